Context: an optimization exercise on an open-source flow, tuned for small area. The choices shown serve that exercise and are no tape-out recipe.
RTL that was checked went through simulation tests only; none was proved equivalent to the original.
Order is by start time. A run may have started before the one above it ended, and the first run may already hold edits.
Not every run is shown, and edits may drop behaviour that the tests do not exercise.
No functional check of the RTL was part of runs 5 to 7.
Power and IR drop assume default switching activity.

[flow/design.v]
module reg_file #(
  parameter int XLEN = 32,
  parameter int NREG = 32
) (
  input  logic            Clock,
  input  logic            nReset,
  input  logic            Wreg,
  input  logic [4:0]      rd,
  input  logic [XLEN-1:0] Wdata,
  input  logic [4:0]      rs1,
  input  logic [4:0]      rs2,
  input  logic            use_rs1,
  input  logic            use_rs2,
  input  logic            issue_valid,
  input  logic            issue_wreg,
  input  logic [4:0]      issue_rd,
  input  logic            flush,
  output logic [XLEN-1:0] rdata1,
  output logic [XLEN-1:0] rdata2,
  output logic            stall,
  output logic            pending_any
);
  logic [XLEN-1:0] regs [NREG];
  logic [1:0]      pend [NREG];
  logic       retire;
  logic       issue_fire;
  logic [1:0] pend_rs1;
  logic [1:0] pend_rs2;
  logic [1:0] pend_rd;
  logic       hazard1;
  logic       hazard2;
  logic       dest_full;
  logic       any;
  assign retire   = Wreg && (rd != 5'd0);
  assign pend_rs1 = pend[rs1];
  assign pend_rs2 = pend[rs2];
  assign pend_rd  = pend[issue_rd];
  always_comb begin
    rdata1 = '0;
    if (rs1 != 5'd0)
      rdata1 = (retire && rd == rs1) ? Wdata : regs[rs1];
  end
  always_comb begin
    rdata2 = '0;
    if (rs2 != 5'd0)
      rdata2 = (retire && rd == rs2) ? Wdata : regs[rs2];
  end
  assign hazard1 = use_rs1 && (rs1 != 5'd0) && (pend_rs1 != 2'd0) &&
                   !(retire && rd == rs1 && pend_rs1 == 2'd1);
  assign hazard2 = use_rs2 && (rs2 != 5'd0) && (pend_rs2 != 2'd0) &&
                   !(retire && rd == rs2 && pend_rs2 == 2'd1);
  assign dest_full = issue_wreg && (issue_rd != 5'd0) && (pend_rd == 2'd3);
  assign stall      = issue_valid && !flush && (hazard1 || hazard2 || dest_full);
  assign issue_fire = issue_valid && !stall && issue_wreg &&
                      (issue_rd != 5'd0);
  always_ff @(posedge Clock or negedge nReset) begin
    if (!nReset) begin
      for (int r = 0; r < NREG; r++) begin
        regs[r] <= '0;
        pend[r] <= 2'd0;
      end
    end else begin
      if (retire)
        regs[rd] <= Wdata;
      for (int r = 1; r < NREG; r++) begin
        if (flush)
          pend[r] <= 2'd0;
        else if (issue_fire && issue_rd == 5'(r) && !(retire && rd == 5'(r)))
          pend[r] <= pend[r] + 2'd1;
        else if (retire && rd == 5'(r) && !(issue_fire && issue_rd == 5'(r)) &&
                 pend[r] != 2'd0)
          pend[r] <= pend[r] - 2'd1;
      end
    end
  end
  always_comb begin
    any = 1'b0;
    for (int r = 1; r < NREG; r++)
      any = any | (pend[r] != 2'd0);
  end
  assign pending_any = any;
endmodule
[flow/run.sh]
#!/bin/bash
# synth_recipe.tcl (not shown) runs the flow's synth.tcl, then flattens the netlist and writes it again
# the make line also repeats each setting of config.mk as NAME=value (left out here)
make -C /OpenROAD-flow-scripts/flow DESIGN_CONFIG=/design/flow/config.mk WORK_HOME=/design/flow/orfs CLKGATE_MAP_FILE= SYNTH_SCRIPT=/design/flow/synth_recipe.tcl finish
[flow/config.mk]
export PLATFORM = sky130hd
export DESIGN_NAME = reg_file
export DESIGN_NICKNAME = reg_file
export VERILOG_FILES = /design/flow/design.v
export SDC_FILE = /design/flow/constraint.sdc
export NUM_CORES = 4
export LEC_CHECK = 0
export CAP_MARGIN = 20
export CORE_MARGIN = 2
export CORE_UTILIZATION = 40
export SLEW_MARGIN = 20
[flow/constraint.sdc]
create_clock -name core_clock -period 8.0 [get_ports {Clock}]
set_input_delay 1.6000 -clock core_clock [delete_from_list [all_inputs] [get_ports {Clock}]]
set_output_delay 1.6000 -clock core_clock [all_outputs]
set_load 0.01 [all_outputs]
==> results.sh, run 1 <==
export IMPL_status="finished clean"
export IMPL_fp_dieH_um=373
export IMPL_postCtsHoldBufs=0
export IMPL_hold_depth=2
export IMPL_clockBufferDepth=3
export IMPL_io_pins=126
export IMPL_track_usage=0.397
export IMPL_finalHoldViolations=0
export IMPL_setup_viol=0
export IMPL_grt_pass1_wl_um=393000
export IMPL_vias=53200
export IMPL_gp_congestion=1.01
export IMPL_hold_end="regs[19][31]$_DFFE_PN0P_"
export IMPL_placedCellCount=7061
export IMPL_maxSlewViolCount=0
export IMPL_initial_utilization=0.402
export IMPL_path_max_fanout=17
export IMPL_worst_slack_ns=0.532
export IMPL_syn_area_mm2=0.0544
export IMPL_synth_edff_count=0
export IMPL_fin_cells=7287
export IMPL_synthFlopType="dfrtp_1"
export IMPL_fmax_ghz=0.134
export IMPL_tritoncts="done"
export IMPL_layout_nets=5459
export IMPL_htreeDepth=3
export IMPL_total_power_mw=15.3
export IMPL_dieArea_mm2=0.139
export IMPL_synth_seq_cells=1054
export IMPL_rsz0062_at_grt="no"
export IMPL_criticalPathCategory="input pin to output pin"
export IMPL_post_route_min_period_ns=7.47
export IMPL_detail_route_antenna_nets=0
export IMPL_syn_to_final_growth_pct=16.4
export IMPL_routedWlPerCell_um=39.1
export IMPL_mostFrequentLayoutCells="nand2_1 (1055), dfrtp_1 (1054), mux2_2 (719)"
export IMPL_cts_root_buf="clkbuf_16"
export IMPL_r2r_end="pend[29][1]$_DFFE_PN0P_"
export IMPL_start_kind="input pin"
export IMPL_insertion_delay_ns=0.78
export IMPL_grt_max_degree=177
export IMPL_die_w_um=373
export IMPL_finalWirelength_um=285000
export IMPL_post_cts_setup_buffers=0
export IMPL_ir_worst_vdd_mv=0.184
export IMPL_cts_buffers=115
export IMPL_final_setup_tns_ns=0
export IMPL_ys_seq_area_frac=0.485
export IMPL_yosysWarnings=3
export IMPL_cts_sinks=1054
export IMPL_worstRegToRegCells=10
export IMPL_antenna_found_initial=9
export IMPL_cp_required_ns=6.40
export IMPL_first_global_vias=49500
export IMPL_drc=0
export IMPL_io_buffer_count=125
export IMPL_rows=135
export IMPL_drive_gt1_frac=0.240
export IMPL_hpwl_um=164000
export IMPL_max_slew_margin_rel=0.141
export IMPL_period_share=0.933
export IMPL_leakagePower_nw=28.2
export IMPL_core_area_mm2=0.135
export IMPL_async_flop_share=1.00
export IMPL_post_cts_resize_count=0
export IMPL_viasPerCell=7.30
export IMPL_r2r_start="pend[30][0]$_DFFE_PN0P_"
export IMPL_syn_inst=5387
export IMPL_hold_start="regs[19][31]$_DFFE_PN0P_"
export IMPL_finClkSkew_ns=0.00881
export IMPL_end_kind="output pin"
export IMPL_hold_class="register to register"
export IMPL_gr_total_overflow=0
export IMPL_r2r_slack_ns=4.12
export IMPL_cts_clk_slew_worst_paths_ns=0.07
export IMPL_drtPass1Iterations=14
export IMPL_critPathArrivalTime_ns=5.87
export IMPL_final_common_cell="nand2_1"
export IMPL_pwr_density_cell_mw_per_mm2=242
export IMPL_drv_cap=0
export IMPL_pre_cts_ws_ns=0.851
export IMPL_syn_area_per_cell_um2=10.1
export IMPL_worst_slew_pin_slew_ns=1.29
export IMPL_initialDrtViolationCount=11200
export IMPL_ys_types=73
synthesized netlist by cell type, types with 8 or more instances:
cell type	number	area, um2
nor3_1	108	541
nor4_1	48	300
nor3b_1	10	75.1
mux2i_1	19	190
and2_1	14	87.6
xnor2_1	12	105
o211ai_1	10	75.1
a31oi_1	38	238
a211oi_1	24	180
or3_1	12	75.1
nand4_1	108	676
o21ai_0	36	180
nand3b_1	16	120
nor2_1	225	845
a2111oi_0	9	78.8
nor2b_1	13	81.3
inv_1	17	63.8
buf_1	26	97.6
and3_1	17	106
nand2_1	1082	4060
dfrtp_1	1054	26400
mux2_2	719	8100
a311oi_1	8	70.1
a22o_1	122	1070
buf_2	20	100
nand2b_1	13	81.3
a21oi_1	87	435
a22oi_1	691	5190
a222oi_1	62	621
a221oi_1	128	1120
clkbuf_1	442	1660
nand3_1	102	510
or2_2	11	68.8
flip-flops by register name, summed over array words and instances (netlist names):
name / cells
pend: 62
regs: 992
layer usage:
metal,track usage,wire [um],part of all wire
met1,0.514,104000,0.37
met2,0.537,111000,0.39
met3,0.168,44800,0.16
met4,0.263,24500,0.086
met5,0,80,0.00028
worst max-delay path by stage:
stage / slack, ns / endpoint / cells past startpoint / startpoint
after global routing: 0.62 / rdata2[30] / 8 / rd[2]
after floorplan: 2.77 / rdata1[23] / 9 / rs1[1]
after global placement: 0.81 / rdata2[31] / 8 / rd[2]
after detailed placement: 0.85 / rdata1[20] / 11 / rs1[3]
final: 0.53 / rdata1[31] / 9 / rs1[2]
after CTS: 0.83 / rdata1[20] / 11 / rs1[3]
logic make-up after synthesis:
family,synth area share
flops,0.485
simple gates,0.146
compound gates,0.175
xor+xnor,0.00290
mux,0.154
buf+inv,0.0364
report_power, final:
part | leakage, nW | switching [mW] | internal (mW)
Sequential | 13.6 | 1.05 | 6.30
Clock | 2.02 | 2.42 | 3.42
Combinational | 12.5 | 1.12 | 1.01
stage by stage:
| stage | hold WS, ns | cell area, um2 | utilization |
|---|---|---|---|
| after floorplan | 0.467 | 54400 | - |
| after global placement | 0.485 | 59100 | 0.437 |
| after detailed placement | 0.492 | 59100 | 0.438 |
| after CTS | 0.507 | 63200 | 0.468 |
| after global routing | 0.527 | 63300 | 0.468 |
| final | 0.512 | 63300 | 0.468 |
worst max-delay path: stages:
cell and delay [ns]:
clkdlybuf4s50_1 0.82, or3b_1 0.61, nor2_4 0.89, buf_4 0.43, a22oi_1 0.11, nand4_1 0.12
nor3_1 0.08, a21oi_1 0.46, clkdlybuf4s50_1 0.66
area by class of cell:
cell class                      instances  area, um2
Tap cell                             1781       2230
Sequential cell                      1054      26400
Clock inverter                         51        739
Antenna cell                            8       20.0
Clock buffer                          165       3370
Multi-Input combinational cell       3820      26800
Fill cell                           12500      71800
Inverter                               19       71.3
Timing Repair Buffer                  389       3720
==> run 2: changes to the inputs <==
==> flow/design.v (replaced) <==
module reg_file #(
  parameter int XLEN = 32,
  parameter int NREG = 32
) (
  input  logic            Clock,
  input  logic            nReset,
  input  logic            Wreg,
  input  logic [4:0]      rd,
  input  logic [XLEN-1:0] Wdata,
  input  logic [4:0]      rs1,
  input  logic [4:0]      rs2,
  input  logic            use_rs1,
  input  logic            use_rs2,
  input  logic            issue_valid,
  input  logic            issue_wreg,
  input  logic [4:0]      issue_rd,
  input  logic            flush,
  output logic [XLEN-1:0] rdata1,
  output logic [XLEN-1:0] rdata2,
  output logic            stall,
  output logic            pending_any
);
  logic [XLEN-1:0] regs [1:NREG-1];
  logic [NREG-1:1] valid;
  logic [1:0]      pend [1:NREG-1];
  logic            retire;
  logic [NREG-1:1] wdec;    
  logic [NREG-1:1] keep;    
  logic [NREG-1:1] dec1;    
  logic [NREG-1:1] dec2;    
  logic [NREG-1:1] deci;    
  logic [NREG-1:1] rsel;    
  logic [NREG-1:1] sel1, sel2;
  logic            byp1, byp2;
  assign retire = Wreg && (rd != 5'd0);
  always_comb begin
    for (int r = 1; r < NREG; r++) begin
      wdec[r] = retire && (rd == 5'(r));
      keep[r] = !wdec[r];
      dec1[r] = (rs1 == 5'(r));
      dec2[r] = (rs2 == 5'(r));
      deci[r] = (issue_rd == 5'(r));
      rsel[r] = valid[r] && keep[r];
      sel1[r] = dec1[r] && rsel[r];
      sel2[r] = dec2[r] && rsel[r];
    end
  end
  assign byp1 = retire && (rd == rs1);
  assign byp2 = retire && (rd == rs2);
  for (genvar b = 0; b < XLEN; b++) begin : g_rbit
    logic [NREG-1:0] col;
    always_comb begin
      col[0] = Wdata[b];
      for (int r = 1; r < NREG; r++)
        col[r] = regs[r][b];
    end
    reg_file_mux32 u_rd1 (.sel({sel1, byp1}), .d(col), .y(rdata1[b]));
    reg_file_mux32 u_rd2 (.sel({sel2, byp2}), .d(col), .y(rdata2[b]));
  end
  logic [XLEN-1:0] regs_d [1:NREG-1];
  for (genvar r = 1; r < NREG; r++) begin : g_word
    for (genvar b = 0; b < XLEN; b++) begin : g_bit
      reg_file_hold u_hold (
        .w(Wdata[b]), .we(wdec[r]), .keep(keep[r]), .q(regs[r][b]), .d(regs_d[r][b]));
    end
  end
  always_ff @(posedge Clock) begin
    for (int r = 1; r < NREG; r++)
      regs[r] <= regs_d[r];
  end
  always_ff @(posedge Clock or negedge nReset) begin
    if (!nReset)
      valid <= '0;
    else
      valid <= valid | wdec;
  end
  logic [NREG-1:1] hz;      
  logic [NREG-1:1] full;    
  logic [NREG-1:1] ifire;   
  logic [1:0]      pend_d [1:NREG-1];
  logic            any1, any2, anyi;
  logic            issue_fire;
  for (genvar r = 1; r < NREG; r++) begin : g_pend
    reg_file_pend u_pend (
      .p(pend[r]), .inc(ifire[r]), .dec(wdec[r]), .flush(flush),
      .n(pend_d[r]), .hz(hz[r]), .full(full[r]));
  end
  reg_file_mux32 u_hz1 (.sel({dec1, 1'b0}), .d({hz, 1'b0}), .y(any1));
  reg_file_mux32 u_hz2 (.sel({dec2, 1'b0}), .d({hz, 1'b0}), .y(any2));
  reg_file_mux32 u_full (.sel({deci, 1'b0}), .d({full, 1'b0}), .y(anyi));
  assign stall      = issue_valid && !flush &&
                      ((use_rs1 && any1) || (use_rs2 && any2) || (issue_wreg && anyi));
  assign issue_fire = issue_valid && !stall && issue_wreg;
  always_comb begin
    for (int r = 1; r < NREG; r++)
      ifire[r] = issue_fire && deci[r];
  end
  always_ff @(posedge Clock or negedge nReset) begin
    if (!nReset) begin
      for (int r = 1; r < NREG; r++)
        pend[r] <= 2'd0;
    end else begin
      for (int r = 1; r < NREG; r++)
        pend[r] <= pend_d[r];
    end
  end
  always_comb begin
    pending_any = 1'b0;
    for (int r = 1; r < NREG; r++)
      pending_any = pending_any | (pend[r] != 2'd0);
  end
endmodule
module reg_file_hold (
  input  logic w,
  input  logic we,
  input  logic keep,
  input  logic q,
  output logic d
);
  assign d = (w & we) | (q & keep);
endmodule
module reg_file_mux32 (
  input  logic [31:0] sel,
  input  logic [31:0] d,
  output logic        y
);
  logic [10:0] g;
  for (genvar k = 0; k < 10; k++) begin : g_aoi
    reg_file_aoi222 u_aoi (.a(sel[3*k +: 3]), .b(d[3*k +: 3]), .y(g[k]));
  end
  reg_file_aoi222 u_aoi_last (.a({1'b0, sel[31:30]}), .b({1'b0, d[31:30]}), .y(g[10]));
  assign y = ~&g;
endmodule
module reg_file_aoi222 (
  input  logic [2:0] a,
  input  logic [2:0] b,
  output logic       y
);
  assign y = ~|(a & b);
endmodule
module reg_file_pend (
  input  logic [1:0] p,
  input  logic       inc,
  input  logic       dec,
  input  logic       flush,
  output logic [1:0] n,
  output logic       hz,
  output logic       full
);
  logic up, down;
  assign up   = inc && !dec;
  assign down = dec && !inc && (p != 2'd0);
  assign n[0] = !flush && (p[0] ^ (up || down));
  assign n[1] = !flush && (up ? (p[1] || p[0]) : down ? (p[1] && p[0]) : p[1]);
  assign hz   = (p != 2'd0) && !(dec && p == 2'd1);
  assign full = (p == 2'd3);
endmodule
--- a/flow/config.mk
+++ b/flow/config.mk
@@ -10,2 +10,4 @@
 export CORE_UTILIZATION = 40
 export SLEW_MARGIN = 20
+export SYNTH_HIERARCHICAL = 1
+export SYNTH_MINIMUM_KEEP_SIZE = 0
==> results.sh, run 2 <==
export IMPL_criticalPathCategory="input pin to output pin"
export IMPL_maxSlewViolCount=0
export IMPL_synth_top_cells_by_area="dfxtp_1 (44%), a22o_1 (19%), a222oi_1 (16%), dfrtp_1 (5.2%), nand4_1 (2.0%)"
export IMPL_worst_slack_ns=0.351
export IMPL_synth_commonest_cells="a22o_1 (992), dfxtp_1 (992), a222oi_1 (738)"
export IMPL_core_area_mm2=0.111
export IMPL_pre_cts_ws_ns=0.695
export IMPL_synth_seq_cells=1085
export IMPL_syn_area_mm2=0.0449
export IMPL_post_route_min_period_ns=7.65
export IMPL_postCtsHoldBufs=0
export IMPL_cts_clk_slew_worst_paths_ns=0.07
export IMPL_pwr_share_comb=0.128
export IMPL_cts_sinks=1085
export IMPL_cts_root_buf="clkbuf_16"
export IMPL_largest_register_ffs=992
export IMPL_syn_inst=3955
export IMPL_drc=0
export IMPL_hold_start="valid[18]$_DFF_PN0_"
export IMPL_finalHoldViolations=0
export IMPL_clkPwrFrac=0.381
export IMPL_ys_types=43
export IMPL_hold_depth=1
export IMPL_viasPerCell=7.70
export IMPL_regMostFlops="regs"
export IMPL_final_setup_tns_ns=0
export IMPL_first_global_vias=43400
export IMPL_max_slew_margin_rel=0.108
export IMPL_initial_utilization=0.404
export IMPL_insertion_delay_ns=0.71
export IMPL_vias=46300
export IMPL_drv_cap=0
export IMPL_worstRegToRegCells=11
export IMPL_setup_viol=0
export IMPL_synth_edff_count=0
export IMPL_ys_seq_area_frac=0.494
export IMPL_yosysTopAreaCellShare=0.443
export IMPL_worst_slew_pin_slew_ns=1.33
export IMPL_grt_pass1_wl_um=316000
export IMPL_die_w_um=339
export IMPL_yosysTopAreaCell="dfxtp_1"
export IMPL_fin_cells=6012
export IMPL_io_pins=126
export IMPL_layout_nets=4479
export IMPL_fmax_ghz=0.131
export IMPL_cp_required_ns=6.40
export IMPL_rows=122
export IMPL_start_kind="input pin"
export IMPL_async_flop_share=0.0857
export IMPL_detail_route_antenna_nets=0
export IMPL_pwr_density_cell_mw_per_mm2=274
export IMPL_post_cts_setup_buffers=0
export IMPL_drive_gt1_frac=0.132
export IMPL_mostFrequentLayoutCells="a22o_1 (992), dfxtp_1 (992), a222oi_1 (738)"
export IMPL_fp_dieH_um=339
export IMPL_htreeDepth=3
export IMPL_period_share=0.956
export IMPL_hpwl_um=133000
export IMPL_io_buffer_count=125
export IMPL_cts_buffers=113
export IMPL_initialDrtViolationCount=10900
export IMPL_end_kind="output pin"
export IMPL_antenna_found_initial=23
export IMPL_largest_registers="regs x992, pend x62, valid x31"
export IMPL_ir_worst_vdd_mv=0.174
export IMPL_tritoncts="done"
export IMPL_switching_share=0.275
export IMPL_post_cts_resize_count=0
export IMPL_dieArea_mm2=0.115
export IMPL_p_int_mw=10.7
export IMPL_syn_to_final_growth_pct=20.1
export IMPL_hold_end="valid[18]$_DFF_PN0_"
export IMPL_r2r_start="pend[17][0]$_DFF_PN0_"
export IMPL_hold_class="register to register"
export IMPL_track_usage=0.373
export IMPL_grt_max_degree=64
export IMPL_routedWlPerCell_um=37.7
export IMPL_status="finished clean"
export IMPL_r2r_slack_ns=3.82
export IMPL_rsz0062_at_grt="no"
export IMPL_synthFlopType="dfxtp_1"
export IMPL_gp_congestion=0.975
export IMPL_clockBufferDepth=3
export IMPL_finalCoreUtilization=0.486
export IMPL_seq_power_share=0.491
export IMPL_syn_area_per_cell_um2=11.3
export IMPL_drtPass1Iterations=15
export IMPL_p_sw_mw=4.06
export IMPL_path_max_fanout=21
export IMPL_placedCellCount=5792
export IMPL_yosysWarnings=13
export IMPL_r2r_end="pend[4][0]$_DFF_PN0_"
export IMPL_finalWirelength_um=227000
export IMPL_finClkSkew_ns=0.0146
export IMPL_gr_total_overflow=0
export IMPL_leakagePower_nw=21.6
export IMPL_whs_ns=0.461
export IMPL_critPathArrivalTime_ns=6.05
==> run 2: cell count changes after synthesis, sizes merged, moves of 57 or more <==
cell | before | now
nor2 | 225 | 140
dfrtp | 1054 | 93
dfxtp | 0 | 992
o21ai | 36 | 93
a222oi | 62 | 738
a221oi | 128 | 31
clkbuf | 442 | 16
conb | 0 | 68
or3 | 13 | 70
nand2 | 1083 | 27
a22o | 122 | 992
mux2 | 724 | 0
a22oi | 691 | 0
==> run 2: metrics by stage <==
stage / area [um2] / power (mW)
global placement: 49900 / 9.05
floorplan: 45100 / 8.22
global route: 53900 / 15.2
CTS: 53900 / 14.6
finish: 53900 / 14.8
detailed placement: 49900 / 9.10
==> run 2: power by group through the flow <==
stage	sequential, mW	combinational [mW]	clock, mW
after detailed placement	7.27	1.83	0
after floorplan	7.08	1.14	0
after global routing	7.34	1.98	5.85
final	7.24	1.89	5.62
after CTS	7.19	1.83	5.63
after global placement	7.27	1.78	0
==> run 2: how the worst max path moves through the flow <==
stage                     startpoint    endpoint  slack, ns  depth (start not counted)
after global placement         rd[3]       stall       0.69                         13
after detailed placement       rd[3]  rdata1[21]       0.69                          9
after CTS                      rd[3]  rdata1[21]       0.68                          9
after global routing           rd[2]  rdata1[17]       0.37                          9
after floorplan                rd[2]       stall       1.17                         13
final                          rd[2]   rdata2[6]       0.35                          9
==> run 2: final cells by class <==
type	instances	area, um2
Tap cell	1488	1860
Multi-Input combinational cell	2830	22900
Clock inverter	49	551
Timing Repair Buffer	327	2730
Inverter	62	233
Antenna cell	9	22.5
Fill cell	10000	57100
Sequential cell	1085	22200
Clock buffer	162	3390
==> run 2: metal layers <==
layer,up-vias,track usage,share of wire
met5,-,0,0.00051
met2,4371,0.506,0.39
met1,22500,0.477,0.37
li1,18500,-,-
met3,885,0.147,0.16
met4,18,0.265,0.081
==> run 2: logic make-up after synthesis <==
kind of cell           synth area share
flip-flops                        0.494
XOR/XNOR                        0.00800
AO/OA/AOI/OAI                     0.388
other                           0.00569
AND/OR/NAND/NOR                  0.0930
buffers and inverters            0.0107
==> run 2: Yosys stat by module (local to each module, per instance) <==
module / flops+latches / cell area, um2 / copies in the design / cells
reg_file_pend: 0 / 76.3 / 31 / 11
reg_file_aoi222: 0 / 10.0 / 737 / 1
reg_file: 1085 / 24600 / 1 / 1550
reg_file_mux32: 0 / 27.5 / 67 / 5
reg_file_hold: 0 / 8.76 / 992 / 1
==> run 2: critical path, stage by stage <==
cell and delay (ns):
clkdlybuf4s50_1 0.59, nand2_1 0.68, o21ai_0 0.31, nor3_2 1.05
buf_4 0.50, a222oi_1 0.15, nand4_1 0.36, or3_1 0.22
clkdlybuf4s50_1 0.54
==> run 3: changes to the inputs <==
==> flow/design.v (replaced) <==
module reg_file #(
  parameter int XLEN = 32,
  parameter int NREG = 32
) (
  input  logic            Clock,
  input  logic            nReset,
  input  logic            Wreg,
  input  logic [4:0]      rd,
  input  logic [XLEN-1:0] Wdata,
  input  logic [4:0]      rs1,
  input  logic [4:0]      rs2,
  input  logic            use_rs1,
  input  logic            use_rs2,
  input  logic            issue_valid,
  input  logic            issue_wreg,
  input  logic [4:0]      issue_rd,
  input  logic            flush,
  output logic [XLEN-1:0] rdata1,
  output logic [XLEN-1:0] rdata2,
  output logic            stall,
  output logic            pending_any
);
  logic [XLEN-1:0] regs [1:NREG-1];
  logic [NREG-1:1] valid;
  logic [1:0]      pend [1:NREG-1];
  logic            retire;
  logic [NREG-1:1] wdec;    
  logic [NREG-1:1] keep;    
  logic [NREG-1:1] dec1;    
  logic [NREG-1:1] dec2;    
  logic [NREG-1:1] deci;    
  logic [NREG-1:1] valid_d;
  logic [NREG-1:1] sel1, sel2;
  assign retire = Wreg && (rd != 5'd0);
  always_comb begin
    for (int r = 1; r < NREG; r++) begin
      wdec[r]    = retire && (rd == 5'(r));
      keep[r]    = !wdec[r];
      dec1[r]    = (rs1 == 5'(r));
      dec2[r]    = (rs2 == 5'(r));
      deci[r]    = (issue_rd == 5'(r));
      valid_d[r] = valid[r] || wdec[r];
      sel1[r]    = dec1[r] && valid_d[r];
      sel2[r]    = dec2[r] && valid_d[r];
    end
  end
  logic [XLEN-1:0] regs_d [1:NREG-1];
  for (genvar r = 1; r < NREG; r++) begin : g_word
    for (genvar b = 0; b < XLEN; b++) begin : g_bit
      reg_file_hold u_hold (
        .w(Wdata[b]), .we(wdec[r]), .keep(keep[r]), .q(regs[r][b]), .d(regs_d[r][b]));
    end
  end
  always_ff @(posedge Clock) begin
    for (int r = 1; r < NREG; r++)
      regs[r] <= regs_d[r];
  end
  for (genvar b = 0; b < XLEN; b++) begin : g_rbit
    logic [NREG-2:0] col;
    always_comb begin
      for (int r = 1; r < NREG; r++)
        col[r-1] = regs_d[r][b];
    end
    reg_file_mux #(.N(NREG-1)) u_rd1 (.sel(sel1), .d(col), .y(rdata1[b]));
    reg_file_mux #(.N(NREG-1)) u_rd2 (.sel(sel2), .d(col), .y(rdata2[b]));
  end
  always_ff @(posedge Clock or negedge nReset) begin
    if (!nReset)
      valid <= '0;
    else
      valid <= valid_d;
  end
  logic [NREG-1:1] hz;      
  logic [NREG-1:1] full;    
  logic [NREG-1:1] up;      
  logic [NREG-1:1] down;    
  logic [1:0]      pend_d [1:NREG-1];
  logic            any1, any2, anyi;
  logic            issue_fire, same, fire_only, retire_only;
  for (genvar r = 1; r < NREG; r++) begin : g_pend
    reg_file_pend u_pend (
      .p(pend[r]), .up(up[r]), .down(down[r]), .keep(keep[r]), .flush(flush),
      .n(pend_d[r]), .hz(hz[r]), .full(full[r]));
  end
  reg_file_mux #(.N(NREG-1)) u_hz1 (.sel(dec1), .d(hz), .y(any1));
  reg_file_mux #(.N(NREG-1)) u_hz2 (.sel(dec2), .d(hz), .y(any2));
  reg_file_mux #(.N(NREG-1)) u_full (.sel(deci), .d(full), .y(anyi));
  assign stall      = issue_valid && !flush &&
                      ((use_rs1 && any1) || (use_rs2 && any2) || (issue_wreg && anyi));
  assign issue_fire = issue_valid && !stall && issue_wreg;
  assign same        = issue_fire && retire && (issue_rd == rd);
  assign fire_only   = issue_fire && !same;
  assign retire_only = retire && !same;
  always_comb begin
    for (int r = 1; r < NREG; r++) begin
      up[r]   = fire_only && deci[r];
      down[r] = retire_only && (rd == 5'(r));
    end
  end
  always_ff @(posedge Clock or negedge nReset) begin
    if (!nReset) begin
      for (int r = 1; r < NREG; r++)
        pend[r] <= 2'd0;
    end else begin
      for (int r = 1; r < NREG; r++)
        pend[r] <= pend_d[r];
    end
  end
  always_comb begin
    pending_any = 1'b0;
    for (int r = 1; r < NREG; r++)
      pending_any = pending_any | (pend[r] != 2'd0);
  end
endmodule
module reg_file_hold (
  input  logic w,
  input  logic we,
  input  logic keep,
  input  logic q,
  output logic d
);
  assign d = (w & we) | (q & keep);
endmodule
module reg_file_mux #(
  parameter int N = 32
) (
  input  logic [N-1:0] sel,
  input  logic [N-1:0] d,
  output logic         y
);
  localparam int NG = N / 3;
  localparam int NR = N % 3;
  localparam int NT = NG + (NR != 0 ? 1 : 0);
  logic [NT-1:0] g;
  for (genvar k = 0; k < NG; k++) begin : g_aoi
    reg_file_aoi222 u_aoi (.a(sel[3*k +: 3]), .b(d[3*k +: 3]), .y(g[k]));
  end
  if (NR == 2) begin : g_r2
    reg_file_aoi22 u_aoi (.a(sel[N-1 -: 2]), .b(d[N-1 -: 2]), .y(g[NG]));
  end else if (NR == 1) begin : g_r1
    reg_file_nand2 u_nand (.a(sel[N-1]), .b(d[N-1]), .y(g[NG]));
  end
  reg_file_nand #(.N(NT)) u_or (.a(g), .y(y));
endmodule
module reg_file_aoi222 (
  input  logic [2:0] a,
  input  logic [2:0] b,
  output logic       y
);
  assign y = ~|(a & b);
endmodule
module reg_file_aoi22 (
  input  logic [1:0] a,
  input  logic [1:0] b,
  output logic       y
);
  assign y = ~|(a & b);
endmodule
module reg_file_nand2 (
  input  logic a,
  input  logic b,
  output logic y
);
  assign y = ~(a & b);
endmodule
module reg_file_nand #(
  parameter int N = 11
) (
  input  logic [N-1:0] a,
  output logic         y
);
  assign y = ~&a;
endmodule
module reg_file_pend (
  input  logic [1:0] p,
  input  logic       up,
  input  logic       down,
  input  logic       keep,
  input  logic       flush,
  output logic [1:0] n,
  output logic       hz,
  output logic       full
);
  assign n[1] = !flush && (p[0] ? (p[1] || up) : (p[1] && !down));
  assign n[0] = !flush && (p[0] ? !(up || down) : (up || (down && p[1])));
  assign hz   = p[1] || (p[0] && keep);
  assign full = p[1] && p[0];
endmodule
==> flow/flow/run.sh (new file) <==
#!/bin/bash
# Own layout flow: the standard flow (standard.sh), with two changes made
# through ORFS's own variables:
#  - ports are buffered with sky130_fd_sc_hd__buf_1 instead of the default
#    choice (a delay cell);
#  - clock tree synthesis uses clkbuf_8 with smaller sink clusters and does
#    not insert dummy loads.
# The full output of the run goes to flow_make.log in the work folder; ORFS
# writes each step's log under orfs/logs/.
set -euo pipefail
export BUFFER_PORTS_ARGS="-buffer_cell sky130_fd_sc_hd__buf_1"
export CTS_ARGS="-sink_clustering_enable -repair_clock_nets -dont_use_dummy_load -buf_list sky130_fd_sc_hd__clkbuf_8 -sink_clustering_size 14 -sink_clustering_max_diameter 50"
bash standard.sh finish > flow_make.log 2>&1
==> flow/standard.sh (new file) <==
#!/bin/bash
# synth_recipe.tcl (not shown) runs the flow's synth.tcl, then flattens the netlist and writes it again
# the make line also repeats each setting of config.mk as NAME=value (left out here)
make -C /OpenROAD-flow-scripts/flow DESIGN_CONFIG=/design/flow/config.mk WORK_HOME=/design/flow/orfs CLKGATE_MAP_FILE= SYNTH_SCRIPT=/design/flow/synth_recipe.tcl "${@:-finish}"
--- a/flow/config.mk
+++ b/flow/config.mk
@@ -6,8 +6,8 @@
 export NUM_CORES = 4
 export LEC_CHECK = 0
-export CAP_MARGIN = 20
+export CAP_MARGIN = 0
 export CORE_MARGIN = 2
-export CORE_UTILIZATION = 40
-export SLEW_MARGIN = 20
+export CORE_UTILIZATION = 50
+export SLEW_MARGIN = 0
 export SYNTH_HIERARCHICAL = 1
 export SYNTH_MINIMUM_KEEP_SIZE = 0
removed: flow/run.sh
==> results.sh, run 3 <==
export IMPL_async_flop_share=0.0857
export IMPL_die_w_um=298
export IMPL_finClkSkew_ns=0.0788
export IMPL_finalWirelength_um=221000
export IMPL_synth_top_cells_by_area="dfxtp_1 (46%), a22o_1 (20%), a222oi_1 (15%), dfrtp_1 (5.4%), nand4_1 (2.0%)"
export IMPL_grt_pass1_wl_um=312000
export IMPL_ir_worst_vdd_mv=0.146
export IMPL_cts_root_buf="clkbuf_8"
export IMPL_regMostFlops="regs"
export IMPL_ys_types=34
export IMPL_seq_area_mm2=0.0222
export IMPL_period_share=0.966
export IMPL_path_max_fanout=35
export IMPL_htreeDepth=3
export IMPL_yosysTopAreaCellShare=0.458
export IMPL_initialDrtViolationCount=9963
export IMPL_syn_to_final_growth_pct=11.5
export IMPL_grt_max_degree=72
export IMPL_final_setup_tns_ns=0
export IMPL_ys_seq_area_frac=0.512
export IMPL_detail_route_antenna_nets=0
export IMPL_cts_buffers=116
export IMPL_post_cts_resize_count=0
export IMPL_setup_viol=0
export IMPL_finalHoldViolations=0
export IMPL_cts_clk_slew_worst_paths_ns=0.05
export IMPL_viasPerCell=8.43
export IMPL_synth_commonest_cells="a22o_1 (992), dfxtp_1 (992), a222oi_1 (671)"
export IMPL_first_global_vias=44500
export IMPL_syn_inst=3878
export IMPL_initial_utilization=0.502
export IMPL_rsz0062_at_grt="no"
export IMPL_status="finished clean"
export IMPL_start_kind="input pin"
export IMPL_io_buffer_count=125
export IMPL_post_route_min_period_ns=7.73
export IMPL_postCtsHoldBufs=0
export IMPL_dpl_cell_area_mm2=0.0467
export IMPL_core_area_mm2=0.0863
export IMPL_end_kind="output pin"
export IMPL_clockBufferDepth=3
export IMPL_fmax_ghz=0.129
export IMPL_maxSlewViolCount=0
export IMPL_stdcell_area_mm2=0.0483
export IMPL_drive_gt1_frac=0.111
export IMPL_cp_required_ns=6.40
export IMPL_yosysWarnings=13
export IMPL_layout_nets=4297
export IMPL_max_slew_margin_rel=0.256
export IMPL_synth_seq_cells=1085
export IMPL_critPathArrivalTime_ns=6.13
export IMPL_io_pins=126
export IMPL_drc=0
export IMPL_worst_slew_pin_slew_ns=1.12
export IMPL_tritoncts="done"
export IMPL_track_usage=0.473
export IMPL_routedWlPerCell_um=40.9
export IMPL_syn_area_per_cell_um2=11.2
export IMPL_nFillCells=7223
export IMPL_yosysTopAreaCell="dfxtp_1"
export IMPL_gr_total_overflow=0
export IMPL_insertion_delay_ns=0.81
export IMPL_hpwl_um=125000
export IMPL_leakagePower_nw=19.4
export IMPL_rows=108
export IMPL_dieArea_mm2=0.0891
export IMPL_gp_congestion=0.975
export IMPL_post_cts_setup_buffers=0
export IMPL_cts_sinks=1085
export IMPL_synthFlopType="dfxtp_1"
export IMPL_fin_cells=5395
export IMPL_multi_input_area_mm2=0.0210
export IMPL_fp_dieH_um=298
export IMPL_antenna_found_initial=14
export IMPL_largest_registers="regs x992, pend x62, valid x31"
export IMPL_mostFrequentLayoutCells="a22o_1 (992), dfxtp_1 (992), a222oi_1 (671)"
export IMPL_placedCellCount=5274
export IMPL_drtPass1Iterations=14
export IMPL_hold_class="register to register"
export IMPL_syn_area_mm2=0.0434
export IMPL_synth_edff_count=0
export IMPL_criticalPathCategory="input pin to output pin"
export IMPL_vias=45500
export IMPL_largest_register_ffs=992
export IMPL_pwr_density_cell_mw_per_mm2=252
export IMPL_drv_cap=0
run 3: path summary, 6_finish.rpt:
kind	slack, ns	cells past startpoint	endpoint	start
worst max register to register	3.81	12	pend[27][0]$_DFF_PN0_	pend[1][0]$_DFF_PN0_
worst max-delay path	0.27	13	rdata2[15]	rd[1]
worst min register to register	0.48	2	valid[10]$_DFF_PN0_	valid[10]$_DFF_PN0_
min in group asynchronous	0.93	1	pend[7][1]$_DFF_PN0_	nReset
max in group asynchronous	5.89	2	valid[4]$_DFF_PN0_	nReset
worst min-delay path	0.48	2	valid[10]$_DFF_PN0_	valid[10]$_DFF_PN0_
run 3: logic make-up after synthesis:
group / count (synthesis) / synth area share
compound gates: 1821 / 0.378
flops: 1085 / 0.512
simple gates: 827 / 0.0967
buf+inv: 140 / 0.0124
xor+xnor: 5 / 0.00101
run 3: per-stage QoR:
step / power, mW / hold slack, ns / util / setup slack [ns]
after global placement: 8.84 / 0.452 / 0.541 / 0.897
after global routing: 12.5 / 0.500 / 0.560 / 0.317
after CTS: 12.0 / 0.481 / 0.560 / 0.753
final: 12.2 / 0.481 / 0.560 / 0.271
after detailed placement: 8.98 / 0.465 / 0.541 / 0.766
after floorplan: 8.20 / 0.424 / - / 0.796
run 3: final cells by class:
cell class	instances	share of cell area
multi-input combinational	2653	0.435
tap	1155	0.0299
sequential	1085	0.459
clock buffer	116	0.0330
timing repair buffer	288	0.0352
antenna	5	0.000259
inverter	93	0.00722
run 3: modules after synthesis, one instance, submodules excluded, excerpt:
module	cells inside	flip-flops and latches	copies in the design	area, um2
reg_file_aoi222	1	0	670	10.0
reg_file_hold	1	0	992	8.76
reg_file_nand2	1	0	67	3.75
reg_file_pend	10	0	31	55.1
reg_file	1571	1085	1	24400
run 3: per-layer routing:
layer | vias up | routed length (um) | global-route usage
met5 | - | 134 | 0.0116
met4 | 13 | 19800 | 0.355
met3 | 1210 | 33500 | 0.165
met2 | 4563 | 90300 | 0.680
met1 | 21900 | 77100 | 0.583
li1 | 17800 | - | -
run 3: critical path: stages:
cell      delay (ns)
buf_1           0.28
nand2b_1        0.19
nor2_1          0.12
nand2_2         0.09
buf_4           0.55
inv_2           0.60
nor2_1          0.39
nor3_2          0.07
buf_4           0.37
a222oi_1        0.40
nand4_1         0.66
or3_1           0.59
buf_1           0.14
run 3: where the power goes:
part           total (mW)  switching (mW)  internal (mW)
registers            6.68           0.271           6.41
clock network        3.17            1.89           1.28
logic                2.31            1.41          0.904
==> run 4: changes to the inputs <==
--- a/flow/config.mk
+++ b/flow/config.mk
@@ -6,8 +6,8 @@
 export NUM_CORES = 4
 export LEC_CHECK = 0
-export CAP_MARGIN = 0
+export CAP_MARGIN = 10
 export CORE_MARGIN = 2
 export CORE_UTILIZATION = 50
-export SLEW_MARGIN = 0
+export SLEW_MARGIN = 10
 export SYNTH_HIERARCHICAL = 1
 export SYNTH_MINIMUM_KEEP_SIZE = 0
==> results.sh, run 4 <==
export IMPL_status="finished clean"
export IMPL_hpwl_um=125000
export IMPL_whs_ns=0.481
export IMPL_core_area_mm2=0.0863
export IMPL_rows=108
export IMPL_postCtsHoldBufs=0
export IMPL_hold_start="valid[10]$_DFF_PN0_"
export IMPL_post_cts_setup_buffers=0
export IMPL_layout_nets=4297
export IMPL_synth_compound_area_frac=0.378
export IMPL_finClkSkew_ns=0.0788
export IMPL_leakagePower_nw=19.4
export IMPL_hold_class="register to register"
export IMPL_end_kind="output pin"
export IMPL_placedCellCount=5274
export IMPL_drc=0
export IMPL_critPathArrivalTime_ns=6.13
export IMPL_track_usage=0.473
export IMPL_syn_area_mm2=0.0434
export IMPL_synth_comb_area_leader="compound AO/OA/AOI/OAI gates"
export IMPL_yosysWarnings=13
export IMPL_worstPathCellList="buf_1 -> nand2b_1 -> nor2_1 -> nand2_2 -> buf_4 -> inv_2 -> nor2_1 -> nor3_2 -> buf_4 -> a222oi_1 -> nand4_1 -> or3_1 -> buf_1"
export IMPL_hold_end="valid[10]$_DFF_PN0_"
export IMPL_synth_edff_count=0
export IMPL_ir_worst_vdd_mv=0.146
export IMPL_detail_route_antenna_nets=0
export IMPL_post_route_min_period_ns=7.73
export IMPL_synthMuxAreaShare=0
export IMPL_fmax_ghz=0.129
export IMPL_viasPerCell=8.43
export IMPL_cts_root_buf="clkbuf_8"
export IMPL_initial_utilization=0.502
export IMPL_total_power_mw=12.2
export IMPL_cts_clk_slew_worst_paths_ns=0.05
export IMPL_yosysTopAreaCellShare=0.458
export IMPL_regMostFlops="regs"
export IMPL_maxSlewViolCount=0
export IMPL_synth_top_cells_by_area="dfxtp_1 (46%), a22o_1 (20%), a222oi_1 (15%), dfrtp_1 (5.4%), nand4_1 (2.0%)"
export IMPL_synth_commonest_cells="a22o_1 (992), dfxtp_1 (992), a222oi_1 (671)"
export IMPL_io_buffer_count=125
export IMPL_io_pins=126
export IMPL_r2r_end="pend[27][0]$_DFF_PN0_"
export IMPL_worst_slack_ns=0.271
export IMPL_final_setup_tns_ns=0
export IMPL_setup_viol=0
export IMPL_grt_max_degree=72
export IMPL_synth_fa_ha_area_frac=0
export IMPL_r2r_start="pend[1][0]$_DFF_PN0_"
export IMPL_synthFlopType="dfxtp_1"
export IMPL_critPathTopFamily="simple AND/OR/NAND/NOR gates"
export IMPL_dieArea_mm2=0.0891
export IMPL_initialDrtViolationCount=9963
export IMPL_dpl_cell_area_mm2=0.0467
export IMPL_worstRegToRegCells=12
export IMPL_routedWlPerCell_um=40.9
export IMPL_drv_cap=0
export IMPL_path_max_fanout=35
export IMPL_cp_required_ns=6.40
export IMPL_drive_gt1_frac=0.111
export IMPL_finalCoreUtilization=0.560
export IMPL_cpPeakStageDelay_ns=0.66
export IMPL_yosysTopAreaCell="dfxtp_1"
export IMPL_die_w_um=298
export IMPL_finalHoldViolations=0
export IMPL_syn_area_per_cell_um2=11.2
export IMPL_max_slew_margin_rel=0.256
export IMPL_pre_cts_ws_ns=0.766
export IMPL_pwr_density_cell_mw_per_mm2=252
export IMPL_stdcell_area_mm2=0.0483
export IMPL_grt_pass1_wl_um=312000
export IMPL_finalWirelength_um=221000
export IMPL_ys_types=34
export IMPL_cts_buffers=116
export IMPL_antenna_found_initial=14
export IMPL_rsz0062_at_grt="no"
export IMPL_criticalPathCategory="input pin to output pin"
export IMPL_nFillCells=7223
export IMPL_largest_registers="regs x992, pend x62, valid x31"
export IMPL_hold_depth=2
export IMPL_synthSimpleGateAreaFrac=0.0967
export IMPL_cts_sinks=1085
export IMPL_seq_area_mm2=0.0222
export IMPL_insertion_delay_ns=0.81
export IMPL_async_flop_share=0.0857
export IMPL_worst_slew_pin_slew_ns=1.12
export IMPL_multi_input_area_mm2=0.0210
export IMPL_gr_total_overflow=0
export IMPL_ys_seq_area_frac=0.512
export IMPL_crit_buf_inv=5
export IMPL_clockBufferDepth=3
export IMPL_tritoncts="done"
export IMPL_synth_seq_cells=1085
export IMPL_start_kind="input pin"
export IMPL_htreeDepth=3
export IMPL_fp_dieH_um=298
export IMPL_gp_congestion=0.975
export IMPL_post_cts_resize_count=0
export IMPL_drtPass1Iterations=14
export IMPL_period_share=0.966
export IMPL_r2r_slack_ns=3.81
export IMPL_largest_register_ffs=992
export IMPL_syn_inst=3878
export IMPL_synthXorXnorAreaFrac=0.00101
export IMPL_fin_cells=5395
export IMPL_syn_to_final_growth_pct=11.5
export IMPL_vias=45500
export IMPL_first_global_vias=44500
export IMPL_mostFrequentLayoutCells="a22o_1 (992), dfxtp_1 (992), a222oi_1 (671)"
export IMPL_crit_path_top_delay_cell="nand4_1"
-- run 4: cell counts in the layout (fill, tap and decap cells not counted) --
No cell type changed its count.
-- run 4: worst max-delay path by stage --
| stage | startpoint | end | slack (ns) | depth (start not counted) |
|---|---|---|---|---|
| after floorplan | rd[3] | rdata1[0] | 0.80 | 9 |
| after global placement | rd[2] | rdata2[20] | 0.90 | 13 |
| after detailed placement | rd[1] | rdata1[15] | 0.77 | 13 |
| after CTS | rd[1] | rdata1[26] | 0.75 | 13 |
| after global routing | rd[1] | rdata2[15] | 0.32 | 13 |
| final | rd[1] | rdata2[15] | 0.27 | 13 |
-- run 4: where the power goes --
group          leakage [nW]  internal [mW]  total, mW  switching, mW
Clock                 0.834           1.28       3.17           1.89
Combinational          9.12          0.904       2.31           1.41
Sequential             9.48           6.41       6.68          0.271
-- run 4: logic make-up after synthesis --
group	after synthesis
buf+inv	140
simple gates	827
xor+xnor	5
compound gates	1821
flops	1085
-- run 4: layer usage --
| layer | GRT usage | vias up | wire length, um |
|---|---|---|---|
| met4 | 0.355 | 13 | 19800 |
| li1 | - | 17800 | - |
| met2 | 0.680 | 4563 | 90300 |
| met3 | 0.165 | 1210 | 33500 |
| met1 | 0.583 | 21900 | 77100 |
| met5 | 0.0116 | - | 134 |
-- run 4: final cells by class --
| cell class | instances | share of cell area |
|---|---|---|
| Clock buffer | 116 | 0.0330 |
| Timing Repair Buffer | 288 | 0.0352 |
| Sequential cell | 1085 | 0.459 |
| Inverter | 93 | 0.00722 |
| Tap cell | 1155 | 0.0299 |
| Multi-Input combinational cell | 2653 | 0.435 |
| Antenna cell | 5 | 0.000259 |
-- run 4: modules after synthesis (local to each module, per instance), excerpt --
module / cells inside / cell area (um2)
reg_file: 1571 / 24400
reg_file_nand2: 1 / 3.75
reg_file_aoi222: 1 / 10.0
reg_file_pend: 10 / 55.1
reg_file_hold: 1 / 8.76
-- run 4: tightest hold or removal path, cell delays in order, from the launching register on --
cell,delay (ns)
dfrtp_1,0.32
nor2_1,0.07
inv_1,0.05
==> run 5: changes to the inputs <==
--- a/flow/design.v
+++ b/flow/design.v
@@ -72,5 +72,6 @@
   end
   logic [NREG-1:1] hz;      
-  logic [NREG-1:1] full;    
+  logic [NREG-1:1] deci_p1;   
+  logic [NREG-1:1] pend_p0;   
   logic [NREG-1:1] up;      
   logic [NREG-1:1] down;    
@@ -81,9 +82,11 @@
     reg_file_pend u_pend (
       .p(pend[r]), .up(up[r]), .down(down[r]), .keep(keep[r]), .flush(flush),
-      .n(pend_d[r]), .hz(hz[r]), .full(full[r]));
+      .n(pend_d[r]), .hz(hz[r]));
+    assign deci_p1[r] = deci[r] && pend[r][1];
+    assign pend_p0[r] = pend[r][0];
   end
   reg_file_mux #(.N(NREG-1)) u_hz1 (.sel(dec1), .d(hz), .y(any1));
   reg_file_mux #(.N(NREG-1)) u_hz2 (.sel(dec2), .d(hz), .y(any2));
-  reg_file_mux #(.N(NREG-1)) u_full (.sel(deci), .d(full), .y(anyi));
+  reg_file_mux #(.N(NREG-1)) u_full (.sel(deci_p1), .d(pend_p0), .y(anyi));
   assign stall      = issue_valid && !flush &&
                       ((use_rs1 && any1) || (use_rs2 && any2) || (issue_wreg && anyi));
@@ -179,10 +182,8 @@
   input  logic       flush,
   output logic [1:0] n,
-  output logic       hz,
-  output logic       full
+  output logic       hz
 );
   assign n[1] = !flush && (p[0] ? (p[1] || up) : (p[1] && !down));
   assign n[0] = !flush && (p[0] ? !(up || down) : (up || (down && p[1])));
   assign hz   = p[1] || (p[0] && keep);
-  assign full = p[1] && p[0];
 endmodule
==> flow/flow/run.sh (replaced) <==
#!/bin/bash
# Own layout flow: the standard flow (standard.sh), with two changes made
# through ORFS's own variables:
#  - ports are buffered with sky130_fd_sc_hd__buf_1 instead of the default
#    choice (a delay cell);
#  - clock tree synthesis uses clkbuf_4 with small sink clusters and does not
#    insert dummy loads.
# The full output of the run goes to flow_make.log in the work folder; ORFS
# writes each step's log under orfs/logs/.
set -euo pipefail
export BUFFER_PORTS_ARGS="-buffer_cell sky130_fd_sc_hd__buf_1"
export CTS_ARGS="-sink_clustering_enable -repair_clock_nets -dont_use_dummy_load -buf_list sky130_fd_sc_hd__clkbuf_4 -sink_clustering_size 8 -sink_clustering_max_diameter 40"
bash standard.sh finish > flow_make.log 2>&1
--- a/flow/config.mk
+++ b/flow/config.mk
@@ -6,8 +6,9 @@
 export NUM_CORES = 4
 export LEC_CHECK = 0
-export CAP_MARGIN = 10
+export CAP_MARGIN = 0
 export CORE_MARGIN = 2
 export CORE_UTILIZATION = 50
-export SLEW_MARGIN = 10
+export PLACE_DENSITY = 0.75
+export SLEW_MARGIN = 0
 export SYNTH_HIERARCHICAL = 1
 export SYNTH_MINIMUM_KEEP_SIZE = 0
==> results.sh, run 5 <==
export IMPL_largest_registers="regs x992, pend x62, valid x31"
export IMPL_largest_register_ffs=992
export IMPL_synth_top_cells_by_area="dfxtp_1 (45%), a22o_1 (20%), a222oi_1 (15%), dfrtp_1 (5.3%), nand4_1 (2.0%)"
export IMPL_crit_path_top_delay_cell="or3_1"
export IMPL_post_cts_setup_buffers=0
export IMPL_insertion_delay_ns=1.06
export IMPL_setup_viol=0
export IMPL_clockBufferDepth=3
export IMPL_initialDrtViolationCount=11300
export IMPL_finalWirelength_um=192000
export IMPL_crit_buf_inv=5
export IMPL_rows=108
export IMPL_core_area_mm2=0.0868
export IMPL_finalCoreUtilization=0.558
export IMPL_die_w_um=300
export IMPL_io_buffer_count=125
export IMPL_cpPeakStageDelay_ns=0.59
export IMPL_pwr_density_cell_mw_per_mm2=243
export IMPL_synth_edff_count=0
export IMPL_syn_to_final_growth_pct=10.6
export IMPL_path_max_fanout=34
export IMPL_nFillCells=7425
export IMPL_maxSlewViolCount=0
export IMPL_whs_ns=0.487
export IMPL_tritoncts="done"
export IMPL_hold_class="input pin to asynchronous set/reset pin"
export IMPL_post_cts_resize_count=0
export IMPL_syn_area_per_cell_um2=11.2
export IMPL_wl_met2_um=74800
export IMPL_syn_area_mm2=0.0438
export IMPL_fmax_ghz=0.140
export IMPL_critPathArrivalTime_ns=5.53
export IMPL_yosysWarnings=13
export IMPL_viasPerCell=8.21
export IMPL_finClkSkew_ns=0.0607
export IMPL_mostFrequentLayoutCells="a22o_1 (992), dfxtp_1 (992), a222oi_1 (671)"
export IMPL_hpwl_um=111000
export IMPL_antenna_found_initial=10
export IMPL_drtPass1Iterations=14
export IMPL_worstRegToRegCells=11
export IMPL_met3_length_um=33700
export IMPL_drive_gt1_frac=0.114
export IMPL_final_setup_tns_ns=0
export IMPL_status="finished clean"
export IMPL_io_pins=126
export IMPL_synthFlopType="dfxtp_1"
export IMPL_grt_max_degree=96
export IMPL_fp_dieH_um=300
export IMPL_max_slew_margin_rel=0.105
export IMPL_leakagePower_nw=19.5
export IMPL_detail_route_antenna_nets=0
export IMPL_cp_required_ns=6.40
export IMPL_routedWlPerCell_um=35.2
export IMPL_worst_slack_ns=0.866
export IMPL_end_kind="output pin"
export IMPL_first_global_vias=41800
export IMPL_htreeDepth=4
export IMPL_worst_slew_pin_slew_ns=1.34
export IMPL_grt_pass1_wl_um=276000
export IMPL_criticalPathCategory="input pin to output pin"
export IMPL_routed_top_layer="met5"
export IMPL_cts_buffers=163
export IMPL_pre_cts_ws_ns=1.27
export IMPL_cts_clk_slew_worst_paths_ns=0.09
export IMPL_async_flop_share=0.0857
export IMPL_finalHoldViolations=0
export IMPL_dieArea_mm2=0.0900
export IMPL_cts_sinks=1085
export IMPL_vias=44900
export IMPL_yosysTopAreaCellShare=0.454
export IMPL_ys_types=46
export IMPL_postCtsHoldBufs=0
export IMPL_multi_input_area_mm2=0.0213
export IMPL_rsz0062_at_grt="no"
export IMPL_track_usage=0.405
export IMPL_worstPathCellList="buf_1 -> nor4b_2 -> nand2_2 -> buf_4 -> inv_1 -> buf_4 -> a22o_1 -> a222oi_1 -> nand4_1 -> or3_1 -> buf_1"
export IMPL_gr_total_overflow=0
export IMPL_synth_commonest_cells="a22o_1 (992), dfxtp_1 (992), a222oi_1 (671)"
export IMPL_critPathTopFamily="buffers and inverters"
export IMPL_syn_inst=3905
export IMPL_seq_area_mm2=0.0222
export IMPL_initial_utilization=0.505
export IMPL_start_kind="input pin"
export IMPL_crit_cells=11
export IMPL_drv_cap=0
export IMPL_ir_worst_vdd_mv=0.140
export IMPL_wl_met1_um=67900
export IMPL_gp_congestion=1.03
export IMPL_yosysTopAreaCell="dfxtp_1"
export IMPL_ys_seq_area_frac=0.507
export IMPL_drc=0
export IMPL_synth_seq_cells=1085
export IMPL_period_share=0.892
export IMPL_regMostFlops="regs"
export IMPL_layout_nets=4367
export IMPL_post_route_min_period_ns=7.13
export IMPL_cts_root_buf="clkbuf_4"
==> run 5: logic make-up after synthesis <==
logic type | after synthesis | share of synthesized area
AO/OA/AOI/OAI | 1914 | 0.390
flip-flops | 1085 | 0.507
AND/OR/NAND/NOR | 733 | 0.0868
buffers and inverters | 166 | 0.0150
XOR/XNOR | 7 | 0.00140
==> run 5: final cells by class <==
type	count	share of cell area
sequential	1085	0.458
multi-input combinational	2654	0.441
clock buffer	163	0.0253
timing repair buffer	310	0.0385
antenna	4	0.000207
tap	1155	0.0298
inverter	93	0.00721
==> run 5: power by group <==
part / internal [mW] / switching (mW)
clock network: 0.932 / 1.86
registers: 6.41 / 0.259
logic: 0.913 / 1.40
==> run 5: worst paths after layout <==
check | from | end | slack [ns]
worst max-delay path | rd[3] | rdata2[16] | 0.87
worst min register to register | valid[29]$_DFF_PN0_ | valid[29]$_DFF_PN0_ | 0.49
max in group asynchronous | nReset | pend[18][0]$_DFF_PN0_ | 6.22
worst min-delay path | nReset | pend[9][1]$_DFF_PN0_ | 0.49
min in group core_clock | valid[29]$_DFF_PN0_ | valid[29]$_DFF_PN0_ | 0.49
worst max register to register | pend[16][0]$_DFF_PN0_ | pend[31][0]$_DFF_PN0_ | 4.34
==> run 5: metal layers <==
layer,vias to the layer above,GRT usage
met5,-,0
met4,12,0.285
met3,1039,0.155
met2,4819,0.547
met1,20900,0.527
li1,18200,-
==> run 5: stage by stage <==
stage | area, um2 | total power, mW | instances
2_1_floorplan | 43800 | 8.23 | 3905
3_3_place_gp | 47200 | 8.88 | 5297
3_5_place_dp | 47200 | 8.96 | 5297
4_1_cts | 48400 | 11.6 | 5460
5_1_grt | 48400 | 12.2 | 5462
6_report | 48400 | 11.8 | 5464
==> run 5: per-module statistics from Yosys (local to each module, per instance), a selection <==
module	cells	flops+latches	area, um2	times used
reg_file_pend	9	0	47.5	31
reg_file_aoi222	1	0	10.0	670
reg_file	1629	1085	25100	1
reg_file_nand2	1	0	3.75	67
reg_file_hold	1	0	8.76	992
==> run 6: changes to the inputs <==
--- a/flow/design.v
+++ b/flow/design.v
@@ -31,16 +31,36 @@
   logic [NREG-1:1] deci;    
   logic [NREG-1:1] valid_d;
-  logic [NREG-1:1] sel1, sel2;
+  logic [NREG-1:1] wdec_n;
+  logic [NREG-1:1] sel1, sel2, sel1_n, sel2_n;
+  logic [3:0] w_hi, s1_hi, s2_hi;
+  logic [7:0] w_lo, s1_lo, s2_lo;
   assign retire = Wreg && (rd != 5'd0);
   always_comb begin
+    for (int k = 0; k < 4; k++) begin
+      w_hi[k]  = Wreg && (rd[4:3] == 2'(k));
+      s1_hi[k] = (rs1[4:3] == 2'(k));
+      s2_hi[k] = (rs2[4:3] == 2'(k));
+    end
+    for (int j = 0; j < 8; j++) begin
+      w_lo[j]  = (rd[2:0] == 3'(j));
+      s1_lo[j] = (rs1[2:0] == 3'(j));
+      s2_lo[j] = (rs2[2:0] == 3'(j));
+    end
+  end
+  for (genvar r = 1; r < NREG; r++) begin : g_dec
+    reg_file_nand2 u_keep (.a(w_hi[r / 8]), .b(w_lo[r % 8]), .y(keep[r]));
+    reg_file_nand2 u_wen  (.a(w_hi[r / 8]), .b(w_lo[r % 8]), .y(wdec_n[r]));
+    reg_file_inv   u_we   (.a(wdec_n[r]), .y(wdec[r]));
+    reg_file_nand3 u_sel1 (.a(s1_hi[r / 8]), .b(s1_lo[r % 8]), .c(valid_d[r]), .y(sel1_n[r]));
+    reg_file_nand3 u_sel2 (.a(s2_hi[r / 8]), .b(s2_lo[r % 8]), .c(valid_d[r]), .y(sel2_n[r]));
+    reg_file_inv   u_s1   (.a(sel1_n[r]), .y(sel1[r]));
+    reg_file_inv   u_s2   (.a(sel2_n[r]), .y(sel2[r]));
+  end
+  always_comb begin
     for (int r = 1; r < NREG; r++) begin
-      wdec[r]    = retire && (rd == 5'(r));
-      keep[r]    = !wdec[r];
-      dec1[r]    = (rs1 == 5'(r));
-      dec2[r]    = (rs2 == 5'(r));
+      dec1[r]    = s1_hi[r / 8] && s1_lo[r % 8];
+      dec2[r]    = s2_hi[r / 8] && s2_lo[r % 8];
       deci[r]    = (issue_rd == 5'(r));
-      valid_d[r] = valid[r] || wdec[r];
-      sel1[r]    = dec1[r] && valid_d[r];
-      sel2[r]    = dec2[r] && valid_d[r];
+      valid_d[r] = valid[r] || (w_hi[r / 8] && w_lo[r % 8]);
     end
   end
@@ -167,4 +187,18 @@
   assign y = ~(a & b);
 endmodule
+module reg_file_nand3 (
+  input  logic a,
+  input  logic b,
+  input  logic c,
+  output logic y
+);
+  assign y = ~(a & b & c);
+endmodule
+module reg_file_inv (
+  input  logic a,
+  output logic y
+);
+  assign y = ~a;
+endmodule
 module reg_file_nand #(
   parameter int N = 11
==> flow/flow/run.sh (replaced) <==
#!/bin/bash
# Own layout flow: the standard flow (standard.sh), with changes made
# through ORFS's own variables and step hooks:
#  - ports are buffered with sky130_fd_sc_hd__buf_1 instead of the default
#    choice (a delay cell);
#  - timing-driven global placement keeps none of its trial buffering
#    (GPL_KEEP_OVERFLOW=0), so buffers come only from repair_design;
#  - before repair_design, flow/size.tcl gives high-fanout nets stronger
#    drivers of the same function instead of extra buffers;
#  - clock tree synthesis uses clkbuf_4 with small sink clusters and does not
#    insert dummy loads.
# The full output of the run goes to flow_make.log in the work folder; ORFS
# writes each step's log under orfs/logs/.
set -euo pipefail
here=$(pwd)
export BUFFER_PORTS_ARGS="-buffer_cell sky130_fd_sc_hd__buf_1"
export GPL_KEEP_OVERFLOW=0
export PRE_RESIZE_TCL="$here/flow/size.tcl"
export CTS_ARGS="-sink_clustering_enable -repair_clock_nets -dont_use_dummy_load -buf_list sky130_fd_sc_hd__clkbuf_4 -sink_clustering_size 8 -sink_clustering_max_diameter 40"
bash standard.sh finish > flow_make.log 2>&1
==> flow/flow/size.tcl (new file) <==
# Before repair_design: give each high-fanout net a driver of a larger drive
# strength of the same function, in place of the buffers repair_design would
# otherwise add on it. Only inverters, NAND2/NAND3 and port input buffers are
# resized; the netlist's function is unchanged.
set sz_db [ord::get_db]
set sz_count 0
foreach sz_net [[ord::get_db_block] getNets] {
  if {[$sz_net getSigType] ne "SIGNAL"} { continue }
  set sz_drv ""
  set sz_fo 0
  foreach sz_it [$sz_net getITerms] {
    if {[$sz_it isOutputSignal]} { set sz_drv $sz_it } elseif {[$sz_it isInputSignal]} { incr sz_fo }
  }
  if {$sz_drv eq "" || $sz_fo < 12} { continue }
  set sz_inst [$sz_drv getInst]
  set sz_m [[$sz_inst getMaster] getName]
  set sz_new ""
  if {[regexp {^sky130_fd_sc_hd__inv_[12]$} $sz_m]} {
    set sz_new [expr {$sz_fo >= 24 ? "sky130_fd_sc_hd__inv_4" : "sky130_fd_sc_hd__inv_2"}]
  } elseif {[regexp {^sky130_fd_sc_hd__(nand2|nand3|nor2|buf)_1$} $sz_m -> sz_f]} {
    set sz_new [expr {$sz_f eq "buf" ? "sky130_fd_sc_hd__buf_4" : "sky130_fd_sc_hd__${sz_f}_2"}]
  }
  if {$sz_new ne "" && $sz_new ne $sz_m} {
    replace_cell [$sz_inst getName] $sz_new
    incr sz_count
  }
}
puts "size.tcl: resized $sz_count drivers of high-fanout nets"
--- a/flow/config.mk
+++ b/flow/config.mk
@@ -9,5 +9,4 @@
 export CORE_MARGIN = 2
 export CORE_UTILIZATION = 50
-export PLACE_DENSITY = 0.75
 export SLEW_MARGIN = 0
 export SYNTH_HIERARCHICAL = 1
==> results.sh, run 6 <==
export IMPL_status="finished clean"
export IMPL_synth_commonest_cells="a22o_1 (992), dfxtp_1 (992), a222oi_1 (671)"
export IMPL_fin_cells=5416
export IMPL_largest_register_ffs=992
export IMPL_period_share=0.946
export IMPL_rows=108
export IMPL_finClkSkew_ns=0.0672
export IMPL_syn_area_per_cell_um2=11.1
export IMPL_rsz0062_at_grt="no"
export IMPL_ys_types=44
export IMPL_setup_viol=0
export IMPL_syn_area_mm2=0.0438
export IMPL_path_max_fanout=33
export IMPL_first_global_vias=40900
export IMPL_r2r_start="pend[1][0]$_DFF_PN0_"
export IMPL_syn_inst=3960
export IMPL_cts_root_buf="clkbuf_4"
export IMPL_viasPerCell=8.10
export IMPL_grt_max_degree=97
export IMPL_finalHoldViolations=0
export IMPL_p_sw_mw=3.52
export IMPL_synthFlopType="dfxtp_1"
export IMPL_worstPathCellList="buf_1 -> nand2_1 -> or2_2 -> clkinvlp_4 -> nand2_4 -> a21o_2 -> a222oi_1 -> nand4_1 -> or3_1 -> a222oi_1 -> buf_4 -> nor2_1 -> and2_1 -> buf_1"
export IMPL_initialDrtViolationCount=11100
export IMPL_worst_slack_ns=0.436
export IMPL_hpwl_um=114000
export IMPL_pwr_density_cell_mw_per_mm2=247
export IMPL_total_power_mw=11.8
export IMPL_postCtsHoldBufs=0
export IMPL_fp_dieH_um=300
export IMPL_worstRegToRegCells=13
export IMPL_start_kind="input pin"
export IMPL_clockBufferDepth=3
export IMPL_dieArea_mm2=0.0900
export IMPL_io_pins=126
export IMPL_die_w_um=300
export IMPL_cts_buffers=171
export IMPL_yosysTopAreaCell="dfxtp_1"
export IMPL_drive_gt1_frac=0.0967
export IMPL_core_area_mm2=0.0868
export IMPL_synth_top_cells_by_area="dfxtp_1 (45%), a22o_1 (20%), a222oi_1 (15%), dfrtp_1 (5.3%), nand3_1 (2.0%)"
export IMPL_gr_total_overflow=0
export IMPL_worst_slew_pin_slew_ns=1.01
export IMPL_insertion_delay_ns=1.08
export IMPL_detail_route_antenna_nets=0
export IMPL_drtPass1Iterations=13
export IMPL_post_route_min_period_ns=7.56
export IMPL_leakagePower_nw=19.7
export IMPL_ys_seq_area_frac=0.506
export IMPL_mostFrequentLayoutCells="a22o_1 (992), dfxtp_1 (992), a222oi_1 (671)"
export IMPL_vias=43900
export IMPL_ir_worst_vdd_mv=0.150
export IMPL_pre_cts_ws_ns=-0.203
export IMPL_gp_congestion=0.994
export IMPL_yosysWarnings=13
export IMPL_drv_cap=0
export IMPL_clkPwrFrac=0.246
export IMPL_finalWirelength_um=211000
export IMPL_max_slew_margin_rel=0.330
export IMPL_track_usage=0.447
export IMPL_nFillCells=7548
export IMPL_placedCellCount=5221
export IMPL_synth_edff_count=0
export IMPL_startpoint="rd[3]"
export IMPL_critPathArrivalTime_ns=5.96
export IMPL_r2r_end="pend[17][0]$_DFF_PN0_"
export IMPL_tritoncts="done"
export IMPL_cts_sinks=1085
export IMPL_antenna_found_initial=12
export IMPL_criticalPathCategory="input pin to output pin"
export IMPL_switching_share=0.298
export IMPL_routedWlPerCell_um=39.0
export IMPL_yosysTopAreaCellShare=0.453
export IMPL_regMostFlops="regs"
export IMPL_cts_clk_slew_worst_paths_ns=0.09
export IMPL_htreeDepth=4
export IMPL_p_int_mw=8.28
export IMPL_syn_to_final_growth_pct=8.93
export IMPL_initial_utilization=0.505
export IMPL_seq_power_share=0.563
export IMPL_end_kind="output pin"
export IMPL_final_setup_tns_ns=0
export IMPL_maxSlewViolCount=0
export IMPL_cp_required_ns=6.40
export IMPL_crit_path_top_delay_cell="nand2_4"
export IMPL_layout_nets=4313
export IMPL_cpPeakStageDelay_ns=0.52
export IMPL_synth_seq_cells=1085
export IMPL_r2r_slack_ns=3.84
export IMPL_fmax_ghz=0.132
export IMPL_pwr_share_comb=0.191
export IMPL_grt_pass1_wl_um=295000
export IMPL_io_buffer_count=125
export IMPL_largest_registers="regs x992, pend x62, valid x31"
export IMPL_async_flop_share=0.0857
export IMPL_drc=0
export IMPL_hold_class="input pin to asynchronous set/reset pin"
export IMPL_finalCoreUtilization=0.550
-- run 6: kinds of logic (layout without fill, tap and decap cells) --
family,after synthesis,count (layout),share of synthesized area
AOI/OAI and AO/OA,1836,1836,0.378
other,0,10,0
xor gates and xnor gates,5,5,0.00160
DFF,1085,1085,0.506
buffers and inverters,178,468,0.0164
and+or+nand+nor,856,857,0.0978
-- run 6: worst max path at each step --
stage | slack (ns) | end | cells after the start
2_1_floorplan | 1.19 | stall | 10
3_3_place_gp | -2.37 | pend[17][0]$_DFF_PN0_ | 13
3_5_place_dp | -0.20 | stall | 11
4_1_cts | 0.05 | stall | 13
5_1_grt | 0.35 | stall | 14
6_report | 0.44 | stall | 14
-- run 6: final cells by class --
type	count	area, um2	share of cell area
tap	1155	1450	0.0303
timing repair inverter	1	5.00	0.000105
clock buffer	171	1280	0.0269
timing repair buffer	139	769	0.0161
inverter	157	833	0.0175
sequential	1085	22200	0.465
multi-input combinational	2698	21200	0.444
antenna	10	25.0	0.000524
-- run 6: per-layer routing --
metal / vias to the layer above / track usage / wire [um]
met3: 868 / 0.152 / 31400
met4: 12 / 0.316 / 15900
met2: 4153 / 0.628 / 86000
met5: - / 0.00317 / 99
met1: 20900 / 0.573 / 78100
li1: 18000 / - / -
-- run 6: power groups by stage --
stage	clock, mW	sequential [mW]	combinational (mW)
2_1_floorplan	0	6.71	1.49
3_3_place_gp	0	6.76	2.08
3_5_place_dp	0	6.76	2.12
4_1_cts	2.91	6.63	2.15
5_1_grt	3.12	6.73	2.36
6_report	2.90	6.65	2.26
-- run 6: metrics by stage --
stage	hold slack (ns)	instance area, um2
CTS	0.483	47500
detailed placement	0.466	46100
finish	0.284	47700
global placement	0.455	45600
global route	0.250	47700
floorplan	0.443	43800
-- run 6: repair_timing --
item                       CTS  global route
cloned                       0             2
hold endpoints to repair     0             0
pin swaps                    0             2
setup buffers                0            10
setup endpoints to repair    1             1
gates resized for setup     28             7
-- run 6: critical path, delay by kind of cell --
family,cells,cell delay (ns)
simple gates,7,2.01
buf+inv,4,1.29
compound gates,3,1.06
-- run 6: Yosys stat by module, one instance, submodules excluded, a selection --
module	cell area (um2)	times used	flip-flops and latches
reg_file	24200	1	1085
reg_file_aoi222	10.0	670	0
reg_file_hold	8.76	992	0
reg_file_inv	3.75	93	0
reg_file_nand2	3.75	129	0
reg_file_nand3	5.00	62	0
reg_file_pend	47.5	31	0
==> run 7: changes to the inputs <==
--- a/flow/flow/size.tcl
+++ b/flow/flow/size.tcl
@@ -17,5 +17,5 @@
   set sz_new ""
   if {[regexp {^sky130_fd_sc_hd__inv_[12]$} $sz_m]} {
-    set sz_new [expr {$sz_fo >= 24 ? "sky130_fd_sc_hd__inv_4" : "sky130_fd_sc_hd__inv_2"}]
+    set sz_new "sky130_fd_sc_hd__inv_2"
   } elseif {[regexp {^sky130_fd_sc_hd__(nand2|nand3|nor2|buf)_1$} $sz_m -> sz_f]} {
     set sz_new [expr {$sz_f eq "buf" ? "sky130_fd_sc_hd__buf_4" : "sky130_fd_sc_hd__${sz_f}_2"}]
==> results.sh, run 7 <==
export IMPL_pwr_density_cell_mw_per_mm2=249
export IMPL_start_kind="input pin"
export IMPL_drive_gt1_frac=0.0967
export IMPL_cp_required_ns=6.40
export IMPL_finClkSkew_ns=0.104
export IMPL_crit_path_top_delay_cell="nand2_4"
export IMPL_nFillCells=7681
export IMPL_routedWlPerCell_um=39.1
export IMPL_grt_max_degree=97
export IMPL_dpl_cell_area_mm2=0.0459
export IMPL_critPathArrivalTime_ns=6.00
export IMPL_synth_top_cells_by_area="dfxtp_1 (45%), a22o_1 (20%), a222oi_1 (15%), dfrtp_1 (5.3%), nand3_1 (2.0%)"
export IMPL_track_usage=0.448
export IMPL_syn_to_final_growth_pct=8.36
export IMPL_synth_commonest_cells="a22o_1 (992), dfxtp_1 (992), a222oi_1 (671)"
export IMPL_clockBufferDepth=3
export IMPL_rows=108
export IMPL_vias=43800
export IMPL_worst_slew_pin_slew_ns=1.28
export IMPL_max_slew_margin_rel=0.144
export IMPL_syn_inst=3960
export IMPL_ir_worst_vdd_mv=0.159
export IMPL_finalCoreUtilization=0.547
export IMPL_insertion_delay_ns=1.15
export IMPL_layout_nets=4313
export IMPL_largest_registers="regs x992, pend x62, valid x31"
export IMPL_regMostFlops="regs"
export IMPL_fmax_ghz=0.132
export IMPL_total_power_mw=11.8
export IMPL_initial_utilization=0.505
export IMPL_setup_viol=0
export IMPL_synth_seq_cells=1085
export IMPL_crit_buf_inv=4
export IMPL_core_area_mm2=0.0868
export IMPL_io_pins=126
export IMPL_cts_root_buf="clkbuf_4"
export IMPL_criticalPathCategory="input pin to output pin"
export IMPL_end_kind="output pin"
export IMPL_drc=0
export IMPL_cpPeakStageDelay_ns=0.55
export IMPL_drv_cap=0
export IMPL_worstPathCellList="buf_1 -> nand2_1 -> or2_2 -> clkinvlp_4 -> nand2_4 -> a21o_2 -> a222oi_1 -> nand4_1 -> or3_1 -> a222oi_1 -> buf_4 -> nor2_1 -> and2_1 -> buf_1"
export IMPL_rsz0062_at_grt="no"
export IMPL_yosysTopAreaCell="dfxtp_1"
export IMPL_post_route_min_period_ns=7.60
export IMPL_gp_congestion=0.994
export IMPL_io_buffer_count=125
export IMPL_maxSlewViolCount=0
export IMPL_hold_class="input pin to asynchronous set/reset pin"
export IMPL_antenna_found_initial=11
export IMPL_pre_cts_ws_ns=-0.235
export IMPL_path_max_fanout=33
export IMPL_stdcell_area_mm2=0.0475
export IMPL_syn_area_per_cell_um2=11.1
export IMPL_leakagePower_nw=19.7
export IMPL_ys_seq_area_frac=0.506
export IMPL_mostFrequentLayoutCells="a22o_1 (992), dfxtp_1 (992), a222oi_1 (671)"
export IMPL_finalHoldViolations=0
export IMPL_grt_pass1_wl_um=296000
export IMPL_worst_slack_ns=0.397
export IMPL_async_flop_share=0.0857
export IMPL_fp_dieH_um=300
export IMPL_yosysTopAreaCellShare=0.453
export IMPL_htreeDepth=4
export IMPL_cts_sinks=1085
export IMPL_initialDrtViolationCount=11100
export IMPL_critPathTopFamily="simple AND/OR/NAND/NOR gates"
export IMPL_placedCellCount=5221
export IMPL_viasPerCell=8.09
export IMPL_cts_buffers=171
export IMPL_yosysWarnings=13
export IMPL_finalWirelength_um=212000
export IMPL_first_global_vias=41100
export IMPL_hpwl_um=114000
export IMPL_status="finished clean"
export IMPL_die_w_um=300
export IMPL_dieArea_mm2=0.0900
export IMPL_detail_route_antenna_nets=0
export IMPL_tritoncts="done"
export IMPL_synthFlopType="dfxtp_1"
export IMPL_gr_total_overflow=0
export IMPL_period_share=0.950
export IMPL_ys_types=44
export IMPL_drtPass1Iterations=11
export IMPL_fin_cells=5413
export IMPL_cts_clk_slew_worst_paths_ns=0.10
export IMPL_largest_register_ffs=992
export IMPL_synth_edff_count=0
export IMPL_syn_area_mm2=0.0438
==> run 7: logic make-up (layout without fill, tap and decap cells) <==
family / after synthesis / in the layout / share of synthesized area
flops: 1085 / 1085 / 0.506
other cells: 0 / 7 / 0
buf+inv: 178 / 468 / 0.0164
compound gates: 1836 / 1836 / 0.378
simple gates: 856 / 857 / 0.0978
xor+xnor: 5 / 5 / 0.00160
==> run 7: worst paths after layout <==
| kind | depth (start not counted) | start | slack, ns | to |
|---|---|---|---|---|
| worst max-delay path | 14 | rd[3] | 0.40 | stall |
| worst min-delay path | 1 | nReset | 0.38 | valid[8]$_DFF_PN0_ |
| worst max register to register | 12 | pend[1][0]$_DFF_PN0_ | 3.86 | pend[17][0]$_DFF_PN0_ |
| worst min register to register | 1 | valid[19]$_DFF_PN0_ | 0.48 | valid[19]$_DFF_PN0_ |
| max in group asynchronous | 2 | nReset | 6.85 | valid[24]$_DFF_PN0_ |
| min in group core_clock | 1 | valid[19]$_DFF_PN0_ | 0.48 | valid[19]$_DFF_PN0_ |
==> run 7: timing repair <==
action	in CTS	in global routing
setup buffers	0	10
hold buffers	0	0
pin swaps	0	2
endpoints found under the setup margin	1	1
resized for setup	26	8
cloned	0	2
==> run 7: cell type report <==
class                   count  area, um2  area share
flip-flops and latches   1085      22200       0.467
multi-input cells        2698      21200       0.446
inverters                 157        601      0.0126
well taps                1155       1450      0.0304
clock buffers             171       1280      0.0270
diodes                      7       17.5    0.000369
repair buffers            139        766      0.0161
repair inverters            1       5.00    0.000105
==> run 7: routing by layer <==
metal  global-route usage  up-vias  routed length, um
met1                0.576    20800              78300
li1                     -    18000                  -
met5              0.00317        -                172
met2                0.629     4064              85600
met4                0.323       16              16600
met3                0.147      900              31100
==> run 7: Yosys stat by module (local to each module, per instance), excerpt <==
module / cell area [um2] / cells / copies in the design
reg_file_nand3: 5.00 / 1 / 62
reg_file_hold: 8.76 / 1 / 992
reg_file_inv: 3.75 / 1 / 93
reg_file_nand2: 3.75 / 1 / 129
reg_file_pend: 47.5 / 9 / 31
reg_file_aoi222: 10.0 / 1 / 670
reg_file: 24200 / 1467 / 1
==> run 7: report_power, final <==
group	internal [mW]	leakage [nW]	switching, mW
combinational	0.901	9.47	1.35
clock	0.976	0.787	1.93
sequential	6.40	9.48	0.244
total	8.28	19.7	3.53
==> run 7: per-stage QoR <==
step | setup TNS (ns) | hold WS, ns
5_1_grt | 0 | 0.369
3_3_place_gp | -210.54 | 0.455
2_1_floorplan | 0 | 0.443
6_report | 0 | 0.378
4_1_cts | 0 | 0.477
3_5_place_dp | -1.04 | 0.465
==> run 8: changes to the inputs <==
--- a/flow/design.v
+++ b/flow/design.v
@@ -32,4 +32,5 @@
   logic [NREG-1:1] valid_d;
   logic [NREG-1:1] wdec_n;
+  logic [NREG-1:1] keep_l;    
   logic [NREG-1:1] sel1, sel2, sel1_n, sel2_n;
   logic [3:0] w_hi, s1_hi, s2_hi;
@@ -63,4 +64,5 @@
       deci[r]    = (issue_rd == 5'(r));
       valid_d[r] = valid[r] || (w_hi[r / 8] && w_lo[r % 8]);
+      keep_l[r]  = !(w_hi[r / 8] && w_lo[r % 8]);
     end
   end
@@ -101,5 +103,5 @@
   for (genvar r = 1; r < NREG; r++) begin : g_pend
     reg_file_pend u_pend (
-      .p(pend[r]), .up(up[r]), .down(down[r]), .keep(keep[r]), .flush(flush),
+      .p(pend[r]), .up(up[r]), .down(down[r]), .keep(keep_l[r]), .flush(flush),
       .n(pend_d[r]), .hz(hz[r]));
     assign deci_p1[r] = deci[r] && pend[r][1];
--- a/flow/flow/run.sh
+++ b/flow/flow/run.sh
@@ -17,4 +17,4 @@
 export GPL_KEEP_OVERFLOW=0
 export PRE_RESIZE_TCL="$here/flow/size.tcl"
-export CTS_ARGS="-sink_clustering_enable -repair_clock_nets -dont_use_dummy_load -buf_list sky130_fd_sc_hd__clkbuf_4 -sink_clustering_size 8 -sink_clustering_max_diameter 40"
+export CTS_ARGS="-sink_clustering_enable -repair_clock_nets -dont_use_dummy_load -buf_list sky130_fd_sc_hd__clkbuf_4 -sink_clustering_size 8 -sink_clustering_max_diameter 50"
 bash standard.sh finish > flow_make.log 2>&1
--- a/flow/flow/size.tcl
+++ b/flow/flow/size.tcl
@@ -1,7 +1,6 @@
-# Before repair_design: give each high-fanout net a driver of a larger drive
-# strength of the same function, in place of the buffers repair_design would
-# otherwise add on it. Only inverters, NAND2/NAND3 and port input buffers are
-# resized; the netlist's function is unchanged.
-set sz_db [ord::get_db]
+# Run before repair_design: give each high-fanout net a driver of a larger
+# drive strength of the same function, in place of the buffers repair_design
+# would otherwise add on it. Only inverters, NAND2/NAND3/NOR2 gates and port
+# input buffers are resized; the netlist's function is unchanged.
 set sz_count 0
 foreach sz_net [[ord::get_db_block] getNets] {
@@ -19,5 +18,5 @@
     set sz_new "sky130_fd_sc_hd__inv_2"
   } elseif {[regexp {^sky130_fd_sc_hd__(nand2|nand3|nor2|buf)_1$} $sz_m -> sz_f]} {
-    set sz_new [expr {$sz_f eq "buf" ? "sky130_fd_sc_hd__buf_4" : "sky130_fd_sc_hd__${sz_f}_2"}]
+    set sz_new "sky130_fd_sc_hd__${sz_f}_2"
   }
   if {$sz_new ne "" && $sz_new ne $sz_m} {
--- a/flow/config.mk
+++ b/flow/config.mk
@@ -6,8 +6,8 @@
 export NUM_CORES = 4
 export LEC_CHECK = 0
-export CAP_MARGIN = 0
+export CAP_MARGIN = 20
 export CORE_MARGIN = 2
 export CORE_UTILIZATION = 50
-export SLEW_MARGIN = 0
+export SLEW_MARGIN = 20
 export SYNTH_HIERARCHICAL = 1
 export SYNTH_MINIMUM_KEEP_SIZE = 0
==> results.sh, run 8 <==
export IMPL_regMostFlops="regs"
export IMPL_synth_seq_cells=1085
export IMPL_crit_path_top_delay_cell="a222oi_1"
export IMPL_worstRegToRegCells=12
export IMPL_r2r_start="pend[1][0]$_DFF_PN0_"
export IMPL_synth_fa_ha_area_frac=0
export IMPL_worst_slack_ns=0.639
export IMPL_met3_usage=0.146
export IMPL_cts_sinks=1085
export IMPL_top_usage_layer="met2"
export IMPL_insertion_delay_ns=1.10
export IMPL_finalWirelength_um=210000
export IMPL_hpwl_um=113000
export IMPL_first_global_vias=40600
export IMPL_pwr_density_cell_mw_per_mm2=248
export IMPL_r2r_end="pend[20][1]$_DFF_PN0_"
export IMPL_ys_seq_area_frac=0.507
export IMPL_worstPathCellList="buf_1 -> nor3b_2 -> buf_4 -> nand2_1 -> a21o_2 -> a222oi_1 -> nand4_1 -> or3_1 -> a222oi_1 -> nor2_1 -> and2_1 -> buf_1"
export IMPL_drc=0
export IMPL_detail_route_antenna_nets=0
export IMPL_vias=43600
export IMPL_r2r_slack_ns=3.74
export IMPL_clkPwrFrac=0.240
export IMPL_cp_required_ns=6.40
export IMPL_rsz0062_at_grt="no"
export IMPL_htreeDepth=4
export IMPL_fin_cells=5399
export IMPL_pre_cts_ws_ns=0.424
export IMPL_syn_inst=3969
export IMPL_layout_nets=4299
export IMPL_fmax_ghz=0.136
export IMPL_syn_to_final_growth_pct=7.61
export IMPL_critPathTopFamily="simple AND/OR/NAND/NOR gates"
export IMPL_routedWlPerCell_um=38.9
export IMPL_die_w_um=300
export IMPL_postCtsHoldBufs=0
export IMPL_syn_area_per_cell_um2=11.0
export IMPL_whs_ns=0.422
export IMPL_ys_types=41
export IMPL_synth_top_cells_by_area="dfxtp_1 (45%), a22o_1 (20%), a222oi_1 (15%), dfrtp_1 (5.3%), nand4_1 (2.0%)"
export IMPL_dieArea_mm2=0.0899
export IMPL_fp_dieH_um=300
export IMPL_leakagePower_nw=19.3
export IMPL_initial_utilization=0.505
export IMPL_grt_pass1_wl_um=292000
export IMPL_io_buffer_count=125
export IMPL_post_cts_setup_buffers=0
export IMPL_io_pins=126
export IMPL_finClkSkew_ns=0.111
export IMPL_grt_max_degree=76
export IMPL_cts_clk_slew_worst_paths_ns=0.09
export IMPL_largest_register_ffs=992
export IMPL_yosysTopAreaCellShare=0.454
export IMPL_syn_area_mm2=0.0438
export IMPL_final_setup_tns_ns=0
export IMPL_crit_buf_inv=3
export IMPL_drive_gt1_frac=0.0899
export IMPL_cts_root_buf="clkbuf_4"
export IMPL_synth_edff_count=0
export IMPL_core_area_mm2=0.0868
export IMPL_synthXorXnorAreaFrac=0.00100
export IMPL_grt_util_met1=0.574
export IMPL_criticalPathCategory="input pin to output pin"
export IMPL_maxSlewViolCount=0
export IMPL_nFillCells=7695
export IMPL_viasPerCell=8.08
export IMPL_total_power_mw=11.7
export IMPL_track_usage=0.445
export IMPL_status="finished clean"
export IMPL_async_flop_share=0.0857
export IMPL_mostFrequentLayoutCells="a22o_1 (992), dfxtp_1 (992), a222oi_1 (671)"
export IMPL_hold_class="input pin to asynchronous set/reset pin"
export IMPL_tritoncts="done"
export IMPL_cts_buffers=160
export IMPL_p_sw_mw=3.49
export IMPL_grt_use_met2=0.635
export IMPL_synth_commonest_cells="a22o_1 (992), dfxtp_1 (992), a222oi_1 (671)"
export IMPL_drtPass1Iterations=13
export IMPL_gr_total_overflow=0
export IMPL_finalHoldViolations=0
export IMPL_cpPeakStageDelay_ns=0.77
export IMPL_gp_congestion=0.992
export IMPL_synth_comb_area_leader="compound AO/OA/AOI/OAI gates"
export IMPL_placedCellCount=5230
export IMPL_setup_viol=0
export IMPL_switching_share=0.298
export IMPL_synthFlopType="dfxtp_1"
export IMPL_end_kind="output pin"
export IMPL_synthSimpleGateAreaFrac=0.0999
export IMPL_start_kind="input pin"
export IMPL_p_int_mw=8.21
export IMPL_largest_registers="regs x992, pend x62, valid x31"
export IMPL_synthMuxAreaShare=0
export IMPL_drv_cap=0
export IMPL_clockBufferDepth=3
export IMPL_initialDrtViolationCount=11300
export IMPL_max_slew_margin_rel=0.140
export IMPL_yosysWarnings=13
export IMPL_path_max_fanout=9
export IMPL_post_route_min_period_ns=7.36
export IMPL_post_cts_resize_count=0
export IMPL_antenna_found_initial=11
export IMPL_synth_compound_area_frac=0.376
export IMPL_rows=108
export IMPL_critPathArrivalTime_ns=5.76
export IMPL_ir_worst_vdd_mv=0.141
export IMPL_pwr_share_comb=0.192
export IMPL_seq_power_share=0.568
export IMPL_yosysTopAreaCell="dfxtp_1"
export IMPL_worst_slew_pin_slew_ns=1.29
export IMPL_period_share=0.920
## run 8: cell count changes after synthesis, moves of 4 or more
cell / change
inv_1: -4
nor3_1: -11
nor2_1: +17
nand2_1: +12
a21o_1: -12
nand2b_1: +12
## run 8: per-layer routing
metal,vias up,wire length [um]
li1,17900,-
met1,20800,76900
met2,4035,86300
met3,850,31200
met4,16,15200
met5,-,223
## run 8: logic make-up (layout without fill, tap and decap cells)
family          after synthesis  count (layout)
xor+xnor                      5               5
flops                      1085            1085
other cells                   0               7
simple gates                880             880
buf+inv                     175             443
compound gates             1824            1824
## run 8: modules after synthesis (local to each module, per instance), a selection
module / cells / times used / area, um2
reg_file: 1476 / 1 / 24200
reg_file_aoi222: 1 / 670 / 10.0
reg_file_hold: 1 / 992 / 8.76
reg_file_inv: 1 / 93 / 3.75
reg_file_nand2: 1 / 129 / 3.75
reg_file_nand3: 1 / 62 / 5.00
reg_file_pend: 9 / 31 / 47.5
## run 8: worst max path at each step
stage | depth (start not counted) | endpoint | startpoint | slack, ns
after detailed placement | 11 | stall | rd[3] | 0.42
after global routing | 11 | stall | rd[1] | 0.54
after floorplan | 11 | stall | rd[4] | 1.79
after global placement | 8 | rdata2[10] | rd[0] | -0.93
after CTS | 11 | stall | rd[4] | 0.41
final | 12 | stall | rd[2] | 0.64
## run 8: cell type report
type	count	area, um2	share of cell area
inverters	150	563	0.0120
diodes	7	17.5	0.000372
flip-flops and latches	1085	22200	0.471
repair buffers	133	662	0.0140
multi-input cells	2709	21000	0.447
clock buffers	160	1200	0.0255
well taps	1155	1450	0.0307
## run 8: power groups by stage
stage                     sequential [mW]  clock, mW  combinational, mW
after floorplan                      6.71          0               1.49
after global placement               6.76          0               2.07
after detailed placement             6.76          0               2.12
after CTS                            6.63       2.83               2.14
after global routing                 6.73       3.04               2.35
final                                6.65       2.81               2.24
## run 8: per-stage QoR
stage                util  area [um2]
floorplan               -       43800
global placement    0.525       45600
detailed placement  0.528       45800
CTS                 0.542       47100
global route        0.543       47100
finish              0.543       47100
==> run 9: changes to the inputs <==
--- a/flow/flow/run.sh
+++ b/flow/flow/run.sh
@@ -17,4 +17,4 @@
 export GPL_KEEP_OVERFLOW=0
 export PRE_RESIZE_TCL="$here/flow/size.tcl"
-export CTS_ARGS="-sink_clustering_enable -repair_clock_nets -dont_use_dummy_load -buf_list sky130_fd_sc_hd__clkbuf_4 -sink_clustering_size 8 -sink_clustering_max_diameter 50"
+export CTS_ARGS="-sink_clustering_enable -repair_clock_nets -dont_use_dummy_load -buf_list sky130_fd_sc_hd__clkbuf_4 -sink_clustering_size 8 -sink_clustering_max_diameter 40"
 bash standard.sh finish > flow_make.log 2>&1
--- a/flow/flow/size.tcl
+++ b/flow/flow/size.tcl
@@ -16,5 +16,5 @@
   set sz_new ""
   if {[regexp {^sky130_fd_sc_hd__inv_[12]$} $sz_m]} {
-    set sz_new "sky130_fd_sc_hd__inv_2"
+    set sz_new [expr {$sz_fo >= 24 ? "sky130_fd_sc_hd__inv_4" : "sky130_fd_sc_hd__inv_2"}]
   } elseif {[regexp {^sky130_fd_sc_hd__(nand2|nand3|nor2|buf)_1$} $sz_m -> sz_f]} {
     set sz_new "sky130_fd_sc_hd__${sz_f}_2"
==> results.sh, run 9 <==
export IMPL_status="finished clean"
export IMPL_r2r_slack_ns=3.75
export IMPL_mostFrequentLayoutCells="a22o_1 (992), dfxtp_1 (992), a222oi_1 (671)"
export IMPL_core_area_mm2=0.0868
export IMPL_r2r_end="pend[20][1]$_DFF_PN0_"
export IMPL_ys_types=41
export IMPL_rows=108
export IMPL_synth_seq_cells=1085
export IMPL_leakagePower_nw=19.3
export IMPL_ir_worst_vdd_mv=0.154
export IMPL_syn_area_per_cell_um2=11.0
export IMPL_yosysWarnings=13
export IMPL_grt_pass1_wl_um=291000
export IMPL_layout_nets=4309
export IMPL_gp_congestion=0.992
export IMPL_finalWirelength_um=209000
export IMPL_largest_registers="regs x992, pend x62, valid x31"
export IMPL_criticalPathCategory="input pin to output pin"
export IMPL_post_cts_resize_count=0
export IMPL_first_global_vias=40700
export IMPL_async_flop_share=0.0857
export IMPL_vias=43700
export IMPL_dieArea_mm2=0.0899
export IMPL_fp_dieH_um=300
export IMPL_finalCoreUtilization=0.547
export IMPL_grt_max_degree=76
export IMPL_start_kind="input pin"
export IMPL_r2r_start="pend[1][0]$_DFF_PN0_"
export IMPL_drv_cap=0
export IMPL_antenna_found_initial=11
export IMPL_cp_required_ns=6.40
export IMPL_pwr_density_cell_mw_per_mm2=249
export IMPL_setup_viol=0
export IMPL_yosysTopAreaCell="dfxtp_1"
export IMPL_synth_commonest_cells="a22o_1 (992), dfxtp_1 (992), a222oi_1 (671)"
export IMPL_finalHoldViolations=0
export IMPL_drive_gt1_frac=0.0921
export IMPL_maxSlewViolCount=0
export IMPL_ys_seq_area_frac=0.507
export IMPL_drc=0
export IMPL_placedCellCount=5230
export IMPL_die_w_um=300
export IMPL_drtPass1Iterations=14
export IMPL_initial_utilization=0.505
export IMPL_cts_sinks=1085
export IMPL_regMostFlops="regs"
export IMPL_max_slew_margin_rel=0.163
export IMPL_insertion_delay_ns=1.16
export IMPL_postCtsHoldBufs=0
export IMPL_routedWlPerCell_um=38.6
export IMPL_syn_inst=3969
export IMPL_hpwl_um=113000
export IMPL_synth_edff_count=0
export IMPL_detail_route_antenna_nets=0
export IMPL_yosysTopAreaCellShare=0.454
export IMPL_finClkSkew_ns=0.0626
export IMPL_initialDrtViolationCount=10800
export IMPL_rsz0062_at_grt="no"
export IMPL_synth_top_cells_by_area="dfxtp_1 (45%), a22o_1 (20%), a222oi_1 (15%), dfrtp_1 (5.3%), nand4_1 (2.0%)"
export IMPL_post_route_min_period_ns=7.31
export IMPL_tritoncts="done"
export IMPL_viasPerCell=8.08
export IMPL_nFillCells=7583
export IMPL_htreeDepth=4
export IMPL_syn_to_final_growth_pct=8.31
export IMPL_cts_root_buf="clkbuf_4"
export IMPL_hold_class="input pin to asynchronous set/reset pin"
export IMPL_period_share=0.914
export IMPL_syn_area_mm2=0.0438
export IMPL_end_kind="output pin"
export IMPL_worstRegToRegCells=12
export IMPL_fmax_ghz=0.137
export IMPL_track_usage=0.443
export IMPL_fin_cells=5416
export IMPL_io_buffer_count=125
export IMPL_io_pins=126
export IMPL_largest_register_ffs=992
export IMPL_post_cts_setup_buffers=0
export IMPL_critPathArrivalTime_ns=5.71
export IMPL_synthFlopType="dfxtp_1"
export IMPL_worst_slew_pin_slew_ns=1.25
export IMPL_gr_total_overflow=0
export IMPL_cts_clk_slew_worst_paths_ns=0.09
export IMPL_cts_buffers=171
export IMPL_path_max_fanout=24
export IMPL_clockBufferDepth=3
-- run 9: cell count changes in the layout (fill, tap and decap cells not counted) --
cell,change
clkbuf_4,+11
nand2_2,+1
nand2_4,-1
inv_4,+93
diode_2,+7
inv_2,-93
buf_12,-1
-- run 9: logic make-up (layout without fill, tap and decap cells) --
family	after synthesis	after routing	synth area share
other	0	14	0
xor gates and xnor gates	5	5	0.00100
DFF	1085	1085	0.507
AOI/OAI and AO/OA	1824	1824	0.376
buffers and inverters	175	453	0.0160
and+or+nand+nor	880	880	0.0999
-- run 9: worst max path at each step --
stage	from	to	slack (ns)	cells past startpoint
after floorplan	rd[4]	stall	1.79	11
after global routing	rd[1]	stall	0.52	11
final	rd[4]	stall	0.69	12
after CTS	rd[3]	stall	0.40	11
after global placement	rd[0]	rdata2[10]	-0.93	8
after detailed placement	rd[4]	stall	0.41	11
-- run 9: layout make-up --
class | instances | area (um2) | area share
flip-flops and latches | 1085 | 22200 | 0.468
multi-input cells | 2709 | 21000 | 0.444
well taps | 1155 | 1450 | 0.0305
clock buffers | 171 | 1280 | 0.0271
repair buffers | 132 | 642 | 0.0135
inverters | 150 | 796 | 0.0168
diodes | 14 | 35.0 | 0.000739
-- run 9: critical path, stage by stage --
cell and delay [ns]:
buf_1 0.33, nand2_1 0.16, nor2_4 0.61, nand2_1 0.35
a21o_2 0.35, a222oi_1 0.36, nand4_1 0.19, or3_1 0.39
a222oi_1 0.70, nor2_1 0.29, and2_1 0.24, buf_1 0.12
-- run 9: Yosys stat by module, one instance, submodules excluded, a selection --
module / cell area [um2] / copies in the design / flops+latches
reg_file_hold: 8.76 / 992 / 0
reg_file_aoi222: 10.0 / 670 / 0
reg_file_pend: 47.5 / 31 / 0
reg_file: 24200 / 1 / 1085
reg_file_inv: 3.75 / 93 / 0
reg_file_nand3: 5.00 / 62 / 0
reg_file_nand2: 3.75 / 129 / 0
-- run 9: metal layers --
| layer | wire (um) | global-route usage | vias to the layer above |
|---|---|---|---|
| li1 | - | - | 18000 |
| met1 | 78200 | 0.574 | 20900 |
| met2 | 86300 | 0.634 | 3973 |
| met3 | 29600 | 0.143 | 841 |
| met4 | 14800 | 0.288 | 12 |
| met5 | 104 | 0.00212 | - |
-- run 9: through the flow --
step | setup slack (ns) | hold slack (ns) | cell area, um2 | TNS (ns) | total power [mW]
6_report | 0.690 | 0.326 | 47400 | 0 | 11.8
4_1_cts | 0.402 | 0.312 | 47400 | 0 | 11.7
3_3_place_gp | -0.932 | 0.471 | 45600 | -59.37 | 8.83
5_1_grt | 0.520 | 0.370 | 47400 | 0 | 12.2
3_5_place_dp | 0.405 | 0.478 | 46100 | 0 | 8.89
2_1_floorplan | 1.79 | 0.454 | 43800 | 0 | 8.20
-- run 9: power breakdown --
group | switching (mW) | internal (mW) | leakage, nW
registers | 0.244 | 6.40 | 9.48
logic | 1.35 | 0.893 | 9.02
clock network | 1.93 | 0.976 | 0.787

==> afterwards: timing with drivers on the ports <==
In the flow no input, the clock included, has a driving cell. The finished layouts below were timed again as built, in two steps. Step 1 (the two cells are an assumption about what drives the block):
set clk [get_ports {Clock}]
set_driving_cell -lib_cell sky130_fd_sc_hd__clkbuf_16 $clk
set_driving_cell -lib_cell sky130_fd_sc_hd__buf_2 [delete_from_list [all_inputs] $clk]
Step 2 moves the port delays by t, midway between the first and last clock arrival at a register: inputs arrive t later, outputs are due t later. That takes back most of the time a late clock gives input paths. Three values: no drivers, after step 1, after step 2; two values: the first two.
run | t, ns | slack for setup (ns) | hold WS [ns] | worst register clock-pin slew, ns | pins driven straight from the clock port
run 1 | 0.845 | 0.532 / 0.504 / 0.504 | 0.512 / 0.512 / 0.512 | 0.07 / 0.07 | 1
run 2 | 0.779 | 0.351 / 0.296 / 0.296 | 0.461 / 0.461 / 0.461 | 0.07 / 0.07 | 1
run 3 | 0.850 | 0.271 / 0.247 / 0.247 | 0.481 / 0.481 / 0.481 | 0.10 / 0.10 | 1
run 4 | 0.850 | 0.271 / 0.247 / 0.247 | 0.481 / 0.481 / 0.481 | 0.10 / 0.10 | 1
run 5 | 1.139 | 0.866 / 0.839 / 0.839 | 0.487 / 0.447 / 0.487 | 0.10 / 0.10 | 1
run 6 | 1.166 | 0.436 / 0.412 / 0.412 | 0.284 / 0.257 / 0.485 | 0.10 / 0.10 | 1
run 7 | 1.175 | 0.397 / 0.375 / 0.375 | 0.378 / 0.339 / 0.484 | 0.11 / 0.11 | 1
run 8 | 1.134 | 0.639 / 0.567 / 0.567 | 0.422 / 0.392 / 0.494 | 0.10 / 0.10 | 1
run 9 | 1.227 | 0.690 / 0.620 / 0.620 | 0.326 / 0.297 / 0.490 | 0.10 / 0.10 | 1
After both steps setup and hold are still met in every run listed. For run 8, which loses most, drivers alone change the setup slack by -0.072 ns; drivers and shift together by -0.072 ns.
